From an optimization exercise on the open Yosys and OpenROAD flow, aimed at small area and a short achievable clock period; shortcuts taken in it are not production practice. The RTL was checked by simulation tests, not by an equivalence proof against the original design. Order is by start time. A run may have started before the one above it ended, and the first run may already hold edits. Not every run is shown, and edits may drop behaviour that the tests do not exercise. Power and IR drop assume default switching activity. No driver is modelled on the clock port, so clocking that relies on it looks cheaper here than on a real chip.

--- flow/config.mk ---
export PLATFORM = sky130hd
export DESIGN_NAME = memory_access
export DESIGN_NICKNAME = memory_access
export VERILOG_FILES = /design/flow/design.v
export SDC_FILE = /design/flow/constraint.sdc
export NUM_CORES = 4
export LEC_CHECK = 0
export CAP_MARGIN = 20
export CORE_MARGIN = 2
export CORE_UTILIZATION = 50
export PLACE_DENSITY = 0.6
export SLEW_MARGIN = 20
--- flow/constraint.sdc ---
create_clock -name core_clock -period 5.0 [get_ports {i_clk}]
set_input_delay 1.0000 -clock core_clock [delete_from_list [all_inputs] [get_ports {i_clk}]]
set_output_delay 1.0000 -clock core_clock [all_outputs]
set_load 0.01 [all_outputs]
--- flow/design.v ---
module memory_access #(
   parameter int DATA_WIDTH     = 32,
   parameter int MEM_ADDR_WIDTH = 8
) (
   input  logic                      i_clk,
   input  logic                      i_reset,
   input  logic                      i_halt,
   input  logic                      i_WB_write,
   input  logic                      i_WB_mem_to_reg,
   input  logic                      i_MEM_read,
   input  logic                      i_MEM_write,
   input  logic                      i_MEM_unsigned,
   input  logic [1:0]                i_MEM_byte_half_word,
   input  logic [4:0]                i_write_reg,
   input  logic [DATA_WIDTH-1:0]     i_data_to_write_in_MEM,
   input  logic [DATA_WIDTH-1:0]     i_ALU_result,
   output logic                      o_WB_write,
   output logic                      o_WB_mem_to_reg,
   output logic [4:0]                o_write_reg,
   output logic [DATA_WIDTH-1:0]     o_mem_data,
   output logic [DATA_WIDTH-1:0]     o_ALU_result
);
   localparam int LANES = DATA_WIDTH / 8;
   localparam int WORDS = 2 ** (MEM_ADDR_WIDTH - 2);
   logic [DATA_WIDTH-1:0]     mem [0:WORDS-1];
   logic [MEM_ADDR_WIDTH-1:0] addr;
   logic [MEM_ADDR_WIDTH-3:0] word_idx;
   logic [DATA_WIDTH-1:0]     rd_word;
   logic [7:0]                rd_byte;
   logic [15:0]               rd_half;
   logic [DATA_WIDTH-1:0]     load_data;
   logic [DATA_WIDTH-1:0]     wr_data;
   logic [LANES-1:0]          byte_en;
   logic                      sext;
   always_comb begin
      addr      = i_ALU_result[MEM_ADDR_WIDTH-1:0];
      word_idx  = addr[MEM_ADDR_WIDTH-1:2];
      rd_word   = mem[word_idx];
      rd_byte   = rd_word[{addr[1:0], 3'b000} +: 8];
      rd_half   = addr[1] ? rd_word[16 +: 16] : rd_word[0 +: 16];
      sext      = ~i_MEM_unsigned;
      load_data = i_MEM_byte_half_word == 2'b00 ? {{(DATA_WIDTH-8){sext & rd_byte[7]}}, rd_byte} :
                  i_MEM_byte_half_word == 2'b01 ? {{(DATA_WIDTH-16){sext & rd_half[15]}}, rd_half} :
                  rd_word;
      wr_data   = i_MEM_byte_half_word == 2'b00 ? {LANES{i_data_to_write_in_MEM[7:0]}} :
                  i_MEM_byte_half_word == 2'b01 ? {(LANES/2){i_data_to_write_in_MEM[15:0]}} :
                  i_data_to_write_in_MEM;
      byte_en   = i_MEM_byte_half_word == 2'b00 ? LANES'(1) << addr[1:0] :
                  i_MEM_byte_half_word == 2'b01 ? (addr[1] ? 4'b1100 : 4'b0011) :
                  {LANES{1'b1}};
   end
   always_ff @(posedge i_clk)
      if (!i_reset && !i_halt && i_MEM_write)
         for (int k = 0; k < LANES; k++)
            if (byte_en[k]) mem[word_idx][8*k +: 8] <= wr_data[8*k +: 8];
   always_ff @(posedge i_clk)
      if (i_reset) begin
         o_WB_write      <= 1'b0;
         o_WB_mem_to_reg <= 1'b0;
         o_write_reg     <= '0;
         o_mem_data      <= '0;
         o_ALU_result    <= '0;
      end else if (!i_halt) begin
         o_WB_write      <= i_WB_write;
         o_WB_mem_to_reg <= i_WB_mem_to_reg;
         o_write_reg     <= i_write_reg;
         o_mem_data      <= i_MEM_read ? load_data : '0;
         o_ALU_result    <= i_ALU_result;
      end
endmodule
--- flow/run.sh ---
#!/bin/bash
# synth_recipe.tcl (not shown) runs the flow's synth.tcl, then flattens the netlist and writes it again
# the make line also repeats each setting of config.mk as NAME=value (left out here)
make -C /OpenROAD-flow-scripts/flow DESIGN_CONFIG=/design/flow/config.mk WORK_HOME=/design/flow/orfs CLKGATE_MAP_FILE= SYNTH_SCRIPT=/design/flow/synth_recipe.tcl finish
==> reports/metrics.cfg, run 1 <==
[cells_and_area]
multiInputGateArea_sq_um = 18300
seq_area_sq_um = 62900
reg.largest.list = mem x2048, o_ALU_result x32, o_mem_data x32
largest-register = mem
area_growth_pct = 15.8
layout.nets = 5344
nFillCells = 12600
largest_reg_flops = 2048
drive_gt1_share_pct = 19.2

[synth]
muxShareOfSynthArea_pct = 8.50
synth_flop_cell = edfxtp_1
syn-cell-area_sq_um = 83000
synth-edff-count = 2048
yosys_warnings = 1
synth_comb_area_leader = compound AO/OA/AOI/OAI gates
ys_ff_latch = 2119
synth_fa_ha_area_share_pct = 0
yosys-top-cells-area = edfxtp_1, mux2i_1, mux4_2
synthTopCellsByCount = edfxtp_1, nor2_1, mux2i_1
synth_async_sr_flop_share_pct = 0
synth.distinct_cells = 84
syn_inst = 4797
syn_nets = 4876
syn_avg_cell_area_sq_um = 17.3
synth_simple_gate_area_share_pct = 4.33
synthMostInstantiatedCell = edfxtp_1
synth_compound_area_share_pct = 8.97
seq_area_frac_synth_pct = 75.8
synth_top_area_share_pct = 74.1
synthXorXnorAreaFrac_pct = 0
synth.largest_area_cell = edfxtp_1

[placed_design]
gp_congestion = 0.982
port_buffers = 149
dp_hpwl_microns = 190000

[die]
core-area_sq_um = 165000
die_h_microns = 411
start_util_pct = 50.3
die-area_sq_um = 169000
io_pins = 150
fp-row-count = 149
dieWidth_microns = 411

[routing]
drtIter0Drc = 8397
final_antenna_net_count = 0
drc = 0
vias = 51300
drt-wirelength-per-cell_microns = 38.1
vias_per_cell = 6.71
wirelength_microns = 291000
dr.pass1.iters = 7

[worst_hold_path]
hold_class = flip-flop to flip-flop
min_path_cells = 2

[sta]
min_period_ps = 4140
period_share_pct = 82.8
whs_ps = 496
slew_headroom_pct = 16.9
fmax_mhz = 241
setup_violations = 0
rsz0062_at_grt = no
hold_viol = 0
skew_ps = 47.2
report.final.slew_viol_count = 0
worst_pin_slew_ps = 1240
final.setup.tns_ps = 0

[worst_setup_path]
reg2reg_to = o_mem_data[13]
critPathMaxFanout = 49
rr_startpoint = mem[37][31]
endpoint = o_mem_data[13]
path_class = input pin to flip-flop
cp.required_ps = 5740
r2r_cells = 7
crit_start = i_ALU_result[3]
cp-start-kind = input pin
regToRegSetupSlack_ps = 1750
endpoint_kind = flip-flop
arrival_ps = 4880

[power]
vdd_drop_max_mv = 0.369
p_per_area_nw_per_um2 = 391
power_leakage_nw = 31.1

[global_route]
grt_pass1_vias = 48400
grt_usage_pct = 34.1
antenna_found_initial = 18
grt_max_degree = 70
grt_overflow = 0
grt_pass1_wl_microns = 396000

[cts]
cts_tree = built
path_clk_slew_ps = 60
cts_max_level = 4
cts_resized = 0
insertion_delay_ps = 890
cts_made_buffers = 208
postCtsSetupRepairBufs = 0
clkSinkCount = 2119
cts-hold-fix-buffers = 0
cts.path.max_buffers = 3
clockRootBuffer = clkbuf_16

[run]
cap_violations = 0

[run_status]
status = timing/DRC/antenna clean

==> cells in the final DEF, fill, tap and decap left out, types with 11 or more instances in the layout <==
cell type / count
buf_12: 44
clkbuf_1: 45
mux2i_1: 306
o22ai_1: 76
a21oi_1: 120
a221o_1: 48
o22a_1: 11
a211oi_1: 31
clkbuf_16: 209
o21ai_0: 77
clkdlybuf4s50_1: 135
a31oi_1: 45
a221oi_1: 117
nor2_1: 357
nand2b_1: 16
diode_2: 12
a22oi_1: 270
o21ai_4: 11
and3_1: 11
buf_4: 406
o2bb2ai_1: 24
nor3_1: 15
o211ai_1: 14
mux4_2: 108
nand3_1: 31
edfxtp_1: 2048
nand4_1: 25
clkinv_2: 30
a222oi_1: 14
bufinv_16: 14
a22o_1: 58
mux2_2: 128
clkinv_1: 64
nand2_1: 178
dfxtp_1: 71
==> per-stage QoR <==
step | total power, W | setup slack [ps] | std cells | cell area [sq um] | util (%)
after floorplan | 0.0213 | 108 | 4797 | 83000 | -
after global placement | 0.0225 | 266 | 7241 | 89400 | 54.3
after detailed placement | 0.0226 | 212 | 7242 | 89400 | 54.3
after CTS | 0.0375 | 1090 | 7622 | 96000 | 58.3
after global routing | 0.0383 | 903 | 7628 | 96100 | 58.3
final | 0.0376 | 858 | 7636 | 96100 | 58.3
==> power by group <==
part	total, W	internal [W]	switching [W]	leakage, nW
Clock	0.0153	0.00843	0.00685	3.19
Combinational	0.00260	0.000786	0.00181	9.09
Sequential	0.0197	0.0196	0.0000503	18.8
==> worst min-delay path by stage <==
stage                      from                to  slack [ps]
6_report         o_write_reg[2]    o_write_reg[2]         500
2_1_floorplan     o_mem_data[4]     o_mem_data[4]         480
3_3_place_gp   o_ALU_result[11]  o_ALU_result[11]         470
4_1_cts        o_ALU_result[14]  o_ALU_result[14]         500
5_1_grt          o_write_reg[0]    o_write_reg[0]         530
3_5_place_dp   o_ALU_result[14]  o_ALU_result[14]         490
==> cell families (layout without fill, tap and decap cells) <==
| group | after synthesis | in the layout |
|---|---|---|
| buffers and inverters | 352 | 990 |
| AOI/OAI and AO/OA | 1012 | 1012 |
| other | 0 | 12 |
| DFF | 2119 | 2119 |
| muxes | 552 | 552 |
| and+or+nand+nor | 762 | 762 |
==> worst max-delay path, cell delays in order <==
cell and delay, ps:
buf_8 280, buf_12 340, or2_2 550, o22ai_1 130
a211oi_1 590, o22ai_1 330, nor4b_2 680, o21ai_1 240
nand4b_1 410, o211ai_1 180
==> cell type report <==
cell class | count | share of cell area [%]
multi-input cells | 2326 | 19.1
flip-flops and latches | 2119 | 65.5
diodes | 12 | 0.0313
well taps | 2189 | 2.85
inverters | 10 | 0.0456
repair buffers | 600 | 5.63
clock inverters | 126 | 1.23
clock buffers | 254 | 5.62
==> per-layer routing <==
metal / up-vias / global-route usage [%] / part of all wire (%)
met5: - / 0.933 / 0.13
met4: 22 / 18.8 / 6.1
met3: 743 / 10.0 / 13
met2: 3701 / 49.0 / 44
met1: 26300 / 46.7 / 38
li1: 20500 / - / -
==> run 2: changes to the inputs <==
==> flow/design.v (replaced) <==
module ma_hold (
   input  logic q, wd, we, hold,
   output logic d
);
   assign d = (wd & we) | (q & hold);
endmodule
module ma_rd3 (
   input  logic a0, s0, a1, s1, a2, s2,
   output logic y_n
);
   assign y_n = ~((a0 & s0) | (a1 & s1) | (a2 & s2));
endmodule
module ma_rd1 (
   input  logic a0, s0,
   output logic y_n
);
   assign y_n = ~(a0 & s0);
endmodule
module ma_nand4 (
   input  logic a, b, c, d,
   output logic y
);
   assign y = ~(a & b & c & d);
endmodule
module ma_nand2 (
   input  logic a, b,
   output logic y
);
   assign y = ~(a & b);
endmodule
module ma_nor3 (
   input  logic a, b, c,
   output logic y
);
   assign y = ~(a | b | c);
endmodule
module ma_strobe (
   input  logic rs, rs_n, be, be_n,
   output logic we, hold
);
   assign we   = ~(rs_n | be_n);
   assign hold = ~(rs & be);
endmodule
module memory_access (
   input  logic        i_clk,
   input  logic        i_reset,
   input  logic        i_halt,
   input  logic        i_WB_write,
   input  logic        i_WB_mem_to_reg,
   input  logic        i_MEM_read,
   input  logic        i_MEM_write,
   input  logic        i_MEM_unsigned,
   input  logic [1:0]  i_MEM_byte_half_word,
   input  logic [4:0]  i_write_reg,
   input  logic [31:0] i_data_to_write_in_MEM,
   input  logic [31:0] i_ALU_result,
   output logic        o_WB_write,
   output logic        o_WB_mem_to_reg,
   output logic [4:0]  o_write_reg,
   output logic [31:0] o_mem_data,
   output logic [31:0] o_ALU_result
);
   logic [2047:0] mem_q;       
   logic [2047:0] mem_d;
   logic [7:0]    addr;
   logic [5:0]    widx;
   logic [7:0]    pa, pb;      
   logic [63:0]   sel;         
   logic [63:0]   rs, rs_n;    
   logic          wr;
   logic [3:0]    be, be_n;
   logic [31:0]   wd;
   logic [31:0]   rd_word, load_data;
   logic [7:0]    rd_byte;
   logic [15:0]   rd_half;
   assign addr = i_ALU_result[7:0];
   assign widx = addr[7:2];
   assign wr   = i_MEM_write & ~i_reset & ~i_halt;
   always_comb begin
      for (int i = 0; i < 8; i++) begin
         pa[i] = (widx[5:3] == i[2:0]);
         pb[i] = (widx[2:0] == i[2:0]);
      end
      for (int w = 0; w < 64; w++) begin
         sel[w]  = pa[w / 8] & pb[w % 8];
         rs[w]   = wr & pa[w / 8] & pb[w % 8];
         rs_n[w] = ~rs[w];
      end
      be   = i_MEM_byte_half_word == 2'b00 ? 4'b0001 << addr[1:0] :
             i_MEM_byte_half_word == 2'b01 ? (addr[1] ? 4'b1100 : 4'b0011) :
             4'b1111;
      be_n = ~be;
      wd   = i_MEM_byte_half_word == 2'b00 ? {4{i_data_to_write_in_MEM[7:0]}} :
             i_MEM_byte_half_word == 2'b01 ? {2{i_data_to_write_in_MEM[15:0]}} :
             i_data_to_write_in_MEM;
   end
   for (genvar w = 0; w < 64; w++) begin : g_w
      for (genvar l = 0; l < 4; l++) begin : g_l
         logic we, hold;
         ma_strobe u_st (.rs(rs[w]), .rs_n(rs_n[w]), .be(be[l]), .be_n(be_n[l]),
                         .we(we), .hold(hold));
         for (genvar b = 0; b < 8; b++) begin : g_b
            ma_hold u_h (.q(mem_q[32*w + 8*l + b]), .wd(wd[8*l + b]), .we(we),
                         .hold(hold), .d(mem_d[32*w + 8*l + b]));
         end
      end
   end
   always_ff @(posedge i_clk)
      mem_q <= mem_d;
   for (genvar b = 0; b < 32; b++) begin : g_rd
      logic [21:0] p_n;
      logic [5:0]  q;
      logic [1:0]  r_n;
      for (genvar g = 0; g < 21; g++) begin : g_g
         ma_rd3 u_r (.a0(mem_q[32*(3*g) + b]),     .s0(sel[3*g]),
                     .a1(mem_q[32*(3*g + 1) + b]), .s1(sel[3*g + 1]),
                     .a2(mem_q[32*(3*g + 2) + b]), .s2(sel[3*g + 2]),
                     .y_n(p_n[g]));
      end
      ma_rd1 u_r63 (.a0(mem_q[32*63 + b]), .s0(sel[63]), .y_n(p_n[21]));
      for (genvar k = 0; k < 5; k++) begin : g_n4
         ma_nand4 u_n (.a(p_n[4*k]), .b(p_n[4*k + 1]), .c(p_n[4*k + 2]), .d(p_n[4*k + 3]),
                       .y(q[k]));
      end
      ma_nand2 u_n5 (.a(p_n[20]), .b(p_n[21]), .y(q[5]));
      ma_nor3 u_o0 (.a(q[0]), .b(q[1]), .c(q[2]), .y(r_n[0]));
      ma_nor3 u_o1 (.a(q[3]), .b(q[4]), .c(q[5]), .y(r_n[1]));
      ma_nand2 u_f (.a(r_n[0]), .b(r_n[1]), .y(rd_word[b]));
   end
   always_comb begin
      rd_byte   = rd_word[{addr[1:0], 3'b000} +: 8];
      rd_half   = addr[1] ? rd_word[31:16] : rd_word[15:0];
      load_data = i_MEM_byte_half_word == 2'b00 ? {{24{~i_MEM_unsigned & rd_byte[7]}}, rd_byte} :
                  i_MEM_byte_half_word == 2'b01 ? {{16{~i_MEM_unsigned & rd_half[15]}}, rd_half} :
                  rd_word;
   end
   always_ff @(posedge i_clk)
      if (i_reset) begin
         o_WB_write      <= 1'b0;
         o_WB_mem_to_reg <= 1'b0;
         o_write_reg     <= '0;
         o_mem_data      <= '0;
         o_ALU_result    <= '0;
      end else if (!i_halt) begin
         o_WB_write      <= i_WB_write;
         o_WB_mem_to_reg <= i_WB_mem_to_reg;
         o_write_reg     <= i_write_reg;
         o_mem_data      <= i_MEM_read ? load_data : '0;
         o_ALU_result    <= i_ALU_result;
      end
endmodule
--- a/flow/config.mk
+++ b/flow/config.mk
@@ -10,3 +10,5 @@
 export CORE_UTILIZATION = 50
 export PLACE_DENSITY = 0.6
 export SLEW_MARGIN = 20
+export SYNTH_HIERARCHICAL = 1
+export SYNTH_MINIMUM_KEEP_SIZE = 0
==> reports/metrics.cfg, run 2 <==
[cells_and_area]
reg.largest.list = mem_q x2048, o_ALU_result x32, o_mem_data x32
largest-register = mem_q
seq_area_sq_um = 42400  ; -33%
drive_gt1_share_pct = 12.5  ; -6.7 points
mostFrequentLayoutCells = dfxtp_1, a22o_1, a222oi_1
layout.nets = 6945  ; +30%
nFillCells = 12200  ; -3.4%
mostFrequentLayoutCell = dfxtp_1
area_growth_pct = 19.0
largest_reg_flops = 2048  ; unchanged
multiInputGateArea_sq_um = 31700  ; +73%
stdcell_count = 8970  ; +17%
final_core_util_pct = 59.8  ; +1.5 points

[sta]
hold_viol = 0  ; unchanged
slew_headroom_pct = 20.5  ; +3.7 points
fmax_mhz = 209  ; -13%
setup_violations = 0  ; unchanged
report.final.slew_viol_count = 0  ; unchanged
rsz0062_at_grt = no
min_period_ps = 4780  ; +636 ps
skew_ps = 28.4  ; -18.9 ps
worst_pin_slew_ps = 1190  ; -53.3 ps
period_share_pct = 95.6  ; +13 points

[worst_setup_path]
r2r_cells = 9  ; +2
path_class = input pin to flip-flop
rr_startpoint = mem_q[511]
crit_start = i_ALU_result[2]
slowest_stage = clkdlybuf4s50_1
arrival_ps = 5470  ; +590 ps
cp-start-kind = input pin
cp_common_cell = buf_4
reg2reg_to = o_mem_data[26]
regToRegSetupSlack_ps = 1730  ; -20 ps
max_stage_delay_ps = 630  ; -50 ps
endpoint_kind = flip-flop
cp.required_ps = 5700  ; -40 ps
path_cells = clkdlybuf4s50_1 > buf_4 > nand2_1 > or2_2 > buf_4 > nor2_2 > buf_4 > a222oi_1 > nand4_1 > nor3_2 > buf_4 > nand2_1 > mux2_2 > o32ai_1 > o21ai_0
critPathMaxFanout = 15  ; -69%

[synth]
synth-edff-count = 0  ; -100%
synth_top_area_share_pct = 57.3  ; -17 points
synth_async_sr_flop_share_pct = 0  ; unchanged
syn_nets = 6302  ; +29%
synthTopCellsByCount = dfxtp_1, a22o_1, a222oi_1
seq_area_frac_synth_pct = 57.3  ; -19 points
synthMostInstantiatedCell = dfxtp_1
yosys_warnings = 7  ; +6
synth_flop_cell = dfxtp_1
syn_inst = 6223  ; +30%
yosys-top-cells-area = dfxtp_1, a22o_1, a222oi_1
synth.distinct_cells = 45  ; -46%
synth.largest_area_cell = dfxtp_1
ys_ff_latch = 2119  ; unchanged
syn-cell-area_sq_um = 74100  ; -11%
syn_avg_cell_area_sq_um = 11.9  ; -31%

[cts]
clockRootBuffer = clkbuf_16
cts_resized = 0  ; unchanged
insertion_delay_ps = 840  ; -50 ps
cts.path.max_buffers = 3  ; unchanged
cts-hold-fix-buffers = 0  ; unchanged
path_clk_slew_ps = 60  ; about the same
cts_made_buffers = 212  ; +1.9%
clkSinkCount = 2119  ; unchanged
postCtsSetupRepairBufs = 0  ; unchanged
cts_max_level = 4  ; unchanged
cts_tree = built

[global_route]
grt_usage_pct = 39.0  ; +4.9 points
antenna_found_initial = 8  ; -10
grt_max_degree = 65  ; -7.1%
grt_pass1_vias = 60800  ; +26%
grt_pass1_wl_microns = 439000  ; +11%
grt_overflow = 0  ; unchanged

[routing]
vias_per_cell = 7.33  ; +9.2%
drt-wirelength-per-cell_microns = 34.4  ; -9.7%
vias = 65800  ; +28%
drc = 0  ; unchanged
wl_met3_microns = 42800  ; +16%
final_antenna_net_count = 0  ; unchanged
wl_met1_microns = 127000  ; +16%
wirelength_microns = 308000  ; +6.1%
top_layer = met5
drtIter0Drc = 12000  ; +43%
wl_met2_microns = 125000  ; -1.5%
dr.pass1.iters = 14  ; +7

[power]
p_per_area_nw_per_um2 = 414  ; +6.0%
vdd_drop_max_mv = 0.322  ; -13%
power_leakage_nw = 34.0  ; +9.2%

[run_status]
status = timing/DRC/antenna clean

[worst_hold_path]
hold_class = flip-flop to flip-flop
min_from = mem_q[1162]
hold-path-endpoint = mem_q[1162]
min_path_cells = 1  ; -1

[die]
dieWidth_microns = 389  ; -5.5%
core-area_sq_um = 147000  ; -11%
die-area_sq_um = 151000  ; -11%
io_pins = 150  ; unchanged
start_util_pct = 50.2  ; -0.12 points
fp-row-count = 141  ; -5.4%
die_h_microns = 389  ; -5.5%

[placed_design]
gp_congestion = 0.990  ; +0.77%
port_buffers = 149  ; unchanged
dp.cells = 8580  ; +18%
dp_hpwl_microns = 206000  ; +8.4%

[run]
cap_violations = 0  ; unchanged

[run 2: per-module statistics from Yosys (local to each module, per instance)]
module / cells / copies in the design / flip-flops and latches / cell area (sq um)
memory_access: 2671 / 1 / 2119 / 45500
ma_nor3: 1 / 64 / 0 / 10.0
ma_rd3: 1 / 672 / 0 / 10.0
ma_hold: 1 / 2048 / 0 / 8.76
ma_strobe: 2 / 256 / 0 / 7.51
ma_nand4: 1 / 160 / 0 / 6.26
ma_nand2: 1 / 64 / 0 / 3.75
ma_rd1: 1 / 32 / 0 / 3.75
[run 2: through the flow]
step | setup TNS [ps] | hold WS [ps] | setup slack, ps | total power (W) | cell area [sq um]
2_1_floorplan | 0 | 442 | 45.0 | 0.0191 | 74100
3_3_place_gp | -11270 | 455 | -477 | 0.0202 | 80800
3_5_place_dp | -10960 | 454 | -443 | 0.0202 | 80800
4_1_cts | 0 | 459 | 411 | 0.0365 | 88100
5_1_grt | 0 | 482 | 155 | 0.0374 | 88100
6_report | 0 | 474 | 222 | 0.0365 | 88100
[run 2: cell type report]
| cell class | count | share of cell area, % |
|---|---|---|
| Clock buffer | 323 | 7.39 |
| Antenna cell | 2 | 0.00568 |
| Sequential cell | 2119 | 48.1 |
| Tap cell | 1930 | 2.74 |
| Timing Repair Buffer | 483 | 4.80 |
| Multi-Input combinational cell | 4012 | 35.9 |
| Clock inverter | 63 | 0.840 |
| Inverter | 38 | 0.165 |
[run 2: worst max-delay path by stage]
stage / to / cells past startpoint
finish: o_mem_data[2] / 15
global placement: o_mem_data[15] / 15
global route: o_mem_data[15] / 16
detailed placement: o_mem_data[30] / 15
CTS: o_mem_data[21] / 15
floorplan: mem_q[0] / 7
[run 2: kinds of logic (layout without fill, tap and decap cells)]
family          Yosys count  after routing  share of synthesized area, %
other cells               0              2                             0
compound gates         2807           2807                          34.1
flops                  2119           2119                          57.3
simple gates           1132           1132                          7.03
buf+inv                  92            907                         0.524
mux                      73             73                          1.05
[run 2: report_power, final]
part           switching [W]  leakage [nW]  internal (W)  total [W]
logic                0.00132          13.2      0.000720    0.00204
clock network        0.00680          3.62       0.00974     0.0165
registers           0.000400          17.2        0.0175     0.0179
[run 2: metal layers]
metal	GRT usage (%)	vias to the layer above
li1	-	27700
met1	55.7	32500
met2	54.2	4799
met3	12.4	717
met4	15.2	14
met5	0.638	-
[run 2: critical path, delay by kind of cell]
kind / cells / cell delay (ps)
simple gates: 6 / 1650
compound gates: 3 / 900
mux: 1 / 280
buf+inv: 5 / 1600
==> run 3: changes to the inputs <==
--- a/flow/config.mk
+++ b/flow/config.mk
@@ -8,6 +8,7 @@
 export CAP_MARGIN = 20
 export CORE_MARGIN = 2
 export CORE_UTILIZATION = 50
+export CTS_BUF_LIST = sky130_fd_sc_hd__clkbuf_4 sky130_fd_sc_hd__clkbuf_8
 export PLACE_DENSITY = 0.6
 export SLEW_MARGIN = 20
 export SYNTH_HIERARCHICAL = 1
==> reports/metrics.cfg, run 3 <==
[routing]
vias = 67000  ; +1.8%
drc = 0  ; unchanged
wirelength_microns = 311000  ; +0.85%
final_antenna_net_count = 0  ; unchanged
drtIter0Drc = 12300  ; +2.7%
vias_per_cell = 7.29  ; -0.60%
dr.pass1.iters = 13  ; -1
drt-wirelength-per-cell_microns = 33.9  ; -1.5%

[worst_setup_path]
max_stage_delay_ps = 720  ; +90 ps
cp_common_cell = buf_4
worst-path-buf-inv = 6  ; +1
path_cells = clkdlybuf4s50_1 > buf_4 > or2_2 > buf_4 > nor2_2 > buf_4 > a222oi_1 > nand4_1 > nor3_2 > buf_4 > nand2_1 > mux4_2 > nand4b_4 > buf_12 > o21ai_2
cp.required_ps = 5850  ; +150 ps
reg2reg_to = o_mem_data[30]
slowest_stage = clkdlybuf4s50_1
arrival_ps = 5600  ; +130 ps
path_class = input pin to flip-flop
rr_startpoint = mem_q[511]
cp-start-kind = input pin
r2r_cells = 9  ; unchanged
crit_cells = 15  ; unchanged
path_delay_family = buffers and inverters
critPathMaxFanout = 15  ; unchanged
endpoint_kind = flip-flop
regToRegSetupSlack_ps = 1680  ; -50 ps

[worst_hold_path]
min_from = i_reset
hold-path-endpoint = o_ALU_result[1]
hold_class = input pin to flip-flop
min_path_cells = 2  ; +1

[synth]
syn_inst = 6223  ; unchanged
yosys_warnings = 7  ; unchanged
yosys-top-cells-area = dfxtp_1, a22o_1, a222oi_1
synth_top_area_share_pct = 57.3  ; unchanged
seq_area_frac_synth_pct = 57.3  ; unchanged
syn_nets = 6302  ; unchanged
syn-cell-area_sq_um = 74100  ; unchanged
synth_async_sr_flop_share_pct = 0  ; unchanged
syn_avg_cell_area_sq_um = 11.9  ; unchanged
synthMostInstantiatedCell = dfxtp_1
synth-edff-count = 0  ; unchanged
synth_flop_cell = dfxtp_1
synthTopCellsByCount = dfxtp_1, a22o_1, a222oi_1
ys_ff_latch = 2119  ; unchanged
synth.distinct_cells = 45  ; unchanged
synth.largest_area_cell = dfxtp_1

[die]
die_h_microns = 389  ; unchanged
start_util_pct = 50.2  ; unchanged
die-area_sq_um = 151000  ; unchanged
dieWidth_microns = 389  ; unchanged
fp-row-count = 141  ; unchanged
io_pins = 150  ; unchanged
core-area_sq_um = 147000  ; unchanged

[cts]
cts-hold-fix-buffers = 0  ; unchanged
cts_made_buffers = 352  ; +66%
clkSinkCount = 2119  ; unchanged
cts_tree = built
insertion_delay_ps = 1020  ; +180 ps
postCtsSetupRepairBufs = 0  ; unchanged
cts.path.max_buffers = 4  ; +1
clockRootBuffer = clkbuf_8
cts_max_level = 5  ; +1
path_clk_slew_ps = 60  ; about the same
cts_resized = 0  ; unchanged

[global_route]
grt_pass1_wl_microns = 442000  ; +0.79%
antenna_found_initial = 13  ; +5
grt_max_degree = 65  ; unchanged
grt_pass1_vias = 62100  ; +2.0%
grt_overflow = 0  ; unchanged
grt_usage_pct = 39.2  ; +0.26 points

[cells_and_area]
largest_reg_flops = 2048  ; unchanged
largest-register = mem_q
seq_area_sq_um = 42400  ; unchanged
mostFrequentLayoutCells = dfxtp_1, a22o_1, a222oi_1
multiInputGateArea_sq_um = 31700  ; about the same
drive_gt1_share_pct = 15.6  ; +3.1 points
layout.nets = 7085  ; +2.0%
mostFrequentLayoutCell = dfxtp_1
stdcell_count = 9185  ; +2.4%
area_growth_pct = 19.2
reg.largest.list = mem_q x2048, o_ALU_result x32, o_mem_data x32
nFillCells = 12300  ; +1.1%

[placed_design]
gp_congestion = 0.990  ; unchanged
dp_hpwl_microns = 206000  ; unchanged
dp.cells = 8580  ; unchanged
port_buffers = 149  ; unchanged

[run_status]
status = timing/DRC/antenna clean

[sta]
slew_headroom_pct = 18.9  ; -1.6 points
rsz0062_at_grt = no
report.final.slew_viol_count = 0  ; unchanged
final.setup.tns_ps = 0  ; unchanged
hold_viol = 0  ; unchanged
min_period_ps = 4750  ; -29.3 ps
worst_pin_slew_ps = 1210  ; +23.5 ps
period_share_pct = 95.0  ; -0.59 points
setup_violations = 0  ; unchanged
skew_ps = 42.9  ; +14.5 ps
fmax_mhz = 211  ; +0.62%

[power]
vdd_drop_max_mv = 0.240  ; -25%
p_per_area_nw_per_um2 = 410  ; -1.1%
power_leakage_nw = 34.3  ; +0.99%

[run]
cap_violations = 0  ; unchanged

## run 3: cell count changes in the layout (fill, tap and decap cells not counted), sizes merged
cell      previous run  this run
inv                 37        36
clkinv              47        36
diode                2         6
clkbuf             323       550
clkinvlp             1         3
bufinv              16        10
## run 3: routing by layer
metal	track usage, %	vias up	routed length (microns)
met2	54.7	5133	127000
met1	55.5	33000	127000
met5	0	-	117
met3	12.7	750	44100
li1	-	28000	-
met4	16.2	18	13300
## run 3: layout make-up
cell class,count,area share [%]
timing repair buffer,483,4.80
sequential,2119,48.0
clock buffer,550,7.82
antenna,6,0.0170
inverter,38,0.164
clock inverter,47,0.563
multi-input combinational,4012,35.9
tap,1930,2.73
## run 3: kinds of logic after synthesis
logic type,after synthesis,synth area share (%)
compound gates,2807,34.1
flops,2119,57.3
simple gates,1132,7.03
buf+inv,92,0.524
mux,73,1.05
## run 3: metrics by stage
step / power [W] / hold WS [ps] / cell area [sq um] / setup WS, ps / util [%]
6_report: 0.0362 / 323 / 88300 / 252 / 59.9
3_3_place_gp: 0.0202 / 455 / 80800 / -477 / 54.8
5_1_grt: 0.0371 / 298 / 88300 / 293 / 59.9
2_1_floorplan: 0.0191 / 442 / 74100 / 45.0 / -
3_5_place_dp: 0.0202 / 454 / 80800 / -443 / 54.8
4_1_cts: 0.0362 / 260 / 88200 / 571 / 59.8
## run 3: modules after synthesis, one instance, submodules excluded
module,copies in the design,area (sq um)
ma_strobe,256,7.51
ma_nand4,160,6.26
ma_nor3,64,10.0
ma_rd3,672,10.0
ma_nand2,64,3.75
memory_access,1,45500
ma_rd1,32,3.75
ma_hold,2048,8.76
## run 3: worst max path at each step
stage          slack (ps)              to       startpoint
2_1_floorplan          40        mem_q[0]  i_ALU_result[1]
3_3_place_gp         -480  o_mem_data[15]  i_ALU_result[3]
3_5_place_dp         -440  o_mem_data[30]  i_ALU_result[3]
4_1_cts               570  o_mem_data[30]  i_ALU_result[3]
5_1_grt               290  o_mem_data[15]  i_ALU_result[2]
6_report              250  o_mem_data[30]  i_ALU_result[3]
## run 3: power breakdown
group          internal [W]  switching [W]  leakage (nW)  total, W
combinational      0.000722        0.00133          13.2   0.00205
clock               0.00924        0.00696          3.96    0.0162
sequential           0.0176       0.000399          17.2    0.0179
total                0.0275        0.00869          34.3    0.0362
==> run 4: changes to the inputs <==
--- a/flow/config.mk
+++ b/flow/config.mk
@@ -10,6 +10,7 @@
 export CORE_UTILIZATION = 50
 export CTS_BUF_LIST = sky130_fd_sc_hd__clkbuf_4 sky130_fd_sc_hd__clkbuf_8
 export PLACE_DENSITY = 0.6
+export SETUP_SLACK_MARGIN = 2.0
 export SLEW_MARGIN = 20
 export SYNTH_HIERARCHICAL = 1
 export SYNTH_MINIMUM_KEEP_SIZE = 0
==> reports/metrics.cfg, run 4 <==
[run_status]
status = timing/DRC/antenna clean

[placed_design]
place_ws_ps = -326  ; +117 ps
port_buffers = 149  ; unchanged
gp_congestion = 0.960  ; -3.0%
dp_hpwl_microns = 204000  ; -0.86%

[worst_setup_path]
reg2reg_to = o_mem_data[30]
max_stage_delay_ps = 600  ; -120 ps
path_cells = buf_6 > buf_12 > nor2b_4 > buf_6 > nand2b_4 > buf_12 > nor2_4 > a222oi_1 > nand4_1 > nor3_4 > nand2_4 > mux4_2 > nand4b_4 > buf_12 > o21ai_2
critPathMaxFanout = 6  ; -9
crit_start = i_ALU_result[6]
slowest_stage = nand4_1
arrival_ps = 4600  ; -1000 ps
r2r_cells = 8  ; -1
endpoint_kind = flip-flop
cp.required_ps = 5870  ; +20 ps
cp-start-kind = input pin
path_class = input pin to flip-flop
cp_common_cell = buf_12
regToRegSetupSlack_ps = 1760  ; +80 ps
rr_startpoint = mem_q[591]

[cells_and_area]
seq_area_sq_um = 42400  ; about the same
largest-register = mem_q
reg.largest.list = mem_q x2048, o_ALU_result x32, o_mem_data x32
multiInputGateArea_sq_um = 32500  ; +2.5%
drive_gt1_share_pct = 20.1  ; +4.6 points
nFillCells = 11900  ; -3.8%
area_growth_pct = 23.9
largest_reg_flops = 2048  ; unchanged
layout.nets = 7348  ; +3.7%
mostFrequentLayoutCells = dfxtp_1, a22o_1, a222oi_1
mostFrequentLayoutCell = dfxtp_1

[sta]
worst_pin_slew_ps = 1220  ; +0.756 ps
hold_viol = 0  ; unchanged
rsz0062_at_grt = yes
min_period_ps = 3730  ; -1020 ps
fmax_mhz = 268  ; +27%
skew_ps = 40.7  ; -2.21 ps
slew_headroom_pct = 19.0  ; +0.037 points
report.final.slew_viol_count = 0  ; unchanged
worst_slack_ps = 1270  ; +1020 ps
whs_ps = 380  ; +56.5 ps
period_share_pct = 74.6  ; -20 points
setup_violations = 0  ; unchanged

[routing]
dr.pass1.iters = 14  ; +1
wirelength_microns = 315000  ; +1.4%
drc = 0  ; unchanged
vias = 68000  ; +1.6%
wl_met3_microns = 46800  ; +6.3%
final_antenna_net_count = 0  ; unchanged
drtIter0Drc = 12500  ; +0.90%
wl_met1_microns = 128000  ; +0.52%
wl_met2_microns = 126000  ; -0.52%
vias_per_cell = 7.20  ; -1.2%
drt-wirelength-per-cell_microns = 33.4  ; -1.5%
top_layer = met5

[die]
dieWidth_microns = 389  ; unchanged
core-area_sq_um = 147000  ; unchanged
die_h_microns = 389  ; unchanged
start_util_pct = 50.2  ; unchanged
fp-row-count = 141  ; unchanged
io_pins = 150  ; unchanged
die-area_sq_um = 151000  ; unchanged

[synth]
yosys_warnings = 7  ; unchanged
seq_area_frac_synth_pct = 57.3  ; unchanged
syn_nets = 6302  ; unchanged
yosys-top-cells-area = dfxtp_1, a22o_1, a222oi_1
synth.largest_area_cell = dfxtp_1
synth.distinct_cells = 45  ; unchanged
syn_avg_cell_area_sq_um = 11.9  ; unchanged
ys_ff_latch = 2119  ; unchanged
synth_async_sr_flop_share_pct = 0  ; unchanged
synth-edff-count = 0  ; unchanged
synth_flop_cell = dfxtp_1
syn-cell-area_sq_um = 74100  ; unchanged
synth_top_area_share_pct = 57.3  ; unchanged
synthTopCellsByCount = dfxtp_1, a22o_1, a222oi_1
syn_inst = 6223  ; unchanged
synthMostInstantiatedCell = dfxtp_1

[cts]
cts_tree = built
clockRootBuffer = clkbuf_8
cts_max_level = 5  ; unchanged
cts_made_buffers = 356  ; +1.1%
insertion_delay_ps = 1040  ; +20 ps
cts.path.max_buffers = 4  ; unchanged
path_clk_slew_ps = 60  ; about the same
clkSinkCount = 2119  ; unchanged

[worst_hold_path]
min_path_cells = 2  ; unchanged
hold_class = input pin to flip-flop
min_from = i_reset
hold-path-endpoint = o_ALU_result[1]

[global_route]
grt_max_degree = 67  ; +3.1%
grt_pass1_wl_microns = 447000  ; +0.97%
grt_overflow = 0  ; unchanged
antenna_found_initial = 10  ; -3
grt_pass1_vias = 63400  ; +2.2%
grt_usage_pct = 39.4  ; +0.22 points

[run]
cap_violations = 0  ; unchanged

[power]
vdd_drop_max_mv = 0.341  ; +42%
total_power_w = 0.0363  ; +0.18%
power_leakage_nw = 36.1  ; +5.4%
p_per_area_nw_per_um2 = 395  ; -3.6%

run 4: cells by family after synthesis:
| group | share of synthesized area, % |
|---|---|
| AND/OR/NAND/NOR | 7.03 |
| multiplexers | 1.05 |
| buffers and inverters | 0.524 |
| AO/OA/AOI/OAI | 34.1 |
| flip-flops | 57.3 |
run 4: what timing repair did:
| item | in CTS | in global routing |
|---|---|---|
| pin swaps | 78 | 74 |
| setup buffers | 93 | 65 |
| hold buffers | 0 | 0 |
| cloned | 14 | 10 |
| resized for setup | 255 | 118 |
| endpoints found under the setup margin | 228 | 763 |
run 4: worst max-delay path by stage:
stage / endpoint / slack (ps) / cells after the start
after detailed placement: o_mem_data[16] / -330 / 14
after floorplan: mem_q[1021] / 820 / 5
after global routing: o_mem_data[15] / 1400 / 15
after global placement: o_mem_data[18] / -360 / 14
after CTS: o_mem_data[25] / 1520 / 15
final: o_mem_data[30] / 1270 / 15
run 4: stage by stage:
step / util, % / cells / cell area, sq um / setup TNS (ps)
after detailed placement: 55.3 / 8658 / 81500 / -6630
final: 62.2 / 9446 / 91700 / 0
after global placement: 55.3 / 8658 / 81500 / -7650
after global routing: 62.2 / 9444 / 91700 / 0
after CTS: 61.5 / 9366 / 90700 / 0
after floorplan: - / 6223 / 74200 / 0
run 4: power breakdown:
part | switching [W] | internal, W | leakage, nW
clock | 0.00696 | 0.00914 | 3.93
sequential | 0.000399 | 0.0176 | 17.2
combinational | 0.00140 | 0.000818 | 15.0
total | 0.00875 | 0.0275 | 36.1
run 4: area by class of cell:
type                            instances  area share (%)
Sequential cell                      2119            46.3
Multi-Input combinational cell       4023            35.4
Clock buffer                          565            7.65
Timing Repair Buffer                  731            7.52
Tap cell                             1930            2.63
Clock inverter                         36           0.374
Inverter                               38           0.179
Antenna cell                            4          0.0109
run 4: per-layer routing:
metal,vias up,GRT usage (%)
li1,28600,-
met5,-,0.0638
met1,33300,56.3
met4,6,17.2
met2,5335,54.0
met3,819,12.7
run 4: modules after synthesis, one instance, submodules excluded:
module / flip-flops and latches / cell area, sq um / times used / cells
memory_access: 2119 / 45500 / 1 / 2671
ma_rd3: 0 / 10.0 / 672 / 1
ma_strobe: 0 / 7.51 / 256 / 2
ma_nor3: 0 / 10.0 / 64 / 1
ma_nand2: 0 / 3.75 / 64 / 1
ma_hold: 0 / 8.76 / 2048 / 1
ma_nand4: 0 / 6.26 / 160 / 1
ma_rd1: 0 / 3.75 / 32 / 1
run 4: critical path, delay by kind of cell:
kind | cells | cell delay [ps]
compound gates | 2 | 570
mux | 1 | 550
simple gates | 7 | 1780
buf+inv | 5 | 670
==> run 5: changes to the inputs <==
--- a/flow/design.v
+++ b/flow/design.v
@@ -40,6 +40,30 @@
 );
    assign we   = ~(rs_n | be_n);
    assign hold = ~(rs & be);
+endmodule
+module ma_ao5 (
+   input  logic a0, s0, a1, s1, a2, s2, a3, s3, q, h,
+   output logic y
+);
+   assign y = (a0 & s0) | (a1 & s1) | (a2 & s2) | (a3 & s3) | (q & h);
+endmodule
+module ma_ao3e (
+   input  logic a0, s0, a1, s1, q, h, e_n,
+   output logic y
+);
+   assign y = ~(~((a0 & s0) | (a1 & s1) | (q & h)) & e_n);
+endmodule
+module ma_ao2e (
+   input  logic a0, s0, q, h, e_n,
+   output logic y
+);
+   assign y = ~(~((a0 & s0) | (q & h)) & e_n);
+endmodule
+module ma_ext (
+   input  logic r0, e0, r1, e1, r2, e2, r3, e3,
+   output logic y_n
+);
+   assign y_n = ~((r0 & e0) | (r1 & e1)) & ~((r2 & e2) | (r3 & e3));
 endmodule
 module memory_access (
    input  logic        i_clk,
@@ -70,9 +94,7 @@
    logic          wr;
    logic [3:0]    be, be_n;
    logic [31:0]   wd;
-   logic [31:0]   rd_word, load_data;
-   logic [7:0]    rd_byte;
-   logic [15:0]   rd_half;
+   logic [31:0]   rd_word;
    assign addr = i_ALU_result[7:0];
    assign widx = addr[7:2];
    assign wr   = i_MEM_write & ~i_reset & ~i_halt;
@@ -127,25 +149,66 @@
       ma_nor3 u_o1 (.a(q[3]), .b(q[4]), .c(q[5]), .y(r_n[1]));
       ma_nand2 u_f (.a(r_n[0]), .b(r_n[1]), .y(rd_word[b]));
    end
+   logic en, hld, rd_en, sx, isb, ish, isw;
+   logic [3:0] a_oh;
+   logic [3:0] L;           
+   logic       M0, M2, X8;  
+   logic       W;           
+   logic [3:0] Eb, Eu;      
+   logic [1:0] ext8_n;
+   logic [3:0] ext16_n;
+   logic [31:0] md_d;
+   logic [38:0] oth_q, oth_d, oth_in;
    always_comb begin
-      rd_byte   = rd_word[{addr[1:0], 3'b000} +: 8];
-      rd_half   = addr[1] ? rd_word[31:16] : rd_word[15:0];
-      load_data = i_MEM_byte_half_word == 2'b00 ? {{24{~i_MEM_unsigned & rd_byte[7]}}, rd_byte} :
-                  i_MEM_byte_half_word == 2'b01 ? {{16{~i_MEM_unsigned & rd_half[15]}}, rd_half} :
-                  rd_word;
-   end
-   always_ff @(posedge i_clk)
-      if (i_reset) begin
-         o_WB_write      <= 1'b0;
-         o_WB_mem_to_reg <= 1'b0;
-         o_write_reg     <= '0;
-         o_mem_data      <= '0;
-         o_ALU_result    <= '0;
-      end else if (!i_halt) begin
-         o_WB_write      <= i_WB_write;
-         o_WB_mem_to_reg <= i_WB_mem_to_reg;
-         o_write_reg     <= i_write_reg;
-         o_mem_data      <= i_MEM_read ? load_data : '0;
-         o_ALU_result    <= i_ALU_result;
-      end
-endmodule
+      en    = ~i_reset & ~i_halt;
+      hld   = ~i_reset & i_halt;
+      rd_en = en & i_MEM_read;
+      sx    = ~i_MEM_unsigned;
+      isb   = i_MEM_byte_half_word == 2'b00;
+      ish   = i_MEM_byte_half_word == 2'b01;
+      isw   = i_MEM_byte_half_word[1];
+      for (int k = 0; k < 4; k++) a_oh[k] = (addr[1:0] == k[1:0]);
+      L[0]  = rd_en & (isw | (ish & ~addr[1]) | (isb & a_oh[0]));
+      L[1]  = rd_en & isb & a_oh[1];
+      L[2]  = rd_en & ((ish & addr[1]) | (isb & a_oh[2]));
+      L[3]  = rd_en & isb & a_oh[3];
+      M0    = rd_en & (isw | (ish & ~addr[1]));
+      M2    = rd_en & ish & addr[1];
+      X8    = rd_en & isb;
+      W     = rd_en & isw;
+      for (int k = 0; k < 4; k++) begin
+         Eb[k] = rd_en & sx & isb & a_oh[k];
+         Eu[k] = rd_en & sx & ((isb & a_oh[k]) | (ish & (k == 1 ? ~addr[1] : k == 3 ? addr[1] : 1'b0)));
+      end
+   end
+   for (genvar c = 0; c < 2; c++) begin : g_e8
+      ma_ext u_e (.r0(rd_word[7]), .e0(Eb[0]), .r1(rd_word[15]), .e1(Eb[1]),
+                  .r2(rd_word[23]), .e2(Eb[2]), .r3(rd_word[31]), .e3(Eb[3]), .y_n(ext8_n[c]));
+   end
+   for (genvar c = 0; c < 4; c++) begin : g_e16
+      ma_ext u_e (.r0(rd_word[7]), .e0(Eu[0]), .r1(rd_word[15]), .e1(Eu[1]),
+                  .r2(rd_word[23]), .e2(Eu[2]), .r3(rd_word[31]), .e3(Eu[3]), .y_n(ext16_n[c]));
+   end
+   for (genvar b = 0; b < 8; b++) begin : g_o0
+      ma_ao5 u_o (.a0(rd_word[b]), .s0(L[0]), .a1(rd_word[8+b]), .s1(L[1]),
+                  .a2(rd_word[16+b]), .s2(L[2]), .a3(rd_word[24+b]), .s3(L[3]),
+                  .q(o_mem_data[b]), .h(hld), .y(md_d[b]));
+   end
+   for (genvar b = 8; b < 16; b++) begin : g_o1
+      ma_ao3e u_o (.a0(rd_word[b]), .s0(M0), .a1(rd_word[16+b]), .s1(M2),
+                   .q(o_mem_data[b]), .h(hld), .e_n(ext8_n[b / 12]), .y(md_d[b]));
+   end
+   for (genvar b = 16; b < 32; b++) begin : g_o2
+      ma_ao2e u_o (.a0(rd_word[b]), .s0(W), .q(o_mem_data[b]), .h(hld),
+                   .e_n(ext16_n[(b - 16) / 4]), .y(md_d[b]));
+   end
+   assign oth_in = {i_WB_write, i_WB_mem_to_reg, i_write_reg, i_ALU_result};
+   assign {o_WB_write, o_WB_mem_to_reg, o_write_reg, o_ALU_result} = oth_q;
+   for (genvar b = 0; b < 39; b++) begin : g_oth
+      ma_hold u_h (.q(oth_q[b]), .wd(oth_in[b]), .we(en), .hold(hld), .d(oth_d[b]));
+   end
+   always_ff @(posedge i_clk) begin
+      o_mem_data <= md_d;
+      oth_q      <= oth_d;
+   end
+endmodule
==> flow/flow/run.sh (new file) <==
#!/bin/bash
# Own layout flow: the standard synthesis unchanged, then the standard
# ORFS layout with a lighter clock tree (no dummy loads, larger sink clusters),
# small port buffers and timing repair aimed beyond the 5 ns constraint.
set -euo pipefail
bash standard.sh synth > synth.log 2>&1
bash standard.sh \
  "CTS_ARGS=-sink_clustering_enable -repair_clock_nets -dont_use_dummy_load -sink_clustering_size 30 -sink_clustering_max_diameter 80 -buf_list {sky130_fd_sc_hd__clkbuf_8 sky130_fd_sc_hd__clkbuf_16}" \
  "BUFFER_PORTS_ARGS=-buffer_cell sky130_fd_sc_hd__buf_2" \
  SETUP_SLACK_MARGIN=2.0 \
  finish > layout.log 2>&1
==> flow/standard.sh (new file) <==
#!/bin/bash
# synth_recipe.tcl (not shown) runs the flow's synth.tcl, then flattens the netlist and writes it again
# the make line also repeats each setting of config.mk as NAME=value (left out here)
make -C /OpenROAD-flow-scripts/flow DESIGN_CONFIG=/design/flow/config.mk WORK_HOME=/design/flow/orfs CLKGATE_MAP_FILE= SYNTH_SCRIPT=/design/flow/synth_recipe.tcl "${@:-finish}"
==> flow/config.mk (replaced) <==
export PLATFORM = sky130hd
export DESIGN_NAME = memory_access
export DESIGN_NICKNAME = memory_access
export VERILOG_FILES = /design/flow/design.v
export SDC_FILE = /design/flow/constraint.sdc
export NUM_CORES = 4
export LEC_CHECK = 0
export CAP_MARGIN = 20
export CORE_MARGIN = 2
export CORE_UTILIZATION = 65
export PLACE_DENSITY = 0.75
export SLEW_MARGIN = 20
export SYNTH_HIERARCHICAL = 1
export SYNTH_MINIMUM_KEEP_SIZE = 0
removed: flow/run.sh
==> reports/metrics.cfg, run 5 <==
[power]
vdd_drop_max_mv = 0.412  ; +21%
total_power_w = 0.0281  ; -22%
power_leakage_nw = 31.4  ; -13%
p_per_area_nw_per_um2 = 341  ; -14%

[die]
fp-row-count = 123  ; -13%
die_h_microns = 341  ; -12%
start_util_pct = 65.5  ; +15 points
die-area_sq_um = 116000  ; -23%
io_pins = 150  ; unchanged
dieWidth_microns = 341  ; -12%
core-area_sq_um = 112000  ; -24%

[routing]
drc = 0  ; unchanged
wl_met1_microns = 105000  ; -18%
wirelength_microns = 299000  ; -5.1%
wl_met2_microns = 116000  ; -7.7%
drt-wirelength-per-cell_microns = 36.6  ; +9.7%
drtIter0Drc = 15700  ; +26%
final_antenna_net_count = 0  ; unchanged
dr.pass1.iters = 15  ; +1
vias = 67200  ; -1.2%
top_layer = met5
vias_per_cell = 8.23  ; +14%
wl_met3_microns = 53800  ; +15%

[worst_setup_path]
worst-path-buf-inv = 1  ; -4
path_delay_family = simple AND/OR/NAND/NOR gates
critPathMaxFanout = 8  ; +2
path_class = input pin to flip-flop
endpoint_kind = flip-flop
arrival_ps = 4200  ; -400 ps
cp_common_cell = nand2_4
cp-start-kind = input pin
slowest_stage = a222oi_1
r2r_cells = 7  ; -1
cp.required_ps = 5570  ; -300 ps
path_cells = buf_16 > nand2_4 > or2_4 > nor2_4 > a222oi_1 > nand4_1 > nor3_4 > nand2_4 > a22o_1 > a221oi_4 > nand3_1
crit_cells = 11  ; -4
max_stage_delay_ps = 620  ; +20 ps

[cells_and_area]
reg.largest.list = mem_q x2048, oth_q x39, o_mem_data x32
mostFrequentLayoutCells = dfxtp_1, a22o_1, a222oi_1
stdcell_count = 8168  ; -14%
area_growth_pct = 11.9
mostFrequentLayoutCell = dfxtp_1
largest_reg_flops = 2048  ; unchanged
layout.nets = 6746  ; -8.2%
drive_gt1_share_pct = 12.1  ; -8.0 points
nFillCells = 7845  ; -34%
seq_area_sq_um = 42400  ; about the same
largest-register = mem_q
multiInputGateArea_sq_um = 32400  ; about the same

[sta]
skew_ps = 63.3  ; +22.6 ps
slew_headroom_pct = 12.3  ; -6.7 points
setup_violations = 0  ; unchanged
rsz0062_at_grt = yes
worst_slack_ps = 1380  ; +106 ps
period_share_pct = 72.5  ; -2.1 points
min_period_ps = 3620  ; -106 ps
hold_viol = 0  ; unchanged
whs_ps = 477  ; +97.0 ps
worst_pin_slew_ps = 1310  ; +96.8 ps
fmax_mhz = 276  ; +2.9%
report.final.slew_viol_count = 0  ; unchanged

[cts]
clkSinkCount = 2119  ; unchanged
cts_tree = built
cts_max_level = 3  ; -2
clockRootBuffer = clkbuf_16
cts-hold-fix-buffers = 0  ; unchanged
cts_made_buffers = 83  ; -77%
insertion_delay_ps = 750  ; -290 ps
cts.path.max_buffers = 3  ; -1
path_clk_slew_ps = 110  ; +50 ps

[global_route]
grt_pass1_wl_microns = 420000  ; -5.9%
grt_overflow = 0  ; unchanged
grt_usage_pct = 48.3  ; +8.9 points
antenna_found_initial = 15  ; +5
grt_pass1_vias = 61000  ; -3.9%
grt_max_degree = 65  ; -3.0%

[placed_design]
port_buffers = 149  ; unchanged
dp.cells = 7937  ; -8.3%
place_ws_ps = -189  ; +137 ps
gp_congestion = 1.03  ; +6.8%
dp_hpwl_microns = 190000  ; -7.0%

[synth]
yosys_warnings = 7  ; unchanged
synth_async_sr_flop_share_pct = 0  ; unchanged
synthTopCellsByCount = dfxtp_1, a22o_1, a222oi_1
synth_top_area_share_pct = 57.6  ; +0.31 points
syn_avg_cell_area_sq_um = 12.0  ; +0.55%
synth.largest_area_cell = dfxtp_1
synth-edff-count = 0  ; unchanged
syn-cell-area_sq_um = 73700  ; -0.54%
synth_flop_cell = dfxtp_1
yosys-top-cells-area = dfxtp_1, a22o_1, a222oi_1
synth.distinct_cells = 38  ; -16%
ys_ff_latch = 2119  ; unchanged
synthMostInstantiatedCell = dfxtp_1
seq_area_frac_synth_pct = 57.6  ; +0.31 points
syn_nets = 6235  ; -1.1%
syn_inst = 6156  ; -1.1%

[run_status]
status = timing/DRC/antenna clean

[run]
cap_violations = 0  ; unchanged

[worst_hold_path]
min_path_cells = 1  ; -1
hold_class = flip-flop to flip-flop

==> run 5: cell count changes after synthesis, moves of 4 or more <==
cell / previous run / this run
o21ai_0: 28 / 8
buf_2: 15 / 10
clkbuf_1: 34 / 20
nor2b_1: 10 / 3
o21ai_2: 10 / 0
inv_1: 37 / 5
nor2_1: 433 / 399
mux2i_1: 52 / 8
nand2_1: 421 / 472
a22o_1: 2060 / 2093
a221oi_2: 0 / 6
a22oi_1: 23 / 32
a222oi_1: 676 / 680
==> run 5: cell type report <==
type | instances | share of cell area, %
Timing Repair inverter | 1 | 0.00910
Tap cell | 1500 | 2.28
Timing Repair Buffer | 441 | 4.39
Multi-Input combinational cell | 4016 | 39.3
Antenna cell | 3 | 0.00910
Clock buffer | 83 | 2.52
Inverter | 5 | 0.0410
Sequential cell | 2119 | 51.4
==> run 5: Yosys stat by module, one instance, submodules excluded <==
module,cells,copies in the design,flops+latches
ma_ext,2,6,0
ma_rd1,1,32,0
ma_ao5,3,8,0
ma_ao2e,2,16,0
ma_nor3,1,64,0
ma_rd3,1,672,0
memory_access,2473,1,2119
ma_nand2,1,64,0
ma_hold,1,2087,0
ma_nand4,1,160,0
ma_strobe,2,256,0
ma_ao3e,3,8,0
==> run 5: logic make-up after synthesis <==
group | count (synthesis) | share of synthesized area (%)
compound gates | 2824 | 34.7
flops | 2119 | 57.6
simple gates | 1151 | 7.19
buf+inv | 38 | 0.211
mux | 24 | 0.353
==> run 5: per-layer routing <==
layer	vias up	track usage (%)
met5	-	0.940
met4	16	28.8
met3	1330	20.0
met2	6420	65.3
met1	32200	64.2
li1	27200	-
==> run 5: power by group <==
| group | switching (W) | internal [W] |
|---|---|---|
| registers | 0.000406 | 0.0175 |
| logic | 0.00134 | 0.000683 |
| clock network | 0.00515 | 0.00300 |
| total | 0.00689 | 0.0212 |
==> run 5: path summary, 6_finish.rpt <==
check | end | from | slack (ps)
worst max-delay path | o_mem_data[11] | i_ALU_result[5] | 1380
worst min register to register | oth_q[36] | oth_q[36] | 480
worst max register to register | o_mem_data[11] | mem_q[783] | 1860
worst min-delay path | oth_q[36] | oth_q[36] | 480
==> run 5: what timing repair did <==
action | in CTS | in global routing
pin swaps | 98 | 105
gates resized for setup | 138 | 89
endpoints found under the hold margin | 0 | 0
setup buffers | 76 | 45
setup endpoints to repair | 187 | 1053
cloned | 11 | 13
==> run 5: per-stage QoR <==
step,utilization [%],TNS [ps],area [sq um]
6_report,73.3,0,82500
4_1_cts,72.5,0,81600
2_1_floorplan,-,0,74200
3_5_place_dp,69.4,-2810,78100
5_1_grt,73.3,0,82500
3_3_place_gp,69.4,-3340,78100
==> run 6: changes to the inputs <==
==> flow/design.v (replaced) <==
module ma_hold (
   input  logic q, wd, we, hold,
   output logic d
);
   assign d = (wd & we) | (q & hold);
endmodule
module ma_strobe (
   input  logic wa, pb, be,
   output logic we, hold
);
   assign hold = ~(wa & pb & be);
   assign we   = ~hold;
endmodule
module ma_oai22 (
   input  logic qi0, s0_n, qi1, s1_n,
   output logic y
);
   assign y = ~((qi0 | s0_n) & (qi1 | s1_n));
endmodule
module ma_o2111ai (
   input  logic a1, a2, b, c, d,
   output logic y
);
   assign y = ~((a1 | a2) & b & c & d);
endmodule
module ma_o221ai (
   input  logic a1, a2, b1, b2, c,
   output logic y
);
   assign y = ~((a1 | a2) & (b1 | b2) & c);
endmodule
module ma_o221a (
   input  logic a1, a2, b1, b2, c,
   output logic y
);
   assign y = (a1 | a2) & (b1 | b2) & c;
endmodule
module ma_o22a (
   input  logic a1, a2, b1, b2,
   output logic y
);
   assign y = (a1 | a2) & (b1 | b2);
endmodule
module ma_and3 (
   input  logic a, b, c,
   output logic y
);
   assign y = a & b & c;
endmodule
module ma_dec3 (
   input  logic [2:0] a,
   output logic [7:0] y
);
   always_comb for (int i = 0; i < 8; i++) y[i] = (a == i[2:0]);
endmodule
module ma_and2 (
   input  logic a, b,
   output logic y
);
   assign y = a & b;
endmodule
module ma_be #(
   parameter int LANE = 0
) (
   input  logic [1:0] size,
   input  logic [1:0] a,
   output logic       be
);
   assign be = size[1] | (size[0] ? (a[1] == LANE[1]) : (a == LANE[1:0]));
endmodule
module ma_aoi222 (
   input  logic a0, s0, a1, s1, a2, s2,
   output logic y
);
   assign y = ~((a0 & s0) | (a1 & s1) | (a2 & s2));
endmodule
module ma_aoi22 (
   input  logic a0, s0, a1, s1,
   output logic y
);
   assign y = ~((a0 & s0) | (a1 & s1));
endmodule
module ma_nand2 (
   input  logic a, b,
   output logic y
);
   assign y = ~(a & b);
endmodule
module ma_nor2 (
   input  logic a, b,
   output logic y
);
   assign y = ~(a | b);
endmodule
module ma_nand3 (
   input  logic a, b, c,
   output logic y
);
   assign y = ~(a & b & c);
endmodule
module ma_nor3 (
   input  logic a, b, c,
   output logic y
);
   assign y = ~(a | b | c);
endmodule
module ma_nand4 (
   input  logic a, b, c, d,
   output logic y
);
   assign y = ~(a & b & c & d);
endmodule
module ma_nor4 (
   input  logic a, b, c, d,
   output logic y
);
   assign y = ~(a | b | c | d);
endmodule
module memory_access (
   input  logic        i_clk,
   input  logic        i_reset,
   input  logic        i_halt,
   input  logic        i_WB_write,
   input  logic        i_WB_mem_to_reg,
   input  logic        i_MEM_read,
   input  logic        i_MEM_write,
   input  logic        i_MEM_unsigned,
   input  logic [1:0]  i_MEM_byte_half_word,
   input  logic [4:0]  i_write_reg,
   input  logic [31:0] i_data_to_write_in_MEM,
   input  logic [31:0] i_ALU_result,
   output logic        o_WB_write,
   output logic        o_WB_mem_to_reg,
   output logic [4:0]  o_write_reg,
   output logic [31:0] o_mem_data,
   output logic [31:0] o_ALU_result
);
   logic [2047:0] mem_qi;      
   logic [2047:0] mem_d;
   logic [7:0]    addr;
   logic [5:0]    widx;
   logic [7:0]    pa [4], pb [4];   
   logic [63:0]   sel_n [4];   
   logic [7:0]    wa [4];      
   logic          wr;
   logic          be [4][8];   
   logic [31:0]   wd_n;        
   logic [31:0]   rd_n;        
   assign addr = i_ALU_result[7:0];
   assign widx = addr[7:2];
   assign wr   = i_MEM_write & ~i_reset & ~i_halt;
   always_comb begin
      wd_n = ~(i_MEM_byte_half_word == 2'b00 ? {4{i_data_to_write_in_MEM[7:0]}} :
               i_MEM_byte_half_word == 2'b01 ? {2{i_data_to_write_in_MEM[15:0]}} :
               i_data_to_write_in_MEM);
   end
   for (genvar l = 0; l < 4; l++) begin : g_dec
      ma_dec3  u_pa (.a(widx[5:3]), .y(pa[l]));
      ma_dec3  u_pb (.a(widx[2:0]), .y(pb[l]));
      for (genvar i = 0; i < 8; i++) begin : g_wa
         ma_and2 u_wa (.a(pa[l][i]), .b(wr), .y(wa[l][i]));
      end
      for (genvar w = 0; w < 64; w++) begin : g_s
         ma_nand2 u_s (.a(pa[l][w / 8]), .b(pb[l][w % 8]), .y(sel_n[l][w]));
      end
      for (genvar i = 0; i < 8; i++) begin : g_be
         ma_be #(.LANE(l)) u_be (.size(i_MEM_byte_half_word), .a(addr[1:0]), .be(be[l][i]));
      end
   end
   for (genvar w = 0; w < 64; w++) begin : g_w
      for (genvar l = 0; l < 4; l++) begin : g_l
         logic we, hold;
         ma_strobe u_st (.wa(wa[l][w / 8]), .pb(pb[l][w % 8]), .be(be[l][w / 8]), .we(we),
                         .hold(hold));
         for (genvar b = 0; b < 8; b++) begin : g_b
            ma_hold u_h (.q(mem_qi[32*w + 8*l + b]), .wd(wd_n[8*l + b]), .we(we),
                         .hold(hold), .d(mem_d[32*w + 8*l + b]));
         end
      end
   end
   always_ff @(posedge i_clk)
      mem_qi <= mem_d;
   for (genvar b = 0; b < 32; b++) begin : g_rd
      logic [31:0] t0;
      logic [15:0] t1;
      logic [3:0] t2;
      logic [0:0] t3;
      ma_oai22 u_a0 (.qi0(mem_qi[0+b]), .s0_n(sel_n[b/8][0]), .qi1(mem_qi[32+b]), .s1_n(sel_n[b/8][1]), .y(t0[0]));
      ma_oai22 u_a1 (.qi0(mem_qi[64+b]), .s0_n(sel_n[b/8][2]), .qi1(mem_qi[96+b]), .s1_n(sel_n[b/8][3]), .y(t0[1]));
      ma_oai22 u_a2 (.qi0(mem_qi[128+b]), .s0_n(sel_n[b/8][4]), .qi1(mem_qi[160+b]), .s1_n(sel_n[b/8][5]), .y(t0[2]));
      ma_oai22 u_a3 (.qi0(mem_qi[192+b]), .s0_n(sel_n[b/8][6]), .qi1(mem_qi[224+b]), .s1_n(sel_n[b/8][7]), .y(t0[3]));
      ma_oai22 u_a4 (.qi0(mem_qi[256+b]), .s0_n(sel_n[b/8][8]), .qi1(mem_qi[288+b]), .s1_n(sel_n[b/8][9]), .y(t0[4]));
      ma_oai22 u_a5 (.qi0(mem_qi[320+b]), .s0_n(sel_n[b/8][10]), .qi1(mem_qi[352+b]), .s1_n(sel_n[b/8][11]), .y(t0[5]));
      ma_oai22 u_a6 (.qi0(mem_qi[384+b]), .s0_n(sel_n[b/8][12]), .qi1(mem_qi[416+b]), .s1_n(sel_n[b/8][13]), .y(t0[6]));
      ma_oai22 u_a7 (.qi0(mem_qi[448+b]), .s0_n(sel_n[b/8][14]), .qi1(mem_qi[480+b]), .s1_n(sel_n[b/8][15]), .y(t0[7]));
      ma_oai22 u_a8 (.qi0(mem_qi[512+b]), .s0_n(sel_n[b/8][16]), .qi1(mem_qi[544+b]), .s1_n(sel_n[b/8][17]), .y(t0[8]));
      ma_oai22 u_a9 (.qi0(mem_qi[576+b]), .s0_n(sel_n[b/8][18]), .qi1(mem_qi[608+b]), .s1_n(sel_n[b/8][19]), .y(t0[9]));
      ma_oai22 u_a10 (.qi0(mem_qi[640+b]), .s0_n(sel_n[b/8][20]), .qi1(mem_qi[672+b]), .s1_n(sel_n[b/8][21]), .y(t0[10]));
      ma_oai22 u_a11 (.qi0(mem_qi[704+b]), .s0_n(sel_n[b/8][22]), .qi1(mem_qi[736+b]), .s1_n(sel_n[b/8][23]), .y(t0[11]));
      ma_oai22 u_a12 (.qi0(mem_qi[768+b]), .s0_n(sel_n[b/8][24]), .qi1(mem_qi[800+b]), .s1_n(sel_n[b/8][25]), .y(t0[12]));
      ma_oai22 u_a13 (.qi0(mem_qi[832+b]), .s0_n(sel_n[b/8][26]), .qi1(mem_qi[864+b]), .s1_n(sel_n[b/8][27]), .y(t0[13]));
      ma_oai22 u_a14 (.qi0(mem_qi[896+b]), .s0_n(sel_n[b/8][28]), .qi1(mem_qi[928+b]), .s1_n(sel_n[b/8][29]), .y(t0[14]));
      ma_oai22 u_a15 (.qi0(mem_qi[960+b]), .s0_n(sel_n[b/8][30]), .qi1(mem_qi[992+b]), .s1_n(sel_n[b/8][31]), .y(t0[15]));
      ma_oai22 u_a16 (.qi0(mem_qi[1024+b]), .s0_n(sel_n[b/8][32]), .qi1(mem_qi[1056+b]), .s1_n(sel_n[b/8][33]), .y(t0[16]));
      ma_oai22 u_a17 (.qi0(mem_qi[1088+b]), .s0_n(sel_n[b/8][34]), .qi1(mem_qi[1120+b]), .s1_n(sel_n[b/8][35]), .y(t0[17]));
      ma_oai22 u_a18 (.qi0(mem_qi[1152+b]), .s0_n(sel_n[b/8][36]), .qi1(mem_qi[1184+b]), .s1_n(sel_n[b/8][37]), .y(t0[18]));
      ma_oai22 u_a19 (.qi0(mem_qi[1216+b]), .s0_n(sel_n[b/8][38]), .qi1(mem_qi[1248+b]), .s1_n(sel_n[b/8][39]), .y(t0[19]));
      ma_oai22 u_a20 (.qi0(mem_qi[1280+b]), .s0_n(sel_n[b/8][40]), .qi1(mem_qi[1312+b]), .s1_n(sel_n[b/8][41]), .y(t0[20]));
      ma_oai22 u_a21 (.qi0(mem_qi[1344+b]), .s0_n(sel_n[b/8][42]), .qi1(mem_qi[1376+b]), .s1_n(sel_n[b/8][43]), .y(t0[21]));
      ma_oai22 u_a22 (.qi0(mem_qi[1408+b]), .s0_n(sel_n[b/8][44]), .qi1(mem_qi[1440+b]), .s1_n(sel_n[b/8][45]), .y(t0[22]));
      ma_oai22 u_a23 (.qi0(mem_qi[1472+b]), .s0_n(sel_n[b/8][46]), .qi1(mem_qi[1504+b]), .s1_n(sel_n[b/8][47]), .y(t0[23]));
      ma_oai22 u_a24 (.qi0(mem_qi[1536+b]), .s0_n(sel_n[b/8][48]), .qi1(mem_qi[1568+b]), .s1_n(sel_n[b/8][49]), .y(t0[24]));
      ma_oai22 u_a25 (.qi0(mem_qi[1600+b]), .s0_n(sel_n[b/8][50]), .qi1(mem_qi[1632+b]), .s1_n(sel_n[b/8][51]), .y(t0[25]));
      ma_oai22 u_a26 (.qi0(mem_qi[1664+b]), .s0_n(sel_n[b/8][52]), .qi1(mem_qi[1696+b]), .s1_n(sel_n[b/8][53]), .y(t0[26]));
      ma_oai22 u_a27 (.qi0(mem_qi[1728+b]), .s0_n(sel_n[b/8][54]), .qi1(mem_qi[1760+b]), .s1_n(sel_n[b/8][55]), .y(t0[27]));
      ma_oai22 u_a28 (.qi0(mem_qi[1792+b]), .s0_n(sel_n[b/8][56]), .qi1(mem_qi[1824+b]), .s1_n(sel_n[b/8][57]), .y(t0[28]));
      ma_oai22 u_a29 (.qi0(mem_qi[1856+b]), .s0_n(sel_n[b/8][58]), .qi1(mem_qi[1888+b]), .s1_n(sel_n[b/8][59]), .y(t0[29]));
      ma_oai22 u_a30 (.qi0(mem_qi[1920+b]), .s0_n(sel_n[b/8][60]), .qi1(mem_qi[1952+b]), .s1_n(sel_n[b/8][61]), .y(t0[30]));
      ma_oai22 u_a31 (.qi0(mem_qi[1984+b]), .s0_n(sel_n[b/8][62]), .qi1(mem_qi[2016+b]), .s1_n(sel_n[b/8][63]), .y(t0[31]));
      ma_nor2 u_l1_0 (.a(t0[0]), .b(t0[1]), .y(t1[0]));
      ma_nor2 u_l1_1 (.a(t0[2]), .b(t0[3]), .y(t1[1]));
      ma_nor2 u_l1_2 (.a(t0[4]), .b(t0[5]), .y(t1[2]));
      ma_nor2 u_l1_3 (.a(t0[6]), .b(t0[7]), .y(t1[3]));
      ma_nor2 u_l1_4 (.a(t0[8]), .b(t0[9]), .y(t1[4]));
      ma_nor2 u_l1_5 (.a(t0[10]), .b(t0[11]), .y(t1[5]));
      ma_nor2 u_l1_6 (.a(t0[12]), .b(t0[13]), .y(t1[6]));
      ma_nor2 u_l1_7 (.a(t0[14]), .b(t0[15]), .y(t1[7]));
      ma_nor2 u_l1_8 (.a(t0[16]), .b(t0[17]), .y(t1[8]));
      ma_nor2 u_l1_9 (.a(t0[18]), .b(t0[19]), .y(t1[9]));
      ma_nor2 u_l1_10 (.a(t0[20]), .b(t0[21]), .y(t1[10]));
      ma_nor2 u_l1_11 (.a(t0[22]), .b(t0[23]), .y(t1[11]));
      ma_nor2 u_l1_12 (.a(t0[24]), .b(t0[25]), .y(t1[12]));
      ma_nor2 u_l1_13 (.a(t0[26]), .b(t0[27]), .y(t1[13]));
      ma_nor2 u_l1_14 (.a(t0[28]), .b(t0[29]), .y(t1[14]));
      ma_nor2 u_l1_15 (.a(t0[30]), .b(t0[31]), .y(t1[15]));
      ma_nand4 u_l2_0 (.a(t1[0]), .b(t1[1]), .c(t1[2]), .d(t1[3]), .y(t2[0]));
      ma_nand4 u_l2_1 (.a(t1[4]), .b(t1[5]), .c(t1[6]), .d(t1[7]), .y(t2[1]));
      ma_nand4 u_l2_2 (.a(t1[8]), .b(t1[9]), .c(t1[10]), .d(t1[11]), .y(t2[2]));
      ma_nand4 u_l2_3 (.a(t1[12]), .b(t1[13]), .c(t1[14]), .d(t1[15]), .y(t2[3]));
      ma_nor4 u_l3_0 (.a(t2[0]), .b(t2[1]), .c(t2[2]), .d(t2[3]), .y(t3[0]));
      assign rd_n[b] = t3[0];
   end
   logic en, hld, rd_en, sx, isb, ish, isw;
   logic [3:0] a_oh;
   logic [3:0] Ls_n;        
   logic       M0_n, M2_n;  
   logic       W_n;         
   logic [3:0] F_n, E_n;    
   logic [1:0] f01_n, f23_n;
   logic [3:0] e01_n, e23_n;
   logic [31:0] md_d;
   logic [38:0] oth_q, oth_d, oth_in;
   always_comb begin
      en    = ~i_reset & ~i_halt;
      hld   = ~i_reset & i_halt;
      rd_en = en & i_MEM_read;
      sx    = ~i_MEM_unsigned;
      isb   = i_MEM_byte_half_word == 2'b00;
      ish   = i_MEM_byte_half_word == 2'b01;
      isw   = i_MEM_byte_half_word[1];
      for (int k = 0; k < 4; k++) a_oh[k] = (addr[1:0] == k[1:0]);
      Ls_n[0] = ~(rd_en & (isw | (ish & ~addr[1]) | (isb & a_oh[0])));
      Ls_n[1] = ~(rd_en & isb & a_oh[1]);
      Ls_n[2] = ~(rd_en & ((ish & addr[1]) | (isb & a_oh[2])));
      Ls_n[3] = ~(rd_en & isb & a_oh[3]);
      M0_n    = ~(rd_en & (isw | (ish & ~addr[1])));
      M2_n    = ~(rd_en & ish & addr[1]);
      W_n     = ~(rd_en & isw);
      for (int k = 0; k < 4; k++) begin
         F_n[k] = ~(rd_en & sx & isb & a_oh[k]);
         E_n[k] = ~(rd_en & sx & ((isb & a_oh[k]) | (ish & (k == 1 ? ~addr[1] : k == 3 ? addr[1] : 1'b0))));
      end
   end
   for (genvar c = 0; c < 2; c++) begin : g_f
      ma_o22a u_f01 (.a1(rd_n[7]), .a2(F_n[0]), .b1(rd_n[15]), .b2(F_n[1]), .y(f01_n[c]));
      ma_o22a u_f23 (.a1(rd_n[23]), .a2(F_n[2]), .b1(rd_n[31]), .b2(F_n[3]), .y(f23_n[c]));
   end
   for (genvar c = 0; c < 4; c++) begin : g_e
      ma_o22a u_e01 (.a1(rd_n[7]), .a2(E_n[0]), .b1(rd_n[15]), .b2(E_n[1]), .y(e01_n[c]));
      ma_o22a u_e23 (.a1(rd_n[23]), .a2(E_n[2]), .b1(rd_n[31]), .b2(E_n[3]), .y(e23_n[c]));
   end
   for (genvar b = 0; b < 8; b++) begin : g_o0
      logic qh_n, c;
      ma_nand2 u_h (.a(o_mem_data[b]), .b(hld), .y(qh_n));
      ma_o221a u_c (.a1(rd_n[16+b]), .a2(Ls_n[2]), .b1(rd_n[24+b]), .b2(Ls_n[3]), .c(qh_n), .y(c));
      ma_o221ai u_o (.a1(rd_n[b]), .a2(Ls_n[0]), .b1(rd_n[8+b]), .b2(Ls_n[1]), .c(c), .y(md_d[b]));
   end
   for (genvar b = 8; b < 16; b++) begin : g_o1
      logic qh_n, x;
      ma_nand2 u_h (.a(o_mem_data[b]), .b(hld), .y(qh_n));
      ma_o22a u_x (.a1(rd_n[b]), .a2(M0_n), .b1(rd_n[16+b]), .b2(M2_n), .y(x));
      ma_nand4 u_o (.a(x), .b(f01_n[b / 12]), .c(f23_n[b / 12]), .d(qh_n), .y(md_d[b]));
   end
   for (genvar b = 16; b < 32; b++) begin : g_o2
      logic qh_n;
      ma_nand2 u_h (.a(o_mem_data[b]), .b(hld), .y(qh_n));
      ma_o2111ai u_o (.a1(rd_n[b]), .a2(W_n), .b(e01_n[(b - 16) / 4]), .c(e23_n[(b - 16) / 4]),
                      .d(qh_n), .y(md_d[b]));
   end
   assign oth_in = {i_WB_write, i_WB_mem_to_reg, i_write_reg, i_ALU_result};
   assign {o_WB_write, o_WB_mem_to_reg, o_write_reg, o_ALU_result} = oth_q;
   for (genvar b = 0; b < 39; b++) begin : g_oth
      ma_hold u_h (.q(oth_q[b]), .wd(oth_in[b]), .we(en), .hold(hld), .d(oth_d[b]));
   end
   always_ff @(posedge i_clk) begin
      o_mem_data <= md_d;
      oth_q      <= oth_d;
   end
endmodule
--- a/flow/flow/run.sh
+++ b/flow/flow/run.sh
@@ -1,7 +1,8 @@
 #!/bin/bash
 # Own layout flow: the standard synthesis unchanged, then the standard
 # ORFS layout with a lighter clock tree (no dummy loads, larger sink clusters),
-# small port buffers and timing repair aimed beyond the 5 ns constraint.
+# small port buffers, and timing repair aimed beyond the 5 ns constraint.
+# Each tool's output goes to a log file in the work folder.
 set -euo pipefail
 bash standard.sh synth > synth.log 2>&1
 bash standard.sh \
==> reports/metrics.cfg, run 6 <==
[routing]
vias_per_cell = 7.51  ; -8.7%
wl_met2_microns = 106000  ; -9.2%
drtIter0Drc = 9273  ; -41%
wl_met3_microns = 31900  ; -41%
dr.pass1.iters = 6  ; -9
vias = 66900  ; -0.39%
drt-wirelength-per-cell_microns = 28.1  ; -23%
drc = 0  ; unchanged
wirelength_microns = 250000  ; -16%
top_layer = met5
wl_met1_microns = 103000  ; -2.4%
final_antenna_net_count = 0  ; unchanged

[sta]
min_period_ps = 3060  ; -564 ps
slew_headroom_pct = 18.4  ; +6.0 points
report.final.slew_viol_count = 0  ; unchanged
period_share_pct = 61.2  ; -11 points
worst_slack_ps = 1940  ; +564 ps
setup_violations = 0  ; unchanged
final.setup.tns_ps = 0  ; unchanged
fmax_mhz = 327  ; +18%
hold_viol = 0  ; unchanged
skew_ps = 33.0  ; -30.3 ps
worst_pin_slew_ps = 1190  ; -121 ps
rsz0062_at_grt = yes

[global_route]
grt_max_degree = 65  ; unchanged
antenna_found_initial = 15  ; unchanged
grt_pass1_vias = 62600  ; +2.6%
grt_usage_pct = 39.1  ; -9.2 points
grt_pass1_wl_microns = 375000  ; -11%
grt_overflow = 0  ; unchanged

[cts]
insertion_delay_ps = 730  ; -20 ps
cts_made_buffers = 84  ; +1.2%
clkSinkCount = 2119  ; unchanged
cts_max_level = 3  ; unchanged
path_clk_slew_ps = 110  ; about the same
clockRootBuffer = clkbuf_16
cts-hold-fix-buffers = 0  ; unchanged
cts.path.max_buffers = 3  ; unchanged
cts_tree = built

[cells_and_area]
drive_gt1_share_pct = 8.86  ; -3.3 points
mostFrequentLayoutCell = dfxtp_1
layout.nets = 7460  ; +11%
nFillCells = 8416  ; +7.3%
largest-register = mem_qi
mostFrequentLayoutCells = dfxtp_1, a22o_1, o22ai_1
largest_reg_flops = 2048  ; unchanged
reg.largest.list = mem_qi x2048, oth_q x39, o_mem_data x32
area_growth_pct = 9.55

[run_status]
status = timing/DRC/antenna clean

[worst_setup_path]
path_class = input pin to flip-flop
arrival_ps = 3620  ; -580 ps
critPathMaxFanout = 25  ; +17
endpoint_kind = flip-flop
r2r_cells = 8  ; +1
endpoint = o_mem_data[31]
reg2reg_to = o_mem_data[14]
cp-start-kind = input pin
path_cells = buf_16 > buf_12 > nor3b_4 > buf_12 > buf_4 > nand2_2 > o22ai_1 > nor2_1 > nand4_1 > nor4_2 > buf_4 > o22a_2 > o2111ai_2
cp.required_ps = 5560  ; about the same
rr_startpoint = mem_qi[479]
max_stage_delay_ps = 410  ; -210 ps
crit_start = i_ALU_result[2]
regToRegSetupSlack_ps = 2780  ; +920 ps
slowest_stage = nor4_2

[synth]
yosys_warnings = 13  ; +6
syn_avg_cell_area_sq_um = 10.9  ; -8.6%
ys_ff_latch = 2119  ; unchanged
synth_async_sr_flop_share_pct = 0  ; unchanged
synth_flop_cell = dfxtp_1
synthMostInstantiatedCell = dfxtp_1
synth_top_area_share_pct = 55.3  ; -2.2 points
yosys-top-cells-area = dfxtp_1, a22o_1, o22ai_1
synthTopCellsByCount = dfxtp_1, a22o_1, o22ai_1
syn_nets = 7085  ; +14%
syn-cell-area_sq_um = 76600  ; +4.0%
synth-edff-count = 0  ; unchanged
seq_area_frac_synth_pct = 55.3  ; -2.2 points
synth.largest_area_cell = dfxtp_1
synth.distinct_cells = 38  ; unchanged
syn_inst = 7006  ; +14%

[placed_design]
port_buffers = 149  ; unchanged
dp_hpwl_microns = 159000  ; -16%
gp_congestion = 0.969  ; -5.5%
place_ws_ps = 501  ; +689 ps

[power]
p_per_area_nw_per_um2 = 345  ; +1.2%
power_leakage_nw = 34.1  ; +8.7%
vdd_drop_max_mv = 0.322  ; -22%

[die]
die_h_microns = 347  ; +2.0%
dieWidth_microns = 347  ; +2.0%
core-area_sq_um = 117000  ; +3.6%
fp-row-count = 125  ; +1.6%
start_util_pct = 65.8  ; +0.29 points
io_pins = 150  ; unchanged
die-area_sq_um = 121000  ; +4.0%

[run]
cap_violations = 0  ; unchanged

[worst_hold_path]
min_from = oth_q[21]
hold_class = flip-flop to flip-flop

==> run 6: kinds of logic after synthesis <==
family                 share of synthesized area (%)
muxes                                          0.313
and+or+nand+nor                                 10.7
AOI/OAI and AO/OA                               33.4
buffers and inverters                          0.152
DFF                                             55.3
==> run 6: Yosys stat by module (local to each module, per instance), a selection <==
module	cells	cell area, sq um	times used	flops+latches
memory_access	2203	43000	1	2119
ma_strobe	2	11.3	256	0
ma_nor4	1	12.5	32	0
ma_dec3	8	65.1	8	0
ma_o2111ai	1	15.0	16	0
ma_nand4	1	6.26	136	0
ma_and2	1	6.26	32	0
ma_o22a	1	8.76	20	0
ma_o221ai	1	15.0	8	0
ma_hold	1	8.76	2087	0
ma_nor2	1	3.75	512	0
ma_o221a	1	11.3	8	0
ma_oai22	1	6.26	1024	0
ma_nand2	1	3.75	288	0
==> run 6: how the worst min path moves through the flow <==
stage              endpoint  slack, ps  cells past startpoint
5_1_grt           oth_q[30]        480                      2
6_report          oth_q[21]        480                      1
3_3_place_gp      oth_q[24]        450                      1
2_1_floorplan  mem_qi[1000]        440                      1
4_1_cts           oth_q[23]        470                      2
3_5_place_dp       oth_q[2]        450                      1
==> run 6: routing by layer <==
metal | GRT usage, % | up-vias
met5 | 0 | -
met4 | 15.0 | 12
met3 | 9.70 | 703
met2 | 57.5 | 4436
met1 | 55.4 | 32300
li1 | - | 29500
==> run 6: timing repair <==
item,in CTS,in global routing
endpoints found under the setup margin,101,612
gates resized for setup,87,122
endpoints found under the hold margin,0,0
pin swaps,17,12
setup buffers,22,5
gates cloned,1,5
==> run 6: area by class of cell <==
type / instances / area [sq um] / area share [%]
clock buffer: 84 / 2100 / 2.50
inverter: 10 / 38.8 / 0.0462
antenna: 4 / 10.0 / 0.0119
tap: 1524 / 1910 / 2.27
sequential: 2119 / 42400 / 50.5
timing repair buffer: 291 / 2270 / 2.70
multi-input combinational: 4875 / 35200 / 41.9
==> run 6: power by group <==
part / internal, W / total [W] / switching [W]
logic: 0.00100 / 0.00282 / 0.00181
registers: 0.0176 / 0.0180 / 0.000465
clock network: 0.00304 / 0.00810 / 0.00506
==> run 6: metrics by stage <==
stage / utilization (%) / instances / power (W) / hold WS [ps] / cell area, sq um
after floorplan: - / 7006 / 0.0197 / 443 / 77000
after global placement: 69.3 / 8784 / 0.0209 / 450 / 80800
after detailed placement: 69.3 / 8785 / 0.0209 / 453 / 80800
after CTS: 71.6 / 8892 / 0.0288 / 467 / 83400
after global routing: 72.0 / 8903 / 0.0297 / 480 / 84000
final: 72.1 / 8907 / 0.0290 / 479 / 84000
==> run 6: critical path, delay by kind of cell <==
kind                   cells  cell delay (ps)
buffers and inverters      5              960
AOI/OAI and AO/OA          3              450
and+or+nand+nor            5             1160
==> run 7: changes to the inputs <==
==> flow/flow/run.sh (replaced) <==
#!/bin/bash
# Own layout flow: the standard synthesis unchanged, then the standard
# ORFS layout with a lighter clock tree (no dummy loads, larger sink clusters),
# small port buffers, and timing repair aimed beyond the 5 ns constraint.
# Each tool's output goes to a log file in the work folder.
set -euo pipefail
bash standard.sh synth > synth.log 2>&1
bash standard.sh \
  "CTS_ARGS=-sink_clustering_enable -repair_clock_nets -dont_use_dummy_load -sink_clustering_size 20 -sink_clustering_max_diameter 60 -root_buf sky130_fd_sc_hd__clkbuf_16 -buf_list {sky130_fd_sc_hd__clkbuf_8}" \
  "BUFFER_PORTS_ARGS=-buffer_cell sky130_fd_sc_hd__buf_2" \
  SETUP_SLACK_MARGIN=2.3 \
  finish > layout.log 2>&1
==> reports/metrics.cfg, run 7 <==
[synth]
ys_ff_latch = 2119  ; unchanged
synth.largest_area_cell = dfxtp_1
syn-cell-area_sq_um = 76600  ; unchanged
syn_nets = 7085  ; unchanged
synthTopCellsByCount = dfxtp_1, a22o_1, o22ai_1
synth_async_sr_flop_share_pct = 0  ; unchanged
synth.distinct_cells = 38  ; unchanged
seq_area_frac_synth_pct = 55.3  ; unchanged
synth_top_area_share_pct = 55.3  ; unchanged
synth-edff-count = 0  ; unchanged
syn_inst = 7006  ; unchanged
yosys_warnings = 13  ; unchanged
synth_flop_cell = dfxtp_1
synthMostInstantiatedCell = dfxtp_1
syn_avg_cell_area_sq_um = 10.9  ; unchanged
yosys-top-cells-area = dfxtp_1, a22o_1, o22ai_1

[power]
power_leakage_nw = 36.1  ; +5.8%
vdd_drop_max_mv = 0.355  ; +10%
switching_share_pct = 26.4  ; +1.0 points
power_frac_comb_pct = 10.9  ; +1.2 points
power_frac_seq_pct = 62.4  ; about the same
p_int_w = 0.0213  ; -1.5%
total_power_w = 0.0289  ; -0.10%
p_per_area_nw_per_um2 = 334  ; -3.2%
p_switching_w = 0.00763  ; +3.9%
p_clk_share_pct = 26.7  ; -1.3 points

[run_status]
status = timing/DRC/antenna clean

[cts]
cts.path.max_buffers = 3  ; unchanged
clkSinkCount = 2119  ; unchanged
cts_made_buffers = 140  ; +67%
cts_tree = built
clockRootBuffer = clkbuf_16
path_clk_slew_ps = 110  ; about the same
insertion_delay_ps = 810  ; +80 ps
cts_max_level = 4  ; +1
cts-hold-fix-buffers = 0  ; unchanged

[cells_and_area]
final_core_util_pct = 74.4  ; +2.3 points
layout.nets = 7652  ; +2.6%
mostFrequentLayoutCell = dfxtp_1
largest-register = mem_qi
reg.largest.list = mem_qi x2048, oth_q x39, o_mem_data x32
area_growth_pct = 13.1
nFillCells = 8244  ; -2.0%
largest_reg_flops = 2048  ; unchanged
drive_gt1_share_pct = 13.4  ; +4.6 points
mostFrequentLayoutCells = dfxtp_1, a22o_1, o22ai_1

[routing]
dr.pass1.iters = 6  ; unchanged
vias_per_cell = 7.56  ; +0.61%
top_layer = met5
final_antenna_net_count = 0  ; unchanged
drtIter0Drc = 9791  ; +5.6%
wirelength_microns = 265000  ; +5.8%
wl_met2_microns = 109000  ; +3.5%
drc = 0  ; unchanged
wl_met1_microns = 105000  ; +2.5%
drt-wirelength-per-cell_microns = 29.1  ; +3.5%
wl_met3_microns = 37000  ; +16%
vias = 68800  ; +2.8%

[sta]
worst_pin_slew_ps = 1230  ; +35.1 ps
skew_ps = 50.2  ; +17.2 ps
report.final.slew_viol_count = 0  ; unchanged
slew_headroom_pct = 17.9  ; -0.43 points
setup_violations = 0  ; unchanged
min_period_ps = 2860  ; -200 ps
rsz0062_at_grt = yes
period_share_pct = 57.2  ; -4.0 points
whs_ps = 417  ; -62.6 ps
fmax_mhz = 350  ; +7.0%
final.setup.tns_ps = 0  ; unchanged
hold_viol = 0  ; unchanged

[global_route]
grt_pass1_wl_microns = 386000  ; +3.0%
antenna_found_initial = 10  ; -5
grt_max_degree = 65  ; unchanged
grt_pass1_vias = 63200  ; +1.0%
grt_usage_pct = 40.8  ; +1.7 points
grt_overflow = 0  ; unchanged

[worst_setup_path]
cp.required_ps = 5650  ; +90 ps
critPathMaxFanout = 10  ; -60%
endpoint_kind = flip-flop
path_class = input pin to flip-flop
cp-start-kind = input pin
arrival_ps = 3510  ; -110 ps

[worst_hold_path]
hold_class = input pin to flip-flop

[run]
cap_violations = 0  ; unchanged

[die]
core-area_sq_um = 117000  ; unchanged
fp-row-count = 125  ; unchanged
io_pins = 150  ; unchanged
dieWidth_microns = 347  ; unchanged
start_util_pct = 65.8  ; unchanged
die_h_microns = 347  ; unchanged
die-area_sq_um = 121000  ; unchanged

[placed_design]
dp_hpwl_microns = 161000  ; +0.95%
gp_congestion = 0.989  ; +2.0%
port_buffers = 149  ; unchanged

[run 7: cell counts after synthesis]
No cell type changed its count.
[run 7: layout make-up]
type	count	area [sq um]	area share, %
inverters	10	40.0	0.0462
diodes	8	20.0	0.0231
multi-input cells	4895	36600	42.2
flip-flops and latches	2119	42400	49.0
well taps	1524	1910	2.20
repair buffers	407	3730	4.30
clock buffers	140	1940	2.24
[run 7: worst max-delay path, stage by stage]
cell	delay, ps
buf_16	160
clkbuf_16	210
and3b_2	330
nand2_2	210
o22ai_1	110
nor2_1	200
nand4_1	330
nor4_4	470
buf_4	230
o22a_1	140
nand4_1	90
[run 7: repair_timing]
action / in CTS / in global routing
setup endpoints to repair: 1783 / 93
resized for setup: 149 / 155
pin swaps: 64 / 66
setup buffers: 98 / 55
cloned: 18 / 14
[run 7: power groups by stage]
stage          clock [W]  sequential [W]  combinational [W]
3_3_place_gp           0          0.0184            0.00252
4_1_cts          0.00771          0.0180            0.00289
2_1_floorplan          0          0.0183            0.00148
3_5_place_dp           0          0.0184            0.00258
6_report         0.00771          0.0181            0.00315
5_1_grt          0.00832          0.0181            0.00322
[run 7: cells by family after synthesis]
kind of cell	synth area share (%)
mux	0.313
compound gates	33.4
simple gates	10.7
buf+inv	0.152
flops	55.3
[run 7: path summary, 6_finish.rpt]
path | startpoint | end | slack (ps) | depth (start not counted)
max reg2reg | mem_qi[1999] | o_mem_data[8] | 2890 | 7
min | i_ALU_result[31] | oth_q[31] | 420 | 2
min reg2reg | oth_q[2] | oth_q[2] | 480 | 1
max | i_ALU_result[6] | o_mem_data[10] | 2140 | 11
[run 7: per-module statistics from Yosys (local to each module, per instance), a selection]
| module | copies in the design | cells inside | area (sq um) |
|---|---|---|---|
| ma_dec3 | 8 | 8 | 65.1 |
| ma_nand4 | 136 | 1 | 6.26 |
| ma_nor2 | 512 | 1 | 3.75 |
| ma_oai22 | 1024 | 1 | 6.26 |
| ma_strobe | 256 | 2 | 11.3 |
| memory_access | 1 | 2203 | 43000 |
[run 7: routing by layer]
layer,vias up,GRT usage [%]
met4,6,19.0
met5,-,0.400
met2,5030,58.2
met3,919,11.2
li1,29900,-
met1,33000,57.4
[run 7: metrics by stage]
| stage | cell area [sq um] | setup WS, ps | cells |
|---|---|---|---|
| floorplan | 77900 | 1980 | 7006 |
| global placement | 81400 | 514 | 8769 |
| detailed placement | 81400 | 433 | 8770 |
| CTS | 85300 | 2290 | 9026 |
| global route | 86600 | 2190 | 9097 |
| finish | 86700 | 2140 | 9103 |
==> run 8: changes to the inputs <==
--- a/flow/design.v
+++ b/flow/design.v
@@ -183,8 +183,10 @@
    for (genvar b = 0; b < 32; b++) begin : g_rd
       logic [31:0] t0;
       logic [15:0] t1;
-      logic [3:0] t2;
-      logic [0:0] t3;
+      logic [7:0] t2;
+      logic [3:0] t3;
+      logic [1:0] t4;
+      logic [0:0] t5;
       ma_oai22 u_a0 (.qi0(mem_qi[0+b]), .s0_n(sel_n[b/8][0]), .qi1(mem_qi[32+b]), .s1_n(sel_n[b/8][1]), .y(t0[0]));
       ma_oai22 u_a1 (.qi0(mem_qi[64+b]), .s0_n(sel_n[b/8][2]), .qi1(mem_qi[96+b]), .s1_n(sel_n[b/8][3]), .y(t0[1]));
       ma_oai22 u_a2 (.qi0(mem_qi[128+b]), .s0_n(sel_n[b/8][4]), .qi1(mem_qi[160+b]), .s1_n(sel_n[b/8][5]), .y(t0[2]));
@@ -233,12 +235,22 @@
       ma_nor2 u_l1_13 (.a(t0[26]), .b(t0[27]), .y(t1[13]));
       ma_nor2 u_l1_14 (.a(t0[28]), .b(t0[29]), .y(t1[14]));
       ma_nor2 u_l1_15 (.a(t0[30]), .b(t0[31]), .y(t1[15]));
-      ma_nand4 u_l2_0 (.a(t1[0]), .b(t1[1]), .c(t1[2]), .d(t1[3]), .y(t2[0]));
-      ma_nand4 u_l2_1 (.a(t1[4]), .b(t1[5]), .c(t1[6]), .d(t1[7]), .y(t2[1]));
-      ma_nand4 u_l2_2 (.a(t1[8]), .b(t1[9]), .c(t1[10]), .d(t1[11]), .y(t2[2]));
-      ma_nand4 u_l2_3 (.a(t1[12]), .b(t1[13]), .c(t1[14]), .d(t1[15]), .y(t2[3]));
-      ma_nor4 u_l3_0 (.a(t2[0]), .b(t2[1]), .c(t2[2]), .d(t2[3]), .y(t3[0]));
-      assign rd_n[b] = t3[0];
+      ma_nand2 u_l2_0 (.a(t1[0]), .b(t1[1]), .y(t2[0]));
+      ma_nand2 u_l2_1 (.a(t1[2]), .b(t1[3]), .y(t2[1]));
+      ma_nand2 u_l2_2 (.a(t1[4]), .b(t1[5]), .y(t2[2]));
+      ma_nand2 u_l2_3 (.a(t1[6]), .b(t1[7]), .y(t2[3]));
+      ma_nand2 u_l2_4 (.a(t1[8]), .b(t1[9]), .y(t2[4]));
+      ma_nand2 u_l2_5 (.a(t1[10]), .b(t1[11]), .y(t2[5]));
+      ma_nand2 u_l2_6 (.a(t1[12]), .b(t1[13]), .y(t2[6]));
+      ma_nand2 u_l2_7 (.a(t1[14]), .b(t1[15]), .y(t2[7]));
+      ma_nor2 u_l3_0 (.a(t2[0]), .b(t2[1]), .y(t3[0]));
+      ma_nor2 u_l3_1 (.a(t2[2]), .b(t2[3]), .y(t3[1]));
+      ma_nor2 u_l3_2 (.a(t2[4]), .b(t2[5]), .y(t3[2]));
+      ma_nor2 u_l3_3 (.a(t2[6]), .b(t2[7]), .y(t3[3]));
+      ma_nand2 u_l4_0 (.a(t3[0]), .b(t3[1]), .y(t4[0]));
+      ma_nand2 u_l4_1 (.a(t3[2]), .b(t3[3]), .y(t4[1]));
+      ma_nor2 u_l5_0 (.a(t4[0]), .b(t4[1]), .y(t5[0]));
+      assign rd_n[b] = t5[0];
    end
    logic en, hld, rd_en, sx, isb, ish, isw;
    logic [3:0] a_oh;
--- a/flow/flow/run.sh
+++ b/flow/flow/run.sh
@@ -6,7 +6,7 @@
 set -euo pipefail
 bash standard.sh synth > synth.log 2>&1
 bash standard.sh \
-  "CTS_ARGS=-sink_clustering_enable -repair_clock_nets -dont_use_dummy_load -sink_clustering_size 20 -sink_clustering_max_diameter 60 -root_buf sky130_fd_sc_hd__clkbuf_16 -buf_list {sky130_fd_sc_hd__clkbuf_8}" \
+  "CTS_ARGS=-sink_clustering_enable -repair_clock_nets -dont_use_dummy_load -sink_clustering_size 16 -sink_clustering_max_diameter 45 -root_buf sky130_fd_sc_hd__clkbuf_16 -buf_list {sky130_fd_sc_hd__clkbuf_8}" \
   "BUFFER_PORTS_ARGS=-buffer_cell sky130_fd_sc_hd__buf_2" \
   SETUP_SLACK_MARGIN=2.3 \
   finish > layout.log 2>&1
==> reports/metrics.cfg, run 8 <==
[cells_and_area]
layout.nets = 7880  ; +3.0%
area_growth_pct = 11.0
stdcell_count = 9343  ; +2.6%
mostFrequentLayoutCells = dfxtp_1, a22o_1, o22ai_1
drive_gt1_share_pct = 11.2  ; -2.2 points
largest-register = mem_qi
reg.largest.list = mem_qi x2048, oth_q x39, o_mem_data x32
stdcell_area_sq_um = 85800  ; -1.0%
mostFrequentLayoutCell = dfxtp_1
largest_reg_flops = 2048  ; unchanged

[routing]
wirelength_microns = 257000  ; -3.0%
vias_per_cell = 7.35  ; -2.8%
final_antenna_net_count = 0  ; unchanged
drtIter0Drc = 10000  ; +2.2%
vias = 68600  ; -0.29%
drc = 0  ; unchanged
drt-wirelength-per-cell_microns = 27.5  ; -5.5%
dr.pass1.iters = 11  ; +5

[global_route]
grt_pass1_vias = 63800  ; +0.88%
grt_overflow = 0  ; unchanged
antenna_found_initial = 11  ; +1
grt_usage_pct = 39.6  ; -1.2 points
grt_max_degree = 65  ; unchanged
grt_pass1_wl_microns = 381000  ; -1.5%

[worst_setup_path]
cp.required_ps = 5620  ; -30 ps
arrival_ps = 3400  ; -110 ps
cp-start-kind = input pin
path_class = input pin to flip-flop
endpoint_kind = flip-flop
critPathMaxFanout = 18  ; +8

[placed_design]
dp.cells = 9101  ; +3.8%
gp_congestion = 0.954  ; -3.5%
dp_hpwl_microns = 156000  ; -2.6%
port_buffers = 149  ; unchanged
placed_cell_area_sq_um = 81500  ; about the same

[worst_hold_path]
hold_class = input pin to flip-flop

[die]
die-area_sq_um = 122000  ; +0.77%
start_util_pct = 65.5  ; -0.27 points
dieWidth_microns = 349  ; +0.39%
io_pins = 150  ; unchanged
fp-row-count = 126  ; +0.80%
core-area_sq_um = 118000  ; +1.2%
die_h_microns = 349  ; +0.39%

[synth]
synthTopCellsByCount = dfxtp_1, a22o_1, o22ai_1
syn_inst = 7326  ; +4.6%
seq_area_frac_synth_pct = 54.9  ; -0.43 points
synth_compound_area_share_pct = 33.2  ; -0.26 points
syn_avg_cell_area_sq_um = 10.5  ; -3.6%
synth.largest_area_cell = dfxtp_1
synthMostInstantiatedCell = dfxtp_1
syn-cell-area_sq_um = 77200  ; +0.78%
synth-edff-count = 0  ; unchanged
synth_simple_gate_area_share_pct = 11.4  ; +0.69 points
synth_fa_ha_area_share_pct = 0  ; unchanged
yosys_warnings = 13  ; unchanged
yosys-top-cells-area = dfxtp_1, a22o_1, o22ai_1
syn_nets = 7405  ; +4.5%
muxShareOfSynthArea_pct = 0.311  ; -0.0024 points
synth_top_area_share_pct = 54.9  ; -0.43 points
synthXorXnorAreaFrac_pct = 0  ; unchanged
synth_comb_area_leader = compound AO/OA/AOI/OAI gates
ys_ff_latch = 2119  ; unchanged
synth_flop_cell = dfxtp_1
synth.distinct_cells = 37  ; -2.6%
synth_async_sr_flop_share_pct = 0  ; unchanged

[run]
cap_violations = 0  ; unchanged

[cts]
path_clk_slew_ps = 100  ; about the same
clkSinkCount = 2119  ; unchanged
cts-hold-fix-buffers = 0  ; unchanged
cts_made_buffers = 185  ; +32%
cts_tree = built
clockRootBuffer = clkbuf_16
insertion_delay_ps = 820  ; about the same
cts_max_level = 4  ; unchanged
cts.path.max_buffers = 3  ; unchanged

[sta]
min_period_ps = 2780  ; -79.1 ps
slew_headroom_pct = 21.3  ; +3.3 points
setup_violations = 0  ; unchanged
worst_pin_slew_ps = 1170  ; -52.5 ps
skew_ps = 86.8  ; +36.6 ps
period_share_pct = 55.6  ; -1.6 points
hold_viol = 0  ; unchanged
rsz0062_at_grt = yes
fmax_mhz = 360  ; +2.8%
final.setup.tns_ps = 0  ; unchanged
report.final.slew_viol_count = 0  ; unchanged

[power]
p_per_area_nw_per_um2 = 346  ; +3.5%
power_leakage_nw = 36.4  ; +0.82%
vdd_drop_max_mv = 0.365  ; +2.8%

[run_status]
status = timing/DRC/antenna clean

-- run 8: cell families (layout without fill, tap and decap cells) --
family | after synthesis | count (layout)
flip-flops | 2119 | 2119
multiplexers | 24 | 24
buffers and inverters | 16 | 475
AND/OR/NAND/NOR | 1959 | 1973
other | 0 | 8
AO/OA/AOI/OAI | 3208 | 3208
-- run 8: final timing paths --
path	slack, ps	cells after the start	from	endpoint
worst max-delay path	2220	14	i_ALU_result[2]	o_mem_data[17]
worst min-delay path	440	2	i_WB_write	oth_q[38]
worst max register to register	2970	9	mem_qi[1416]	o_mem_data[8]
worst min register to register	470	1	oth_q[34]	oth_q[34]
-- run 8: repair_timing --
action,4_1_cts,5_1_grt
pin swaps,8,7
resized for setup,167,210
setup buffers,26,6
endpoints found under the setup margin,1491,816
gates cloned,4,13
-- run 8: metal layers --
layer | up-vias | track usage, % | wire [microns]
li1 | 30300 | - | -
met1 | 32800 | 56.6 | 104000
met2 | 4744 | 56.5 | 107000
met3 | 747 | 10.7 | 35100
met4 | 4 | 16.1 | 10600
met5 | - | 0 | 28
-- run 8: worst max-delay path, cell delays in order --
cell	delay [ps]
buf_12	160
buf_16	210
nor3b_4	180
buf_12	190
nand2_2	170
o22ai_1	150
nor2_1	120
nand2_1	90
nor2_1	240
nand2_1	150
nor2_4	170
buf_4	200
o22a_2	220
o2111ai_2	110
-- run 8: power by group --
group | switching [W] | internal [W] | leakage [nW] | total [W]
Combinational | 0.00190 | 0.00102 | 17.9 | 0.00293
Sequential | 0.000476 | 0.0176 | 17.2 | 0.0181
Clock | 0.00536 | 0.00331 | 1.34 | 0.00867
Total | 0.00774 | 0.0219 | 36.4 | 0.0297
-- run 8: Yosys stat by module (local to each module, per instance), excerpt --
module         flops+latches  times used  area (sq um)
ma_o221ai                  0           8          15.0
ma_o221a                   0           8          11.3
ma_strobe                  0         256          11.3
ma_and2                    0          32          6.26
ma_o2111ai                 0          16          15.0
ma_nand2                   0         608          3.75
memory_access           2119           1         43000
ma_hold                    0        2087          8.76
ma_oai22                   0        1024          6.26
ma_o22a                    0          20          8.76
ma_nor2                    0         672          3.75
ma_nand4                   0           8          6.26
ma_dec3                    0           8          65.1
-- run 8: through the flow --
| step | setup WS [ps] | utilization [%] | total power, W | hold WS, ps |
|---|---|---|---|---|
| CTS | 2260 | 72.0 | 0.0294 | 398 |
| global route | 2280 | 72.7 | 0.0304 | 419 |
| global placement | 562 | 69.1 | 0.0210 | 451 |
| finish | 2220 | 72.7 | 0.0297 | 439 |
| floorplan | 1980 | - | 0.0197 | 443 |
| detailed placement | 562 | 69.1 | 0.0210 | 451 |
-- run 8: cell type report --
class,instances,area [sq um]
flip-flops and latches,2119,42400
repair buffers,280,2390
diodes,8,20.0
multi-input cells,5205,36400
fillers,8652,32200
well taps,1536,1920
clock buffers,185,2560
inverters,10,41.3
==> run 9: changes to the inputs <==
--- a/flow/flow/run.sh
+++ b/flow/flow/run.sh
@@ -8,5 +8,5 @@
 bash standard.sh \
   "CTS_ARGS=-sink_clustering_enable -repair_clock_nets -dont_use_dummy_load -sink_clustering_size 16 -sink_clustering_max_diameter 45 -root_buf sky130_fd_sc_hd__clkbuf_16 -buf_list {sky130_fd_sc_hd__clkbuf_8}" \
   "BUFFER_PORTS_ARGS=-buffer_cell sky130_fd_sc_hd__buf_2" \
-  SETUP_SLACK_MARGIN=2.3 \
+  SETUP_SLACK_MARGIN=2.5 \
   finish > layout.log 2>&1
==> reports/metrics.cfg, run 9 <==
[synth]
seq_area_frac_synth_pct = 54.9  ; unchanged
synth_flop_cell = dfxtp_1
synthMostInstantiatedCell = dfxtp_1
yosys_warnings = 13  ; unchanged
synth_fa_ha_area_share_pct = 0  ; unchanged
synth-edff-count = 0  ; unchanged
synth_compound_area_share_pct = 33.2  ; unchanged
syn_inst = 7326  ; unchanged
yosys-top-cells-area = dfxtp_1, a22o_1, o22ai_1
synth_async_sr_flop_share_pct = 0  ; unchanged
ys_ff_latch = 2119  ; unchanged
synth_top_area_share_pct = 54.9  ; unchanged
synth_simple_gate_area_share_pct = 11.4  ; unchanged
synthXorXnorAreaFrac_pct = 0  ; unchanged
synth.distinct_cells = 37  ; unchanged
synthTopCellsByCount = dfxtp_1, a22o_1, o22ai_1
syn_nets = 7405  ; unchanged
syn_avg_cell_area_sq_um = 10.5  ; unchanged
synth_comb_area_leader = compound AO/OA/AOI/OAI gates
syn-cell-area_sq_um = 77200  ; unchanged
synth.largest_area_cell = dfxtp_1
muxShareOfSynthArea_pct = 0.311  ; unchanged

[routing]
vias = 70800  ; +3.2%
dr.pass1.iters = 6  ; -5
final_antenna_net_count = 0  ; unchanged
wirelength_microns = 273000  ; +6.2%
vias_per_cell = 7.44  ; +1.2%
drtIter0Drc = 10200  ; +1.8%
drt-wirelength-per-cell_microns = 28.6  ; +4.1%
drc = 0  ; unchanged

[run]
cap_violations = 0  ; unchanged

[cts]
cts_tree = built
clockRootBuffer = clkbuf_16
path_clk_slew_ps = 90  ; about the same
insertion_delay_ps = 810  ; about the same
clkSinkCount = 2119  ; unchanged
cts_max_level = 4  ; unchanged
cts_made_buffers = 185  ; unchanged
cts.path.max_buffers = 3  ; unchanged

[worst_hold_path]
min_path_cells = 2  ; unchanged
hold_class = input pin to flip-flop

[global_route]
grt_max_degree = 65  ; unchanged
grt_overflow = 0  ; unchanged
antenna_found_initial = 14  ; +3
grt_pass1_vias = 66000  ; +3.5%
grt_usage_pct = 41.8  ; +2.2 points
grt_pass1_wl_microns = 399000  ; +4.8%

[power]
p_per_area_nw_per_um2 = 333  ; -3.7%
vdd_drop_max_mv = 0.360  ; -1.3%
power_leakage_nw = 38.2  ; +4.9%

[worst_setup_path]
cp.required_ps = 5620  ; about the same
path_class = input pin to flip-flop
critPathMaxFanout = 8  ; -10
cp-start-kind = input pin
arrival_ps = 3250  ; -150 ps
endpoint_kind = flip-flop
r2r_cells = 8  ; -1

[placed_design]
port_buffers = 149  ; unchanged
gp_congestion = 0.948  ; -0.63%
dp_hpwl_microns = 161000  ; +3.2%

[die]
die-area_sq_um = 122000  ; unchanged
dieWidth_microns = 349  ; unchanged
die_h_microns = 349  ; unchanged
core-area_sq_um = 118000  ; unchanged
start_util_pct = 65.5  ; unchanged
fp-row-count = 126  ; unchanged
io_pins = 150  ; unchanged

[cells_and_area]
reg.largest.list = mem_qi x2048, oth_q x39, o_mem_data x32
layout.nets = 8064  ; +2.3%
drive_gt1_share_pct = 18.1  ; +6.8 points
largest-register = mem_qi
largest_reg_flops = 2048  ; unchanged
area_growth_pct = 17.1
mostFrequentLayoutCells = dfxtp_1, a22o_1, o22ai_1
mostFrequentLayoutCell = dfxtp_1

[sta]
period_share_pct = 52.5  ; -3.1 points
worst_pin_slew_ps = 1180  ; +4.53 ps
hold_viol = 0  ; unchanged
skew_ps = 78.7  ; -8.11 ps
fmax_mhz = 381  ; +5.9%
whs_ps = 439  ; +0.675 ps
final.setup.tns_ps = 0  ; unchanged
slew_headroom_pct = 21.4  ; +0.11 points
setup_violations = 0  ; unchanged
rsz0062_at_grt = yes
report.final.slew_viol_count = 0  ; unchanged
min_period_ps = 2620  ; -156 ps

[run_status]
status = timing/DRC/antenna clean

[run 9: power by group]
part / switching [W] / internal [W] / total [W]
registers: 0.000483 / 0.0176 / 0.0181
clock network: 0.00540 / 0.00331 / 0.00871
logic: 0.00213 / 0.00122 / 0.00335
[run 9: worst paths after layout]
path / from / end / slack (ps)
max: i_ALU_result[2] / o_mem_data[4] / 2380
min reg2reg: oth_q[28] / oth_q[28] / 470
max reg2reg: mem_qi[1180] / o_mem_data[4] / 3050
min: i_WB_write / oth_q[38] / 440
[run 9: modules after synthesis (local to each module, per instance), excerpt]
module         cells  cell area, sq um
memory_access   2203             43000
ma_dec3            8              65.1
ma_o2111ai         1              15.0
ma_nand4           1              6.26
ma_nand2           1              3.75
ma_nor2            1              3.75
[run 9: routing by layer]
layer	vias to the layer above	global-route usage (%)	share of wire, %
li1	30700	-	-
met1	34000	58.5	39
met2	5105	59.7	41
met3	985	11.3	14
met4	14	20.0	5.3
met5	-	0	0.034
[run 9: layout make-up]
cell class | count | area [sq um]
Sequential cell | 2119 | 42400
Multi-Input combinational cell | 5216 | 39100
Fill cell | 8043 | 27500
Timing Repair Buffer | 453 | 4370
Clock buffer | 185 | 2560
Tap cell | 1536 | 1920
Inverter | 10 | 37.5
Antenna cell | 5 | 12.5
[run 9: stage by stage]
| step | instances | util [%] | worst slack, ps | cell area, sq um | total power (W) |
|---|---|---|---|---|---|
| after CTS | 9411 | 74.7 | 2460 | 88100 | 0.0297 |
| final | 9524 | 76.7 | 2380 | 90500 | 0.0301 |
| after global routing | 9521 | 76.7 | 2420 | 90400 | 0.0309 |
| after global placement | 9106 | 70.4 | 496 | 83000 | 0.0210 |
| after floorplan | 7326 | - | 1980 | 79500 | 0.0198 |
| after detailed placement | 9106 | 70.4 | 452 | 83000 | 0.0210 |
[run 9: what timing repair did]
item,in CTS,in global routing
gates resized for setup,363,315
setup buffers,98,88
cloned,22,19
hold buffers,0,0
pin swaps,40,73
setup endpoints to repair,1848,845
[run 9: cells by family (layout without fill, tap and decap cells)]
kind of cell           Yosys count  after routing
AO/OA/AOI/OAI                 3208           3208
flip-flops                    2119           2119
AND/OR/NAND/NOR               1959           1983
multiplexers                    24             25
buffers and inverters           16            648
other                            0              5
[run 9: worst max-delay path: stages]
cell and delay, ps:
buf_16 130, buf_12 150, and3b_4 260, buf_12 180, nand2_4 120, o22ai_2 100
nor2_1 190, nand2_1 170, nor2_1 130, nand2_1 110, nor2_4 260, o221a_1 280
o221ai_2 120
==> run 10: changes to the inputs <==
--- a/flow/design.v
+++ b/flow/design.v
@@ -53,6 +53,12 @@
 );
    always_comb for (int i = 0; i < 8; i++) y[i] = (a == i[2:0]);
 endmodule
+module ma_wr (
+   input  logic w, r, h,
+   output logic y
+);
+   assign y = w & ~r & ~h;
+endmodule
 module ma_and2 (
    input  logic a, b,
    output logic y
@@ -142,23 +148,23 @@
    logic [7:0]    pa [4], pb [4];   
    logic [63:0]   sel_n [4];   
    logic [7:0]    wa [4];      
-   logic          wr;
+   logic [3:0]    wr;          
    logic          be [4][8];   
    logic [31:0]   wd_n;        
    logic [31:0]   rd_n;        
    assign addr = i_ALU_result[7:0];
    assign widx = addr[7:2];
-   assign wr   = i_MEM_write & ~i_reset & ~i_halt;
    always_comb begin
       wd_n = ~(i_MEM_byte_half_word == 2'b00 ? {4{i_data_to_write_in_MEM[7:0]}} :
                i_MEM_byte_half_word == 2'b01 ? {2{i_data_to_write_in_MEM[15:0]}} :
                i_data_to_write_in_MEM);
    end
    for (genvar l = 0; l < 4; l++) begin : g_dec
+      ma_wr    u_wr (.w(i_MEM_write), .r(i_reset), .h(i_halt), .y(wr[l]));
       ma_dec3  u_pa (.a(widx[5:3]), .y(pa[l]));
       ma_dec3  u_pb (.a(widx[2:0]), .y(pb[l]));
       for (genvar i = 0; i < 8; i++) begin : g_wa
-         ma_and2 u_wa (.a(pa[l][i]), .b(wr), .y(wa[l][i]));
+         ma_and2 u_wa (.a(pa[l][i]), .b(wr[l]), .y(wa[l][i]));
       end
       for (genvar w = 0; w < 64; w++) begin : g_s
          ma_nand2 u_s (.a(pa[l][w / 8]), .b(pb[l][w % 8]), .y(sel_n[l][w]));
@@ -292,10 +298,11 @@
       ma_o22a u_e23 (.a1(rd_n[23]), .a2(E_n[2]), .b1(rd_n[31]), .b2(E_n[3]), .y(e23_n[c]));
    end
    for (genvar b = 0; b < 8; b++) begin : g_o0
-      logic qh_n, c;
+      logic qh_n, x0, x1;
       ma_nand2 u_h (.a(o_mem_data[b]), .b(hld), .y(qh_n));
-      ma_o221a u_c (.a1(rd_n[16+b]), .a2(Ls_n[2]), .b1(rd_n[24+b]), .b2(Ls_n[3]), .c(qh_n), .y(c));
-      ma_o221ai u_o (.a1(rd_n[b]), .a2(Ls_n[0]), .b1(rd_n[8+b]), .b2(Ls_n[1]), .c(c), .y(md_d[b]));
+      ma_o22a u_x0 (.a1(rd_n[b]), .a2(Ls_n[0]), .b1(rd_n[8+b]), .b2(Ls_n[1]), .y(x0));
+      ma_o22a u_x1 (.a1(rd_n[16+b]), .a2(Ls_n[2]), .b1(rd_n[24+b]), .b2(Ls_n[3]), .y(x1));
+      ma_nand3 u_o (.a(x0), .b(x1), .c(qh_n), .y(md_d[b]));
    end
    for (genvar b = 8; b < 16; b++) begin : g_o1
       logic qh_n, x;
==> reports/metrics.cfg, run 10 <==
[synth]
syn_inst = 7337  ; +0.15%
synthMostInstantiatedCell = dfxtp_1
syn_avg_cell_area_sq_um = 10.5  ; -0.13%
synth_top_area_share_pct = 54.9  ; about the same
yosys-top-cells-area = dfxtp_1, a22o_1, o22ai_1
synthTopCellsByCount = dfxtp_1, a22o_1, o22ai_1
synth_async_sr_flop_share_pct = 0  ; unchanged
synth_flop_cell = dfxtp_1
synth-edff-count = 0  ; unchanged
synth.largest_area_cell = dfxtp_1
seq_area_frac_synth_pct = 54.9  ; about the same
syn_nets = 7416  ; +0.15%
syn-cell-area_sq_um = 77300  ; about the same
synth.distinct_cells = 35  ; -5.4%
yosys_warnings = 13  ; unchanged
ys_ff_latch = 2119  ; unchanged

[die]
core-area_sq_um = 118000  ; unchanged
die_h_microns = 349  ; about the same
die-area_sq_um = 122000  ; about the same
fp-row-count = 126  ; unchanged
io_pins = 150  ; unchanged
start_util_pct = 65.5  ; about the same
dieWidth_microns = 349  ; about the same

[cells_and_area]
mostFrequentLayoutCells = dfxtp_1, a22o_1, o22ai_1
reg.largest.list = mem_qi x2048, oth_q x39, o_mem_data x32
multiInputGateArea_sq_um = 37500  ; -4.0%
stdcell_count = 9495  ; -0.30%
largest-register = mem_qi
area_growth_pct = 14.4
mostFrequentLayoutCell = dfxtp_1
stdcell_area_sq_um = 88400  ; -2.3%
largest_reg_flops = 2048  ; unchanged
seq_area_sq_um = 42400  ; about the same
drive_gt1_share_pct = 13.8  ; -4.3 points
nFillCells = 8315  ; +3.4%
layout.nets = 8030  ; -0.42%

[worst_setup_path]
endpoint_kind = flip-flop
r2r_cells = 9  ; +1
critPathMaxFanout = 11  ; +3
cp.required_ps = 5680  ; +60 ps
path_class = input pin to flip-flop
arrival_ps = 3340  ; +90 ps
cp-start-kind = input pin

[sta]
final.setup.tns_ps = 0  ; unchanged
report.final.slew_viol_count = 0  ; unchanged
period_share_pct = 53.3  ; +0.83 points
min_period_ps = 2670  ; +41.6 ps
slew_headroom_pct = 10.3  ; -11 points
rsz0062_at_grt = yes
worst_slack_ps = 2330  ; -41.6 ps
worst_pin_slew_ps = 1340  ; +160 ps
fmax_mhz = 375  ; -1.6%
skew_ps = 77.9  ; -0.829 ps
hold_viol = 0  ; unchanged
setup_violations = 0  ; unchanged

[routing]
drtIter0Drc = 10300  ; +1.2%
wirelength_microns = 270000  ; -1.1%
drt-wirelength-per-cell_microns = 28.4  ; -0.82%
dr.pass1.iters = 6  ; unchanged
drc = 0  ; unchanged
vias_per_cell = 7.42  ; -0.27%
vias = 70400  ; -0.57%
final_antenna_net_count = 0  ; unchanged

[placed_design]
place_ws_ps = 607  ; +154 ps
port_buffers = 149  ; unchanged
dp_hpwl_microns = 157000  ; -3.0%
dp.cells = 9116  ; +0.11%
placed_cell_area_sq_um = 81400  ; -2.0%
gp_congestion = 0.982  ; +3.6%

[global_route]
grt_pass1_wl_microns = 390000  ; -2.1%
grt_usage_pct = 40.8  ; -0.99 points
antenna_found_initial = 15  ; +1
grt_overflow = 0  ; unchanged
grt_max_degree = 65  ; unchanged
grt_pass1_vias = 65200  ; -1.1%

[cts]
path_clk_slew_ps = 90  ; about the same
cts_made_buffers = 183  ; -1.1%
clkSinkCount = 2119  ; unchanged
insertion_delay_ps = 830  ; +20 ps
cts_max_level = 4  ; unchanged
clockRootBuffer = clkbuf_16
cts_tree = built
cts.path.max_buffers = 3  ; unchanged

[worst_hold_path]
min_path_cells = 2  ; unchanged
hold_class = input pin to flip-flop

[power]
p_per_area_nw_per_um2 = 338  ; +1.4%
vdd_drop_max_mv = 0.376  ; +4.5%
total_power_w = 0.0299  ; -0.89%
power_leakage_nw = 38.3  ; +0.26%

[run]
cap_violations = 0  ; unchanged

[run_status]
status = timing/DRC/antenna clean

## run 10: changes by cell type in the layout (fill, tap and decap cells not counted), moves of 18 or more
cell	previous run	this run
and2_4	26	0
o22a_1	10	28
and2_1	0	29
and3_4	69	8
nand2_4	82	102
nand2_1	353	378
nand3_1	134	265
nand3_2	58	1
and3_1	157	256
and3_2	41	7
buf_4	201	152
nand2_2	167	131
nand3_4	66	0
## run 10: layout make-up
class | count | area share [%]
Timing Repair Buffer | 402 | 4.41
Multi-Input combinational cell | 5235 | 42.5
Clock buffer | 183 | 2.86
Sequential cell | 2119 | 48.0
Antenna cell | 10 | 0.0283
Tap cell | 1536 | 2.17
Inverter | 10 | 0.0453
## run 10: layer usage
metal,vias to the layer above,track usage [%],wire [microns]
met2,5085,59.1,112000
met5,-,0,94
met1,33700,56.7,106000
li1,30700,-,-
met4,14,18.6,13700
met3,914,11.1,37900
## run 10: path summary, 6_finish.rpt
| kind | from | to | slack, ps |
|---|---|---|---|
| worst min register to register | oth_q[25] | oth_q[25] | 470 |
| worst min-delay path | i_ALU_result[27] | oth_q[27] | 410 |
| worst max-delay path | i_ALU_result[2] | mem_qi[1029] | 2330 |
| worst max register to register | mem_qi[87] | o_mem_data[14] | 3070 |
## run 10: cells by family after synthesis
logic type / after synthesis / synth area share [%]
AOI/OAI and AO/OA: 3208 / 33.1
muxes: 24 / 0.311
buffers and inverters: 16 / 0.151
and+or+nand+nor: 1970 / 11.5
DFF: 2119 / 54.9
## run 10: per-stage QoR
stage	hold WS, ps	util (%)
after floorplan	443	-
after global placement	451	69.0
after detailed placement	450	69.0
after CTS	377	72.9
after global routing	401	74.9
final	413	75.0
## run 10: what timing repair did
action	4_1_cts	5_1_grt
setup endpoints to repair	2086	929
setup buffers	54	80
hold buffers	0	0
hold endpoints to repair	0	0
gates cloned	26	26
gates resized for setup	341	351
pin swaps	35	70
## run 10: worst max-delay path, cell delays in order
cell	delay (ps)
clkbuf_16	190
clkbuf_16	200
nor3_2	1050
nand3_1	550
a22o_1	340
## run 10: where the power goes
group	leakage [nW]	switching (W)	total, W	internal (W)
Clock	1.32	0.00535	0.00863	0.00328
Combinational	19.8	0.00202	0.00316	0.00114
Sequential	17.2	0.000483	0.0181	0.0176
## run 10: per-module statistics from Yosys, one instance, submodules excluded, excerpt
module         flip-flops and latches  cell area [sq um]  cells inside  copies in the design
ma_and2                             0               6.26             1                    32
ma_oai22                            0               6.26             1                  1024
ma_nor2                             0               3.75             1                   672
ma_nand4                            0               6.26             1                     8
ma_dec3                             0               65.1             8                     8
memory_access                    2119              43000          2202                     1
ma_nand3                            0               5.00             1                     8
ma_nand2                            0               3.75             1                   608
ma_hold                             0               8.76             1                  2087
ma_o2111ai                          0               15.0             1                    16
ma_wr                               0               12.5             1                     4
ma_o22a                             0               8.76             1                    36
ma_strobe                           0               11.3             2                   256
==> run 11: changes to the inputs <==
==> flow/flow/run.sh (replaced) <==
#!/bin/bash
# Own layout flow: the standard synthesis unchanged, then the standard
# ORFS layout with a lighter clock tree (no dummy loads, larger sink clusters),
# small port buffers, and timing repair aimed beyond the 5 ns constraint.
# Before global placement the storage flip-flops are pre-placed one byte lane
# per quadrant (flow/preplace.tcl) and released again after it
# (flow/postplace.tcl), so each bit's read tree stays local.
# Each tool's output goes to a log file in the work folder.
set -euo pipefail
bash standard.sh synth > synth.log 2>&1
bash standard.sh \
  "CTS_ARGS=-sink_clustering_enable -repair_clock_nets -dont_use_dummy_load -sink_clustering_size 16 -sink_clustering_max_diameter 45 -root_buf sky130_fd_sc_hd__clkbuf_16 -buf_list {sky130_fd_sc_hd__clkbuf_8}" \
  "BUFFER_PORTS_ARGS=-buffer_cell sky130_fd_sc_hd__buf_2" \
  SETUP_SLACK_MARGIN=2.5 \
  "PRE_GLOBAL_PLACE_TCL=$(pwd)/flow/preplace.tcl" \
  "POST_GLOBAL_PLACE_TCL=$(pwd)/flow/postplace.tcl" \
  finish > layout.log 2>&1
==> flow/flow/postplace.tcl (new file) <==
set block [ord::get_db_block]
set n 0
foreach inst [$block getInsts] {
  if {[$inst getPlacementStatus] eq "FIRM"} { $inst setPlacementStatus PLACED; incr n }
}
puts "POSTPLACE: released $n"
==> flow/flow/preplace.tcl (new file) <==
# Pre-place the storage flip-flops lane by lane (one quadrant per byte lane,
# words down the rows, the 8 bits of a word side by side), then let global
# placement place the rest around them. The flops are released again after
# global placement (see postplace.tcl).
set block [ord::get_db_block]
set rows [$block getRows]
set rowinfo {}
foreach r $rows {
  set o [$r getOrigin]
  set site [$r getSite]
  lappend rowinfo [list [lindex $o 1] [lindex $o 0] [expr {[lindex $o 0] + [$r getSiteCount] * [$site getWidth]}] [$r getOrient] [$site getWidth]]
}
set rowinfo [lsort -integer -index 0 $rowinfo]
set nrows [llength $rowinfo]
# fixed obstacles (tap cells) per row y
array set obs {}
foreach inst [$block getInsts] {
  if {[[$inst getMaster] getName] eq "sky130_fd_sc_hd__tapvpwrvgnd_1"} {
    set bb [$inst getBBox]
    lappend obs([$bb yMin]) [list [$bb xMin] [$bb xMax]]
  }
}
set x0 [lindex [lindex $rowinfo 0] 1]
set x1 [lindex [lindex $rowinfo 0] 2]
set W [expr {$x1 - $x0}]
set halfrows [expr {$nrows / 2}]
set placed 0
proc place_at {inst y xstart orient sw} {
  global obs
  set w [[$inst getMaster] getWidth]
  set x $xstart
  if {[info exists obs($y)]} {
    set moved 1
    while {$moved} {
      set moved 0
      foreach iv $obs($y) {
        if {$x < [lindex $iv 1] && [expr {$x + $w}] > [lindex $iv 0]} {
          set x [lindex $iv 1]; set moved 1
        }
      }
    }
  }
  # snap to site grid
  $inst setOrient $orient
  $inst setLocation $x $y
  $inst setPlacementStatus FIRM
  return [expr {$x + $w}]
}
for {set l 0} {$l < 4} {incr l} {
  set qx [expr {$x0 + ($l % 2) * $W / 2}]
  set qr [expr {($l / 2) * $halfrows}]
  for {set w 0} {$w < 64} {incr w} {
    set half [expr {$w / 32}]
    set k [expr {$w % 32}]
    set ri [expr {$qr + int($k * $halfrows / 32.0)}]
    set row [lindex $rowinfo $ri]
    set y [lindex $row 0]
    set sw [lindex $row 4]
    set gx [expr {$qx + $half * $W / 4 + int(($W / 4 - 8 * 7360) / 2 / $sw) * $sw}]
    set gx [expr {$x0 + (($gx - $x0) / $sw) * $sw}]
    for {set b 0} {$b < 8} {incr b} {
      set idx [expr {32 * $w + 8 * $l + $b}]
      set inst [$block findInst "mem_qi\\\[$idx\\\]\$_DFF_P_"]
      if {$inst eq "NULL"} { set inst [$block findInst "mem_qi\[$idx\]\$_DFF_P_"] }
      if {$inst eq "NULL"} { puts "PREPLACE: missing $idx"; continue }
      set gx [place_at $inst $y $gx [lindex $row 3] $sw]
      incr placed
    }
  }
}
puts "PREPLACE: placed $placed flops"
==> reports/metrics.cfg, run 11 <==
[synth]
ys_ff_latch = 2119  ; unchanged
syn_nets = 7416  ; unchanged
synth_async_sr_flop_share_pct = 0  ; unchanged
synth.largest_area_cell = dfxtp_1
syn_inst = 7337  ; unchanged
synthTopCellsByCount = dfxtp_1, a22o_1, o22ai_1
yosys-top-cells-area = dfxtp_1, a22o_1, o22ai_1
synth.distinct_cells = 35  ; unchanged
synth_top_area_share_pct = 54.9  ; unchanged
seq_area_frac_synth_pct = 54.9  ; unchanged
synth-edff-count = 0  ; unchanged
synth_flop_cell = dfxtp_1
syn-cell-area_sq_um = 77300  ; unchanged
yosys_warnings = 13  ; unchanged
syn_avg_cell_area_sq_um = 10.5  ; unchanged
synthMostInstantiatedCell = dfxtp_1

[cells_and_area]
final_core_util_pct = 73.5  ; -1.4 points
largest_reg_flops = 2048  ; unchanged
mostFrequentLayoutCell = dfxtp_1
largest-register = mem_qi
mostFrequentLayoutCells = dfxtp_1, a22o_1, o22ai_1
layout.nets = 7921  ; -1.4%
drive_gt1_share_pct = 12.1  ; -1.7 points
stdcell_area_sq_um = 86700  ; -1.9%
reg.largest.list = mem_qi x2048, oth_q x39, o_mem_data x32
area_growth_pct = 12.2

[power]
p_per_area_nw_per_um2 = 338  ; about the same
total_power_w = 0.0293  ; -1.8%
power_leakage_nw = 37.4  ; -2.3%
vdd_drop_max_mv = 0.343  ; -8.9%

[worst_setup_path]
critPathMaxFanout = 24  ; +13
r2r_cells = 8  ; -1
max_stage_delay_ps = 240  ; -810 ps
endpoint_kind = flip-flop
cp-start-kind = input pin
path_cells = buf_16 > buf_6 > nor3b_4 > buf_12 > nand2_1 > buf_4 > o22ai_1 > nor2_1 > nand2_1 > nor2_2 > nand2_2 > nor2_2 > o22a_1 > nand3_1
reg2reg_to = o_mem_data[3]
path_class = input pin to flip-flop
slowest_stage = o22a_1
regToRegSetupSlack_ps = 3140  ; +70 ps
rr_startpoint = mem_qi[67]
arrival_ps = 3200  ; -140 ps
cp.required_ps = 5660  ; -20 ps

[placed_design]
dp_hpwl_microns = 157000  ; +0.28%
port_buffers = 149  ; unchanged
placed_cell_area_sq_um = 80900  ; -0.53%

[sta]
setup_violations = 0  ; unchanged
worst_pin_slew_ps = 1210  ; -131 ps
slew_headroom_pct = 19.6  ; +9.3 points
period_share_pct = 50.9  ; -2.5 points
whs_ps = 429  ; +15.6 ps
rsz0062_at_grt = yes
hold_viol = 0  ; unchanged
min_period_ps = 2540  ; -123 ps
report.final.slew_viol_count = 0  ; unchanged
fmax_mhz = 393  ; +4.8%
skew_ps = 46.2  ; -31.7 ps
final.setup.tns_ps = 0  ; unchanged

[routing]
drc = 0  ; unchanged
drt-wirelength-per-cell_microns = 26.3  ; -7.5%
vias_per_cell = 7.49  ; +0.96%
drtIter0Drc = 12200  ; +18%
vias = 70300  ; -0.21%
wirelength_microns = 247000  ; -8.6%
dr.pass1.iters = 10  ; +4
final_antenna_net_count = 0  ; unchanged

[die]
start_util_pct = 65.5  ; unchanged
die_h_microns = 349  ; unchanged
io_pins = 150  ; unchanged
fp-row-count = 126  ; unchanged
core-area_sq_um = 118000  ; unchanged
dieWidth_microns = 349  ; unchanged
die-area_sq_um = 122000  ; unchanged

[global_route]
antenna_found_initial = 15  ; unchanged
grt_max_degree = 65  ; unchanged
grt_pass1_vias = 63600  ; -2.5%
grt_usage_pct = 37.2  ; -3.6 points
grt_pass1_wl_microns = 367000  ; -6.0%
grt_overflow = 0  ; unchanged

[cts]
cts_max_level = 4  ; unchanged
cts_made_buffers = 180  ; -1.6%
cts_tree = built
clockRootBuffer = clkbuf_16
cts.path.max_buffers = 3  ; unchanged
path_clk_slew_ps = 90  ; about the same
insertion_delay_ps = 810  ; -20 ps
clkSinkCount = 2119  ; unchanged

[worst_hold_path]
min_path_cells = 2  ; unchanged
hold_class = input pin to flip-flop
min_from = i_ALU_result[31]
hold-path-endpoint = oth_q[31]

[run]
cap_violations = 0  ; unchanged

[run_status]
status = timing/DRC/antenna clean

## run 11: layout make-up
cell class                      count  area, sq um
Antenna cell                        9         22.5
Clock buffer                      180         2490
Fill cell                        7189        31200
Inverter                           10         47.5
Multi-Input combinational cell   5231        37300
Sequential cell                  2119        42400
Tap cell                         1536         1920
Timing Repair Buffer              300         2540
## run 11: worst max path at each step
stage	from	to	slack, ps	depth (start not counted)
after floorplan	i_MEM_byte_half_word[1]	mem_qi[1000]	1980	4
after global placement	i_ALU_result[4]	o_mem_data[17]	720	13
after detailed placement	i_ALU_result[4]	o_mem_data[24]	590	13
after CTS	i_ALU_result[6]	o_mem_data[29]	2480	13
after global routing	i_ALU_result[7]	o_mem_data[29]	2430	13
final	i_ALU_result[4]	o_mem_data[3]	2460	14
## run 11: cells by family (layout without fill, tap and decap cells)
group	after synthesis	after routing	share of synthesized area, %
AO/OA/AOI/OAI	3208	3215	33.1
flip-flops	2119	2119	54.9
AND/OR/NAND/NOR	1970	1990	11.5
multiplexers	24	26	0.311
buffers and inverters	16	490	0.151
other	0	9	0
## run 11: stage by stage
step | setup WS, ps | instances
3_5_place_dp | 589 | 9079
6_report | 2460 | 9385
4_1_cts | 2480 | 9327
3_3_place_gp | 717 | 9079
2_1_floorplan | 1980 | 7337
5_1_grt | 2430 | 9377
## run 11: routing by layer
layer  routed length (microns)  track usage, %  up-vias
met2                    103000            53.9     5407
met3                     35300            11.0      816
met4                     10700            14.5       24
met1                     96900            52.3    33600
li1                          -               -    30400
met5                       274               0        -
## run 11: power breakdown
group	leakage [nW]	internal (W)	switching [W]
Combinational	18.9	0.00103	0.00178
Clock	1.30	0.00323	0.00527
Sequential	17.2	0.0176	0.000421
Total	37.4	0.0218	0.00747
## run 11: repair_timing
action / CTS / global route
gates cloned: 21 / 16
resized for setup: 281 / 281
setup buffers: 47 / 33
endpoints found under the setup margin: 1862 / 1334
pin swaps: 13 / 17
hold buffers: 0 / 0
## run 11: worst max-delay path, delay by kind of cell
| kind | cells | cell delay (ps) |
|---|---|---|
| buffers and inverters | 4 | 750 |
| and+or+nand+nor | 8 | 1080 |
| AOI/OAI and AO/OA | 2 | 330 |
## run 11: per-module statistics from Yosys, one instance, submodules excluded, excerpt
module / flip-flops and latches / times used / cells / area, sq um
ma_and2: 0 / 32 / 1 / 6.26
ma_hold: 0 / 2087 / 1 / 8.76
ma_nand3: 0 / 8 / 1 / 5.00
ma_nand4: 0 / 8 / 1 / 6.26
ma_o2111ai: 0 / 16 / 1 / 15.0
ma_o22a: 0 / 36 / 1 / 8.76
ma_wr: 0 / 4 / 1 / 12.5

## port drivers added, routing unchanged
The flow's constraints put no driver on any port. The routed layouts listed below were extracted and timed again, unchanged, in two steps. Step 1: set_driving_cell puts a clkbuf_16 on i_clk and a buf_2 on each other input, an assumption about the parent block. Step 2 also shifts input and output timing later by t, the mid clock arrival at the registers, as if the neighbouring blocks saw the same clock. Slacks: ideal ports / drivers / drivers and shift; pairs: ideal ports / drivers.
run	t, ns	slack for setup (ns)	worst setup path at the end	cell pins on the clock port's net
run 1	0.966	0.858 / 0.894 / -0.073	input to register	1
run 2	0.907	0.222 / 0.281 / -0.626	input to register	1
run 3	1.082	0.252 / 0.304 / -0.778	input to register	1
run 4	1.094	1.270 / 1.323 / 0.230	input to register	1
run 5	0.807	1.377 / 1.257 / 0.449	input to register	1
run 6	0.786	1.941 / 1.877 / 1.090	input to register	1
run 7	0.852	2.141 / 1.950 / 1.098	input to register	1
run 8	0.860	2.220 / 2.078 / 1.218	input to register	1
run 9	0.857	2.376 / 2.197 / 1.340	input to register	1
run 10	0.871	2.334 / 2.145 / 1.274	input to register	1
run 11	0.856	2.457 / 2.255 / 1.399	input to register	1
Met with ideal ports but missed after step 2: setup timing in run 1, run 2 and run 3. For run 10, which loses most, drivers alone change the setup slack by -0.189 ns; drivers and shift together by -1.060 ns.
